What follows belongs to an exercise in optimizing a design on an open flow for a short achievable clock period and few clock cycles; a production flow would make more cautious choices. RTL that was checked went through simulation tests only; none was proved equivalent to the original. The runs stand in the order in which they began. Some may have run side by side, so a run need not build on the results above it, and the first need not be the original design. The series may have gaps, and a smaller design here may also do less where the tests do not look. For run 4, only the layout was checked, not whether the RTL still works. No activity file was given, so power comes from the tool's default toggle rates.

`flow/design.v`:
```
package pcpu_pkg;
	typedef logic [16-1:0] word_t;
	typedef logic [8-1:0] addr_t;
	typedef logic [3-1:0] reg_idx_t;
	typedef enum logic [5-1:0]
	{
		OP_NOP = 5'b00000,
		OP_HALT = 5'b00001,
		OP_LOAD = 5'b00010,
		OP_STORE = 5'b00011,
		OP_ADD = 5'b01000,
		OP_ADDI = 5'b01001,
		OP_SUB = 5'b01010,
		OP_AND = 5'b01101,
		OP_OR = 5'b01110,
		OP_XOR = 5'b01111,
		OP_LDIH = 5'b10000,
		OP_JUMP = 5'b11000,
		OP_BZ = 5'b11010,
		OP_BNZ = 5'b11011
	} opcode_t;
	typedef enum logic
	{
		RUN_IDLE = 1'b0,
		RUN_EXEC = 1'b1
	} run_state_t;
	localparam logic [16-1:0] NOP_IR = {OP_NOP, {(16-5){1'b0}}};
endpackage
import pcpu_pkg::*;
module pcpu_fetch
(
	input logic clock,
	input logic reset,
	input logic i_enable,
	input logic i_start,
	input pcpu_pkg::word_t i_idata,
	input logic i_stall,
	input logic i_take_branch,
	input pcpu_pkg::addr_t i_target,
	input logic i_halted,
	output logic o_running,
	output pcpu_pkg::addr_t o_iaddr,
	output pcpu_pkg::word_t o_id_ir
);
	function automatic [5-1:0] op_of(input [16-1:0] ir);
		op_of = ir[16-1 -: 5];
	endfunction
	function automatic [3-1:0] r1_of(input [16-1:0] ir);
		r1_of = ir[10:8];  
	endfunction
	function automatic [3-1:0] r2_of(input [16-1:0] ir);
		r2_of = ir[6:4];
	endfunction
	function automatic [3-1:0] r3_of(input [16-1:0] ir);
		r3_of = ir[2:0];
	endfunction
	function automatic logic writes_r1(input [16-1:0] ir);
		case (op_of(ir))
			OP_LOAD, OP_LDIH, OP_ADDI, OP_ADD, OP_SUB, OP_AND, OP_OR, OP_XOR:
				writes_r1 = 1'b1;
			default:
				writes_r1 = 1'b0;
		endcase
	endfunction
	pcpu_pkg::run_state_t state;
	pcpu_pkg::run_state_t state_next;
	pcpu_pkg::addr_t pc;
	assign o_running = (state == RUN_EXEC);
	assign o_iaddr = pc;
	always_comb
	begin
		state_next = state;
		case (state)
			RUN_IDLE:
				if (i_enable && i_start)
					state_next = RUN_EXEC;
			RUN_EXEC:
				if (!i_enable || i_halted)  
					state_next = RUN_IDLE;
		endcase
	end
	always_ff @(posedge clock or posedge reset)
	begin
		if (reset)
			state <= RUN_IDLE;
		else
			state <= state_next;
	end
	always_ff @(posedge clock or posedge reset)
	begin
		if (reset)
		begin
			pc <= '0;
			o_id_ir <= NOP_IR;
		end
		else if (o_running)
		begin
			if (i_take_branch)
			begin
				pc <= i_target;
				o_id_ir <= NOP_IR;  
			end
			else if (op_of(o_id_ir) == OP_JUMP)
			begin
				pc <= o_id_ir[7:0];
				o_id_ir <= NOP_IR;
			end
			else if ((op_of(o_id_ir) != OP_HALT) && !i_stall)
			begin
				pc <= pc + 1'b1;
				o_id_ir <= i_idata;
			end
		end
	end
endmodule
import pcpu_pkg::*;
module pcpu_decode
(
	input logic clock,
	input logic reset,
	input logic i_running,
	input pcpu_pkg::word_t i_id_ir,
	input logic i_take_branch,
	input pcpu_pkg::word_t i_ex_result,
	input pcpu_pkg::word_t i_mem_ir,
	input pcpu_pkg::word_t i_mem_result,
	input pcpu_pkg::word_t i_ddata,
	input pcpu_pkg::word_t i_wb_ir,
	input pcpu_pkg::word_t i_wb_result,
	input pcpu_pkg::word_t i_rf_a,
	input pcpu_pkg::word_t i_rf_b,
	input pcpu_pkg::word_t i_rf_s,
	output pcpu_pkg::reg_idx_t o_rd_a,
	output pcpu_pkg::reg_idx_t o_rd_b,
	output pcpu_pkg::reg_idx_t o_rd_s,
	output logic o_stall,
	output pcpu_pkg::word_t o_ex_ir,
	output pcpu_pkg::word_t o_opa,
	output pcpu_pkg::word_t o_opb,
	output pcpu_pkg::word_t o_smdr
);
	function automatic [5-1:0] op_of(input [16-1:0] ir);
		op_of = ir[16-1 -: 5];
	endfunction
	function automatic [3-1:0] r1_of(input [16-1:0] ir);
		r1_of = ir[10:8];  
	endfunction
	function automatic [3-1:0] r2_of(input [16-1:0] ir);
		r2_of = ir[6:4];
	endfunction
	function automatic [3-1:0] r3_of(input [16-1:0] ir);
		r3_of = ir[2:0];
	endfunction
	function automatic logic writes_r1(input [16-1:0] ir);
		case (op_of(ir))
			OP_LOAD, OP_LDIH, OP_ADDI, OP_ADD, OP_SUB, OP_AND, OP_OR, OP_XOR:
				writes_r1 = 1'b1;
			default:
				writes_r1 = 1'b0;
		endcase
	endfunction
	logic [5-1:0] op;
	logic use_a;
	logic use_b;
	logic use_s;
	logic a_is_r1;
	logic load_use;
	pcpu_pkg::word_t imm;
	pcpu_pkg::word_t mem_val;
	pcpu_pkg::word_t fwd_a;
	pcpu_pkg::word_t fwd_b;
	pcpu_pkg::word_t fwd_s;
	function automatic pcpu_pkg::word_t forward(input pcpu_pkg::reg_idx_t r, input pcpu_pkg::word_t rf_val);
		if (writes_r1(o_ex_ir) && (op_of(o_ex_ir) != OP_LOAD) && (r1_of(o_ex_ir) == r))
			forward = i_ex_result;
		else if (writes_r1(i_mem_ir) && (r1_of(i_mem_ir) == r))
			forward = mem_val;
		else if (writes_r1(i_wb_ir) && (r1_of(i_wb_ir) == r))
			forward = i_wb_result;
		else
			forward = rf_val;
	endfunction
	assign op = op_of(i_id_ir);
	assign mem_val = (op_of(i_mem_ir) == OP_LOAD) ? i_ddata : i_mem_result;
	always_comb
	begin
		use_a = 1'b0;
		use_b = 1'b0;
		use_s = 1'b0;
		a_is_r1 = 1'b0;
		imm = '0;
		case (op)
			OP_ADD, OP_SUB, OP_AND, OP_OR, OP_XOR:
			begin
				use_a = 1'b1;
				use_b = 1'b1;
			end
			OP_LOAD, OP_STORE:
			begin
				use_a = 1'b1;
				use_s = (op == OP_STORE);
				imm = {12'd0, i_id_ir[3:0]};  
			end
			OP_ADDI, OP_BZ, OP_BNZ:
			begin
				use_a = 1'b1;
				a_is_r1 = 1'b1;
				imm = {8'd0, i_id_ir[7:0]};
			end
			OP_LDIH:
			begin
				use_a = 1'b1;
				a_is_r1 = 1'b1;
				imm = {i_id_ir[7:0], 8'd0};
			end
			default:
				imm = '0;
		endcase
	end
	assign o_rd_a = a_is_r1 ? r1_of(i_id_ir) : r2_of(i_id_ir);
	assign o_rd_b = r3_of(i_id_ir);
	assign o_rd_s = r1_of(i_id_ir);
	always_comb
	begin
		fwd_a = forward(o_rd_a, i_rf_a);
		fwd_b = forward(o_rd_b, i_rf_b);
		fwd_s = forward(o_rd_s, i_rf_s);
	end
	assign load_use = (op_of(o_ex_ir) == OP_LOAD)
		&& ((use_a && (r1_of(o_ex_ir) == o_rd_a))
		|| (use_b && (r1_of(o_ex_ir) == o_rd_b))
		|| (use_s && (r1_of(o_ex_ir) == o_rd_s)));
	assign o_stall = load_use;
	always_ff @(posedge clock or posedge reset)
	begin
		if (reset)
			o_ex_ir <= NOP_IR;
		else if (i_running)
		begin
			if (i_take_branch || load_use)
				o_ex_ir <= NOP_IR;
			else
				o_ex_ir <= i_id_ir;
		end
	end
	always_ff @(posedge clock)
	begin
		if (i_running)
		begin
			o_opa <= fwd_a;
			o_opb <= use_b ? fwd_b : imm;
			o_smdr <= fwd_s;
		end
	end
endmodule
import pcpu_pkg::*;
module pcpu_execute
(
	input logic clock,
	input logic reset,
	input logic i_running,
	input pcpu_pkg::word_t i_ex_ir,
	input pcpu_pkg::word_t i_opa,
	input pcpu_pkg::word_t i_opb,
	input pcpu_pkg::word_t i_smdr,
	output pcpu_pkg::word_t o_result,
	output logic o_take_branch,
	output pcpu_pkg::addr_t o_target,
	output pcpu_pkg::word_t o_mem_ir,
	output pcpu_pkg::word_t o_mem_result,
	output pcpu_pkg::addr_t o_daddr,
	output pcpu_pkg::word_t o_ddata,
	output logic o_dwe
);
	function automatic [5-1:0] op_of(input [16-1:0] ir);
		op_of = ir[16-1 -: 5];
	endfunction
	function automatic [3-1:0] r1_of(input [16-1:0] ir);
		r1_of = ir[10:8];  
	endfunction
	function automatic [3-1:0] r2_of(input [16-1:0] ir);
		r2_of = ir[6:4];
	endfunction
	function automatic [3-1:0] r3_of(input [16-1:0] ir);
		r3_of = ir[2:0];
	endfunction
	function automatic logic writes_r1(input [16-1:0] ir);
		case (op_of(ir))
			OP_LOAD, OP_LDIH, OP_ADDI, OP_ADD, OP_SUB, OP_AND, OP_OR, OP_XOR:
				writes_r1 = 1'b1;
			default:
				writes_r1 = 1'b0;
		endcase
	endfunction
	logic [5-1:0] op;
	logic sets_flags;
	logic zf;
	logic nf;
	logic dw;
	assign op = op_of(i_ex_ir);
	always_comb
	begin
		case (op)
			OP_SUB:
				o_result = i_opa - i_opb;
			OP_AND:
				o_result = i_opa & i_opb;
			OP_OR:
				o_result = i_opa | i_opb;
			OP_XOR:
				o_result = i_opa ^ i_opb;
			default:
				o_result = i_opa + i_opb;  
		endcase
	end
	always_comb
	begin
		case (op)
			OP_ADD, OP_SUB, OP_AND, OP_OR, OP_XOR, OP_ADDI, OP_LDIH:
				sets_flags = 1'b1;
			default:
				sets_flags = 1'b0;
		endcase
	end
	assign o_take_branch = ((op == OP_BZ) && zf) || ((op == OP_BNZ) && !zf);
	assign o_target = o_result[8-1:0];
	always_ff @(posedge clock or posedge reset)
	begin
		if (reset)
		begin
			zf <= 1'b0;
			nf <= 1'b0;
			o_mem_ir <= NOP_IR;
			dw <= 1'b0;
		end
		else if (i_running)
		begin
			if (sets_flags)
			begin
				zf <= (o_result == '0);
				nf <= o_result[16-1];
			end
			o_mem_ir <= i_ex_ir;
			dw <= (op == OP_STORE);
		end
	end
	always_ff @(posedge clock)
	begin
		if (i_running)
		begin
			o_mem_result <= o_result;
			o_ddata <= i_smdr;
		end
	end
	assign o_daddr = o_mem_result[8-1:0];
	assign o_dwe = dw && i_running;  
endmodule
import pcpu_pkg::*;
module pcpu_retire
(
	input logic clock,
	input logic reset,
	input logic i_running,
	input pcpu_pkg::word_t i_mem_ir,
	input pcpu_pkg::word_t i_mem_result,
	input pcpu_pkg::word_t i_ddata,
	input pcpu_pkg::reg_idx_t i_rd_a,
	input pcpu_pkg::reg_idx_t i_rd_b,
	input pcpu_pkg::reg_idx_t i_rd_s,
	output pcpu_pkg::word_t o_wb_ir,
	output pcpu_pkg::word_t o_wb_result,
	output pcpu_pkg::word_t o_rf_a,
	output pcpu_pkg::word_t o_rf_b,
	output pcpu_pkg::word_t o_rf_s,
	output logic o_halted
);
	function automatic [5-1:0] op_of(input [16-1:0] ir);
		op_of = ir[16-1 -: 5];
	endfunction
	function automatic [3-1:0] r1_of(input [16-1:0] ir);
		r1_of = ir[10:8];  
	endfunction
	function automatic [3-1:0] r2_of(input [16-1:0] ir);
		r2_of = ir[6:4];
	endfunction
	function automatic [3-1:0] r3_of(input [16-1:0] ir);
		r3_of = ir[2:0];
	endfunction
	function automatic logic writes_r1(input [16-1:0] ir);
		case (op_of(ir))
			OP_LOAD, OP_LDIH, OP_ADDI, OP_ADD, OP_SUB, OP_AND, OP_OR, OP_XOR:
				writes_r1 = 1'b1;
			default:
				writes_r1 = 1'b0;
		endcase
	endfunction
	pcpu_pkg::word_t regs [8];
	always_ff @(posedge clock or posedge reset)
	begin
		if (reset)
		begin
			o_wb_ir <= NOP_IR;
			for (int i = 0; i < 8; i++)
				regs[i] <= '0;
		end
		else if (i_running)
		begin
			o_wb_ir <= i_mem_ir;
			if (writes_r1(o_wb_ir))
				regs[r1_of(o_wb_ir)] <= o_wb_result;
		end
	end
	always_ff @(posedge clock)
	begin
		if (i_running)
			o_wb_result <= (op_of(i_mem_ir) == OP_LOAD) ? i_ddata : i_mem_result;
	end
	assign o_rf_a = regs[i_rd_a];
	assign o_rf_b = regs[i_rd_b];
	assign o_rf_s = regs[i_rd_s];  
	assign o_halted = (op_of(o_wb_ir) == OP_HALT);
endmodule
import pcpu_pkg::*;
module pcpu_top
(
	input logic clock,
	input logic reset,
	input logic i_enable,
	input logic i_start,
	input pcpu_pkg::word_t i_idata,
	input pcpu_pkg::word_t i_ddata,
	output pcpu_pkg::addr_t o_iaddr,
	output pcpu_pkg::addr_t o_daddr,
	output pcpu_pkg::word_t o_ddata,
	output logic o_dwe
);
	logic running;
	logic stall;
	logic take_branch;
	logic halted;
	pcpu_pkg::addr_t target;
	pcpu_pkg::reg_idx_t rd_a;
	pcpu_pkg::reg_idx_t rd_b;
	pcpu_pkg::reg_idx_t rd_s;
	pcpu_pkg::word_t id_ir;
	pcpu_pkg::word_t ex_ir;
	pcpu_pkg::word_t opa;
	pcpu_pkg::word_t opb;
	pcpu_pkg::word_t smdr;
	pcpu_pkg::word_t ex_result;
	pcpu_pkg::word_t mem_ir;
	pcpu_pkg::word_t mem_result;
	pcpu_pkg::word_t wb_ir;
	pcpu_pkg::word_t wb_result;
	pcpu_pkg::word_t rf_a;
	pcpu_pkg::word_t rf_b;
	pcpu_pkg::word_t rf_s;
	pcpu_fetch fetch_i
	(
		.clock(clock),
		.reset(reset),
		.i_enable(i_enable),
		.i_start(i_start),
		.i_idata(i_idata),
		.i_stall(stall),
		.i_take_branch(take_branch),
		.i_target(target),
		.i_halted(halted),
		.o_running(running),
		.o_iaddr(o_iaddr),
		.o_id_ir(id_ir)
	);
	pcpu_decode decode_i
	(
		.clock(clock),
		.reset(reset),
		.i_running(running),
		.i_id_ir(id_ir),
		.i_take_branch(take_branch),
		.i_ex_result(ex_result),
		.i_mem_ir(mem_ir),
		.i_mem_result(mem_result),
		.i_ddata(i_ddata),
		.i_wb_ir(wb_ir),
		.i_wb_result(wb_result),
		.i_rf_a(rf_a),
		.i_rf_b(rf_b),
		.i_rf_s(rf_s),
		.o_rd_a(rd_a),
		.o_rd_b(rd_b),
		.o_rd_s(rd_s),
		.o_stall(stall),
		.o_ex_ir(ex_ir),
		.o_opa(opa),
		.o_opb(opb),
		.o_smdr(smdr)
	);
	pcpu_execute execute_i
	(
		.clock(clock),
		.reset(reset),
		.i_running(running),
		.i_ex_ir(ex_ir),
		.i_opa(opa),
		.i_opb(opb),
		.i_smdr(smdr),
		.o_result(ex_result),
		.o_take_branch(take_branch),
		.o_target(target),
		.o_mem_ir(mem_ir),
		.o_mem_result(mem_result),
		.o_daddr(o_daddr),
		.o_ddata(o_ddata),
		.o_dwe(o_dwe)
	);
	pcpu_retire retire_i
	(
		.clock(clock),
		.reset(reset),
		.i_running(running),
		.i_mem_ir(mem_ir),
		.i_mem_result(mem_result),
		.i_ddata(i_ddata),
		.i_rd_a(rd_a),
		.i_rd_b(rd_b),
		.i_rd_s(rd_s),
		.o_wb_ir(wb_ir),
		.o_wb_result(wb_result),
		.o_rf_a(rf_a),
		.o_rf_b(rf_b),
		.o_rf_s(rf_s),
		.o_halted(halted)
	);
endmodule
```
`flow/run.sh`:
```
#!/bin/bash
# synth_recipe.tcl (not shown) runs the flow's synth.tcl, then flattens the netlist and writes it again
# the make line also repeats each setting of config.mk as NAME=value (left out here)
make -C /OpenROAD-flow-scripts/flow DESIGN_CONFIG=/design/flow/config.mk WORK_HOME=/design/flow/orfs CLKGATE_MAP_FILE= SYNTH_SCRIPT=/design/flow/synth_recipe.tcl finish
```
`flow/config.mk`:
```
export PLATFORM = sky130hd
export DESIGN_NAME = pcpu_top
export DESIGN_NICKNAME = pcpu_top
export VERILOG_FILES = /design/flow/design.v
export SDC_FILE = /design/flow/constraint.sdc
export NUM_CORES = 4
export LEC_CHECK = 0
export CAP_MARGIN = 20
export CORE_MARGIN = 2
export CORE_UTILIZATION = 40
export SLEW_MARGIN = 20
```
`flow/constraint.sdc`:
```
create_clock -name core_clock -period 5.5 [get_ports {clock}]
set_input_delay 1.1000 -clock core_clock [delete_from_list [all_inputs] [get_ports {clock}]]
set_output_delay 1.1000 -clock core_clock [all_outputs]
set_load 0.01 [all_outputs]
```
==> results of run 1 <==
[critical path, stage by stage (launching register included)]
cell and delay (ps):
dfrtp_1 460, nand2b_1 270, nor3_1 770, a31oi_1 200, a21oi_1 350, o21ai_0 190
xnor2_1 180, ha_1 370, and3_1 210, a221o_1 310, a21o_1 170, a31oi_1 230
xnor2_1 110, a22oi_1 360, mux2i_1 140, a22o_1 200
[final cells by class]
class | count | area (um2) | share of cell area (%)
Multi-Input combinational cell | 1310 | 9870 | 48.3
Sequential cell | 275 | 7370 | 36.0
Timing Repair Buffer | 114 | 1030 | 5.02
Clock buffer | 45 | 961 | 4.70
Tap cell | 592 | 741 | 3.62
Inverter | 84 | 319 | 1.56
Clock inverter | 13 | 165 | 0.808
[cells in the mapped netlist (18+ instances only)]
cell type,count,area (um2)
o22ai_1,36,225
nor3_1,24,120
mux2i_1,106,1060
a22oi_1,32,240
nor2_1,93,349
buf_2,19,95.1
ha_1,49,613
nor2b_1,21,131
mux2_2,164,1850
clkbuf_1,104,390
edfxtp_1,96,2880
a221oi_1,18,158
nand3_1,36,180
dfrtp_1,179,4480
a21oi_1,77,385
a22o_1,30,263
o21ai_0,126,631
nand2_1,163,612
a211oi_1,30,225
inv_1,80,300
xnor2_1,30,263
[layout by cell type, fill, tap and decap left out, types with 36 or more instances in the layout]
master,synthesis,routed
nand3_1,36,36
edfxtp_1,96,96
buf_4,10,46
clkdlybuf4s50_1,0,68
o21ai_0,126,126
nand2_1,163,163
ha_1,49,49
mux2i_1,106,103
dfrtp_1,179,174
inv_1,80,79
a21oi_1,77,77
nor2_1,93,91
mux2_2,164,164
o22ai_1,36,36
[metal layers]
layer  global-route usage, %  share of wire (%)  up-vias
met1                    34.5                 43     7512
met5                       0                  0        -
met4                    11.3                4.6        0
li1                        -                  -     6761
met3                    4.08                6.7      163
met2                    41.4                 46      647
[report_power, final]
group,total [W],switching [W],leakage (nW),internal (W)
clock,0.00227,0.000911,0.548,0.00136
combinational,0.00797,0.00480,4.54,0.00317
sequential,0.00439,0.00120,3.26,0.00319
total,0.0146,0.00692,8.35,0.00771
[sequential cells by signal, indices dropped and copies added (netlist names), 8 cells and up]
register,count
fetch_i.pc,8
decode_i.o_ex_ir,8
decode_i.o_opa,16
retire_i.o_wb_ir,8
execute_i.o_mem_ir,8
fetch_i.o_id_ir,16
decode_i.o_opb,16
retire_i.o_wb_result,16
execute_i.o_mem_result,16
retire_i.regs,128
decode_i.o_smdr,16
execute_i.o_ddata,16
[cells by family (layout without fill, tap and decap cells)]
group | count (synthesis) | count (layout) | synth area share [%]
compound gates | 490 | 490 | 18.4
xor+xnor | 45 | 45 | 2.18
fa+ha+maj | 50 | 50 | 3.50
buf+inv | 232 | 256 | 5.23
flops | 275 | 275 | 40.7
mux | 289 | 289 | 18.4
simple gates | 436 | 436 | 11.7
[stage by stage]
step	cell area, um2	utilization (%)
floorplan	18100	-
global placement	19300	43.5
detailed placement	19300	43.5
CTS	20400	46.0
global route	20400	46.0
finish	20400	46.0
[final timing paths]
path                                           start               endpoint  depth (start not counted)
worst max register to register  decode_i.o_ex_ir[13]     decode_i.o_opb[15]                         15
worst min-delay path              decode_i.o_smdr[9]   execute_i.o_ddata[9]                          0
max in group asynchronous                      reset    retire_i.regs[3][4]                          3
worst min register to register    decode_i.o_smdr[9]   execute_i.o_ddata[9]                          0
min in group asynchronous                      reset  execute_i.o_mem_ir[9]                          2
worst max-delay path            decode_i.o_ex_ir[13]     decode_i.o_opb[15]                         15
==> out/metrics.yaml, run 1 <==
outcome: "timing/DRC/antenna clean"
drt_first_pass_iters: 6
place_inst: 2375
n_antenna_cell: 0
die_x_um: 217
synth_area_um2: 18100
htreeDepth: 1
cts_setup_buffers: 0
vias: 15100
dp_hpwl_um: 43100
synth-edff-count: 96
fmax_mhz: 210
ys_warn_count: 5
synthCells: 1817
pre_cts_ws_ps: 870
numCtsBuffers: 31
leakage_nw: 8.35
synth_flop_cell: "dfrtp_1"
gr-total-overflow: 0
ant_nets: 0
grt_pass1_wl_um: 93000
fin_skew_ps: 10.5
ios: 69
nets: 1902
setup_viol: 0
route.detailed.wl_per_inst_um: 25.1
clk_pin_slew_ps: 60
hold_viol_final: 0
num_rows: 77
route.detailed.drc: 0
die_area_um2: 47000
start_util_pct: 40.7
postSynthNetCount: 1903
ctsResizeCount: 0
antenna_found_initial: 0
critPathMaxFanout: 9
root_buffer: "clkbuf_16"
whs_ps: 417
period_needed_ps: 4770
clockBufferDepth: 3
worstSetupPathType: "register to register"
ys_ff_latch: 275
synth_cell_types: 82
wl_um: 61200
maxSlewViolCount: 0
cts_tree: "built"
gp_congestion: 0.938
grt_usage_pct: 25.8
ctsHoldBuffers: 0
p_total_w: 0.0146
rsz0062_at_grt: "false"
power.density_nw_per_um2: 715
required_ps: 5840
avgSynthCellArea_um2: 9.96
worst_slack_ps: 728
max_slew_margin_pct: 22.4
fin_cells: 2433
drv_cap: 0
core_area_um2: 44400
start_kind: "register"
via_per_inst: 6.20
drive_above_1_share_pct: 17.1
cp_data_arrival_time_ps: 5110
async_flop_share_pct: 65.1
tns_ps: 0
nFillCells: 4138
io_buffers: 68
die_height_um: 217
end_kind: "register"
period_share_pct: 86.8
clk_latency_ps: 590
grt_pass1_vias: 14500
min_path_type: "register to register"
ir_drop_uv: 286
area_growth_pct: 13.0
worstMarginPinSlew_ps: 1160
cts.sinks: 275
reg2reg_slack_ps: 730
first_iter_violations: 1703
grt_max_degree: 78
ys_seq_area_share_pct: 40.7
Testbench counts, summed over its fixed seeds: cycles 49,779.
==> run 2, diff against run 1 <==
==> flow/design.v (replaced) <==
package pcpu_pkg;
	typedef logic [16-1:0] word_t;
	typedef logic [8-1:0] addr_t;
	typedef logic [3-1:0] reg_idx_t;
	typedef enum logic [5-1:0]
	{
		OP_NOP = 5'b00000,
		OP_HALT = 5'b00001,
		OP_LOAD = 5'b00010,
		OP_STORE = 5'b00011,
		OP_ADD = 5'b01000,
		OP_ADDI = 5'b01001,
		OP_SUB = 5'b01010,
		OP_AND = 5'b01101,
		OP_OR = 5'b01110,
		OP_XOR = 5'b01111,
		OP_LDIH = 5'b10000,
		OP_JUMP = 5'b11000,
		OP_BZ = 5'b11010,
		OP_BNZ = 5'b11011
	} opcode_t;
	typedef enum logic
	{
		RUN_IDLE = 1'b0,
		RUN_EXEC = 1'b1
	} run_state_t;
	localparam logic [16-1:0] NOP_IR = {OP_NOP, {(16-5){1'b0}}};
endpackage
import pcpu_pkg::*;
module pcpu_top
(
	input logic clock,
	input logic reset,
	input logic i_enable,
	input logic i_start,
	input pcpu_pkg::word_t i_idata,
	input pcpu_pkg::word_t i_ddata,
	output pcpu_pkg::addr_t o_iaddr,
	output pcpu_pkg::addr_t o_daddr,
	output pcpu_pkg::word_t o_ddata,
	output logic o_dwe
);
	logic running;
	logic halted;
	logic adv;
	pcpu_pkg::addr_t pc;
	pcpu_pkg::addr_t pc_next;
	logic [5-1:0] f_op;
	pcpu_pkg::reg_idx_t f_d;
	logic f_jump;
	logic f_br;
	logic f_halt;
	logic f_stall;
	logic f_taken;
	logic [7:0] f_base;
	logic f_alu;
	logic f_ld;
	logic f_st;
	pcpu_pkg::word_t ex_ir;
	logic ex_alu;  
	logic ex_ld;
	logic ex_st;
	logic ex_rr;  
	logic ex_imm_d;  
	logic ex_ldih;
	logic ex_sub;
	logic ex_and;
	logic ex_or;
	logic ex_xor;
	pcpu_pkg::reg_idx_t ex_d;
	pcpu_pkg::reg_idx_t ex_a;
	pcpu_pkg::reg_idx_t ex_b;
	pcpu_pkg::word_t va;
	pcpu_pkg::word_t vb;
	pcpu_pkg::word_t vd;
	pcpu_pkg::word_t opa;
	pcpu_pkg::word_t opb;
	pcpu_pkg::word_t ex_res;
	logic ex_z;
	logic z_next;
	logic zf;
	logic m_ld;
	logic m_st;
	pcpu_pkg::reg_idx_t m_d;
	pcpu_pkg::addr_t daddr;
	pcpu_pkg::word_t ddata;
	pcpu_pkg::word_t regs [8];
	function automatic pcpu_pkg::word_t rd(input pcpu_pkg::reg_idx_t r);
		if (m_ld && (m_d == r))
			rd = i_ddata;
		else
			rd = regs[r];
	endfunction
	assign adv = running || (i_enable && i_start && !m_st);
	always_ff @(posedge clock or posedge reset)
	begin
		if (reset)
			running <= 1'b0;
		else if (running)
			running <= i_enable;
		else
			running <= i_enable && i_start;
	end
	assign o_iaddr = pc;
	assign f_op = i_idata[15:11];
	assign f_d = i_idata[10:8];
	assign f_jump = (f_op == OP_JUMP);
	assign f_br = (f_op == OP_BZ) || (f_op == OP_BNZ);
	assign f_halt = (f_op == OP_HALT);
	assign f_ld = (f_op == OP_LOAD);
	assign f_st = (f_op == OP_STORE);
	always_comb
	begin
		case (f_op)
			OP_ADD, OP_ADDI, OP_SUB, OP_AND, OP_OR, OP_XOR, OP_LDIH:
				f_alu = 1'b1;
			default:
				f_alu = 1'b0;
		endcase
	end
	always_comb
	begin
		f_stall = 1'b0;
		if (ex_alu && (ex_d == f_d))
			f_base = ex_res[7:0];
		else if (ex_ld && (ex_d == f_d))
		begin
			f_base = regs[f_d][7:0];
			f_stall = f_br;  
		end
		else if (m_ld && (m_d == f_d))
			f_base = i_ddata[7:0];
		else
			f_base = regs[f_d][7:0];
	end
	assign z_next = ex_alu ? ex_z : zf;
	assign f_taken = f_br && (z_next == (f_op == OP_BZ));
	always_comb
	begin
		if (f_jump)
			pc_next = i_idata[7:0];
		else if (f_taken)
			pc_next = f_base + i_idata[7:0];
		else
			pc_next = pc + 1'b1;
	end
	always_ff @(posedge clock or posedge reset)
	begin
		if (reset)
		begin
			pc <= '0;
			halted <= 1'b0;
			ex_alu <= 1'b0;
			ex_ld <= 1'b0;
			ex_st <= 1'b0;
		end
		else if (adv)
		begin
			if (halted || f_halt || f_stall)
			begin
				halted <= halted || f_halt;
				ex_alu <= 1'b0;
				ex_ld <= 1'b0;
				ex_st <= 1'b0;
			end
			else
			begin
				pc <= pc_next;
				ex_alu <= f_alu;
				ex_ld <= f_ld;
				ex_st <= f_st;
			end
		end
	end
	always_ff @(posedge clock)
	begin
		if (adv)
		begin
			ex_ir <= i_idata;
			ex_rr <= (f_op == OP_ADD) || (f_op == OP_SUB) || (f_op == OP_AND)
				|| (f_op == OP_OR) || (f_op == OP_XOR);
			ex_imm_d <= (f_op == OP_ADDI) || (f_op == OP_LDIH);
			ex_ldih <= (f_op == OP_LDIH);
			ex_sub <= (f_op == OP_SUB);
			ex_and <= (f_op == OP_AND);
			ex_or <= (f_op == OP_OR);
			ex_xor <= (f_op == OP_XOR);
		end
	end
	assign ex_d = ex_ir[10:8];
	assign ex_a = ex_ir[6:4];
	assign ex_b = ex_ir[2:0];
	always_comb
	begin
		va = rd(ex_a);
		vb = rd(ex_b);
		vd = rd(ex_d);
	end
	always_comb
	begin
		opa = ex_imm_d ? vd : va;
		if (ex_rr)
			opb = vb;
		else if (ex_ldih)
			opb = {ex_ir[7:0], 8'd0};
		else
			opb = {8'd0, ex_ir[7:0]};
	end
	always_comb
	begin
		if (ex_sub)
			ex_res = opa - opb;
		else if (ex_and)
			ex_res = opa & opb;
		else if (ex_or)
			ex_res = opa | opb;
		else if (ex_xor)
			ex_res = opa ^ opb;
		else
			ex_res = opa + opb;
	end
	always_comb
	begin
		if (ex_sub || ex_xor)
			ex_z = (opa == opb);
		else if (ex_and)
			ex_z = ~|(opa & opb);
		else if (ex_or)
			ex_z = ~|(opa | opb);
		else
			ex_z = ((opa ^ opb) == {opa[14:0] | opb[14:0], 1'b0});
	end
	always_ff @(posedge clock or posedge reset)
	begin
		if (reset)
		begin
			zf <= 1'b0;
			m_ld <= 1'b0;
			m_st <= 1'b0;
			for (int i = 0; i < 8; i++)
				regs[i] <= '0;
		end
		else if (adv)
		begin
			if (ex_alu)
				zf <= ex_z;
			m_ld <= ex_ld;
			m_st <= ex_st;
			for (int i = 0; i < 8; i++)
			begin
				if (ex_alu && (ex_d == i))
					regs[i] <= ex_res;
				else if (m_ld && (m_d == i))
					regs[i] <= i_ddata;
			end
		end
	end
	always_ff @(posedge clock)
	begin
		if (adv)
		begin
			m_d <= ex_d;
			daddr <= va[7:0] + {4'd0, ex_ir[3:0]};
			ddata <= vd;
		end
	end
	assign o_daddr = daddr;
	assign o_ddata = ddata;
	assign o_dwe = m_st && running && !reset;
endmodule
==> run 2 against run 1 <==
Compared with the run above: clock power is 44% lower; sequential share of layout area down 10 points; hold slack better by 53 ps; first-iteration DRC count is 18% higher; die area decreased by 10%; final cell count is 9.4% higher; via count grew 8.5%; worst setup slack worse by 460 ps; fmax is 8.9% lower; synthesized cell count rose by 9.3%; core utilization is 2.3 points higher; highest routed layer unchanged; register-to-register slack got worse by 460 ps; critical endpoint is now regs[5][15].
==> out/metrics.yaml, run 2 <==
synth_xor_area_share_pct: 3.77  # was 2.18%
fin_skew_ps: 15.3  # was 10.5 ps
ctsHoldBuffers: 0  # unchanged
gp_congestion: 1.02  # was 0.938
busiest_layer: "met2"  # unchanged
num_rows: 73  # was 77
vias: 16400  # was 15100
end_kind: "register"  # unchanged
synth_fa_ha_area_share_pct: 5.27  # was 3.50%
drt_first_pass_iters: 6  # unchanged
yosys-top-cells-count: "nand2_1 (277), nor2_1 (183), o21ai_0 (182), a21oi_1 (175), dfrtp_1 (144)"  # was dfrtp_1 (179), mux2_2 (164), nand2_1 (163), o21ai_0 (126), mux2i_1 (106)
fmax_mhz: 191  # was 210 MHz
route.detailed.wl_per_inst_um: 25.7  # was 25.1 um
grt_pass1_vias: 15600  # was 14500
pre_cts_ws_ps: -147  # was 870 ps
pwr-share-clk_pct: 15.7  # was 15.5%
postSynthNetCount: 2088  # was 1903
core_area_um2: 39900  # was 44400 um2
period_share_pct: 95.2  # was 86.8%
ios: 69  # unchanged
worstMarginPinSlew_ps: 1140  # was 1160 ps
drive_above_1_share_pct: 16.1  # was 17.1%
leakage_nw: 8.31  # was 8.35 nW
cp_data_arrival_time_ps: 5590  # was 5110 ps
r2r_cells: 18  # was 15
avgSynthCellArea_um2: 8.18  # was 9.96 um2
power.density_nw_per_um2: 418  # was 715 nW/um2
seqPwrFrac_pct: 30.7  # was 30.0%
dp_hpwl_um: 49600  # was 43100 um
clk_pin_slew_ps: 80  # was 60 ps
synth_compound_area_share_pct: 21.6  # was 18.4%
p_comb_share_pct: 53.6  # was 54.5%
cts.sinks: 189  # was 275
numCtsBuffers: 17  # was 31
gr-total-overflow: 0  # unchanged
worst_slack_ps: 264  # was 728 ps
synth-edff-count: 45  # was 96
place_inst: 2623  # was 2375
final_cell_mix: "nand2_1 (277), buf_4 (197), nor2_1 (183)"  # was dfrtp_1 (174), mux2_2 (164), nand2_1 (163)
yosys.area.top_type: "dfrtp_1"  # unchanged
synth_area_um2: 16200  # was 18100 um2
grt_max_degree: 65  # was 78
synth.area.mux_share_pct: 15.5  # was 18.4%
setup_viol: 0  # unchanged
hold_viol_final: 0  # unchanged
yosys.area_share.simple_pct: 17.5  # was 11.7%
n_antenna_cell: 0  # unchanged
p_total_w: 0.00806  # was 0.0146 W
area_growth_pct: 18.8  # was 13.0%
async_flop_share_pct: 76.2  # was 65.1%
met3_usage_pct: 7.51  # was 4.08%
io_buffers: 68  # unchanged
critPathMaxFanout: 12  # was 9
start_kind: "register"  # unchanged
largest_reg_flops: 128  # unchanged
worstSetupPathType: "register to register"  # unchanged
required_ps: 5850  # was 5840 ps
max_slew_margin_pct: 24.0  # was 22.4%
synth.most_common_cell: "nand2_1"  # was dfrtp_1
via_per_inst: 6.15  # was 6.20
antenna_found_initial: 0  # unchanged
yosys-top-cells-area: "dfrtp_1 (22%), edfxtp_1 (8.3%), mux2i_1 (7.1%), mux4_2 (6.8%), nand2_1 (6.4%)"  # was dfrtp_1 (25%), edfxtp_1 (16%), mux2_2 (10%), mux2i_1 (5.9%), o21ai_0 (3.5%)
wl_um: 68500  # was 61200 um
ys_ff_latch: 189  # was 275
switching_share_pct: 44.1  # was 47.3%
grt_usage_pct: 32.9  # was 25.8%
min_path_type: "register to register"  # unchanged
met2_usage_pct: 50.9  # was 41.4%
clk_latency_ps: 470  # was 590 ps
htreeDepth: 4  # was 1
cts_tree: "built"  # unchanged
grt_pass1_wl_um: 102000  # was 93000 um
largest-register: "regs"  # was retire_i.regs
period_needed_ps: 5240  # was 4770 ps
start_util_pct: 40.7  # about the same
die_height_um: 206  # was 217 um
clockBufferDepth: 2  # was 3
synth_flop_cell: "dfrtp_1"  # unchanged
drv_cap: 0  # unchanged
ir_drop_uv: 162  # was 286 uV
route.detailed.drc: 0  # unchanged
synth_comb_area_leader: "compound AO/OA/AOI/OAI gates"  # unchanged
nets: 2226  # was 1902
outcome: "timing/DRC/antenna clean"  # unchanged
rsz0062_at_grt: "true"  # was false
die_area_um2: 42200  # was 47000 um2
ys_warn_count: 2  # was 5
synth_cell_types: 67  # was 82
root_buffer: "clkbuf_16"  # unchanged
synthCells: 1986  # was 1817
final_common_cell: "nand2_1"  # was dfrtp_1
whs_ps: 470  # was 417 ps
use_met1_pct: 44.5  # was 34.5%
intPower_w: 0.00451  # was 0.00771 W
whs_path_depth: 1  # was 0
die_x_um: 206  # was 217 um
first_iter_violations: 2003  # was 1703
largestRegisters: "regs: 128 flops, ddata: 16 flops, ex_ir: 11 flops"
fin_cells: 2661  # was 2433
ys_seq_area_share_pct: 30.5  # was 40.7%
ant_nets: 0  # unchanged
maxSlewViolCount: 0  # unchanged
p_sw_w: 0.00355  # was 0.00692 W
yosysTopAreaCellShare_pct: 22.2  # was 24.8%
run 2: changes by cell type in the layout (fill, tap and decap cells not counted), moves of 18 or more:
cell / delta
mux2_2: -141
a21oi_1: +97
o21ai_0: +53
mux4_2: +32
nand2_1: +114
a22oi_1: -18
edfxtp_1: -51
dfrtp_1: -30
a22o_1: -22
nor2_1: +92
buf_4: +151
run 2: worst paths after layout:
kind | end | start | slack [ps]
max in group asynchronous | regs[1][10] | reset | 2810
hold reg to reg | halted | halted | 470
setup / recovery | regs[5][15] | ex_ir[2] | 260
setup reg to reg | regs[5][15] | ex_ir[2] | 260
hold / removal | halted | halted | 470
min in group asynchronous | regs[6][2] | reset | 1460
run 2: cells by family (layout without fill, tap and decap cells):
| kind of cell | after synthesis | after routing |
|---|---|---|
| AOI/OAI and AO/OA | 581 | 581 |
| buffers and inverters | 247 | 397 |
| xor gates and xnor gates | 70 | 70 |
| adders and majority gates | 66 | 66 |
| and+or+nand+nor | 645 | 645 |
| muxes | 188 | 188 |
| DFF | 189 | 189 |
run 2: power by group through the flow:
stage,logic (W),clock network (W),registers (W)
floorplan,0.00265,0,0.00230
global placement,0.00415,0,0.00245
detailed placement,0.00419,0,0.00247
CTS,0.00422,0.00128,0.00244
global route,0.00469,0.00133,0.00252
finish,0.00432,0.00127,0.00247
run 2: layout make-up:
| class | count | area (um2) |
|---|---|---|
| tap | 525 | 657 |
| multi-input combinational | 1550 | 10400 |
| fill | 3877 | 20600 |
| clock buffer | 23 | 510 |
| timing repair buffer | 276 | 2370 |
| inverter | 90 | 345 |
| sequential | 189 | 4950 |
| clock inverter | 8 | 55.1 |
run 2: critical path: stages (launching register included):
cell	delay [ps]
edfxtp_1	720
buf_4	330
mux2_2	360
a221oi_1	250
mux2i_1	220
mux2_2	310
a21o_1	220
ha_1	330
buf_4	150
and2_1	120
a221oi_1	70
buf_4	170
a211oi_2	300
nor2_1	80
or4_1	530
a31oi_1	220
xnor2_1	210
a21oi_4	160
o31a_1	350
run 2: repair_timing:
action                     4_1_cts  5_1_grt
setup endpoints to repair        0       20
resized for setup                0       16
setup buffers                    0        7
run 2: routing by layer:
metal / wire, um / up-vias
met5: 0 / -
met4: 2780 / 0
met3: 6320 / 151
met2: 30700 / 833
met1: 28700 / 7988
li1: - / 7391
run 2: per-stage QoR:
stage               cell area, um2  setup TNS [ps]  util, %
CTS                          19200               0     48.1
global placement             18600           -37.2     46.6
detailed placement           18600            -147     46.6
floorplan                    16300           -56.1        -
finish                       19300               0     48.4
global route                 19300           -23.0     48.4
Testbench counts for the RTL of run 2, summed over its fixed seeds: cycles 39,107.
==> run 3, diff against run 2 <==
--- a/flow/config.mk
+++ b/flow/config.mk
@@ -8,4 +8,5 @@
 export CAP_MARGIN = 20
 export CORE_MARGIN = 2
 export CORE_UTILIZATION = 40
+export SETUP_SLACK_MARGIN = 2.0
 export SLEW_MARGIN = 20
==> run 3 against run 2 <==
Compared with the run above: final cell count is 2.4% higher; combinational power is 25% higher; clock skew is 0.74 ps higher; largest power group unchanged; count of clock-buffer cells in the layout is 4 lower; sequential share of layout area is 2.7 points lower; non-clock buffer count is 62 higher; hold slack better by 5.1 ps; via count is 5.0% higher; core utilization is 5.6 points higher; highest routed layer unchanged.
==> out/metrics.yaml, run 3 <==
gr-total-overflow: 0  # unchanged
nFillCells: 3601  # was 3877
cp_data_arrival_time_ps: 5370  # was 5590 ps
ir_drop_uv: 275  # was 162 uV
maxSlewViolCount: 0  # unchanged
ys_warn_count: 2  # unchanged
start_util_pct: 40.7  # unchanged
end_kind: "register"  # unchanged
fin_skew_ps: 16.0  # was 15.3 ps
drive_above_1_share_pct: 27.5  # was 16.1%
numCtsBuffers: 17  # unchanged
whs_path_depth: 1  # unchanged
setup_viol: 0  # unchanged
avgSynthCellArea_um2: 8.18  # unchanged
yosys.area.top_type: "dfrtp_1"  # unchanged
synth_area_um2: 16200  # unchanged
reg2reg_slack_ps: 520  # was 260 ps
synth_cell_types: 67  # unchanged
ant_nets: 0  # unchanged
design_area_um2: 21500  # was 19300 um2
yosys-top-cells-area: "dfrtp_1 (22%), edfxtp_1 (8.3%), mux2i_1 (7.1%), mux4_2 (6.8%), nand2_1 (6.4%)"  # unchanged
rsz0062_at_grt: "true"  # unchanged
root_buffer: "clkbuf_16"  # unchanged
drv_cap: 0  # unchanged
core_area_um2: 39900  # unchanged
period_share_pct: 90.6  # was 95.2%
async_flop_share_pct: 76.2  # unchanged
clockBufferDepth: 2  # unchanged
first_iter_violations: 2041  # was 2003
num_rows: 73  # unchanged
die_area_um2: 42200  # unchanged
required_ps: 5890  # was 5850 ps
power.density_nw_per_um2: 425  # was 418 nW/um2
critPathMaxFanout: 14  # was 12
largest-register: "regs"  # unchanged
cts_tree: "built"  # unchanged
vias: 17200  # was 16400
grt_usage_pct: 34.4  # was 32.9%
max_slew_margin_pct: 14.0  # was 24.0%
drt_first_pass_iters: 6  # unchanged
synth_flop_cell: "dfrtp_1"  # unchanged
htreeDepth: 4  # unchanged
worstSetupPathType: "register to register"  # unchanged
route.detailed.drc: 0  # unchanged
clk_pin_slew_ps: 70  # was 80 ps
clk_latency_ps: 490  # was 470 ps
grt_pass1_wl_um: 106000  # was 102000 um
synth.most_common_cell: "nand2_1"  # unchanged
final_cell_mix: "nand2_1 (272), buf_4 (186), nor2_1 (160)"  # was nand2_1 (277), buf_4 (197), nor2_1 (183)
period_needed_ps: 4980  # was 5240 ps
worstMarginPinSlew_ps: 1290  # was 1140 ps
start_kind: "register"  # unchanged
outcome: "timing/DRC/antenna clean"  # unchanged
area_growth_pct: 32.5  # was 18.8%
dp_hpwl_um: 49400  # was 49600 um
antenna_found_initial: 1  # was 0
ys_ff_latch: 189  # unchanged
ios: 69  # unchanged
yosys-top-cells-count: "nand2_1 (277), nor2_1 (183), o21ai_0 (182), a21oi_1 (175), dfrtp_1 (144)"  # unchanged
grt_max_degree: 118  # was 65
tns_ps: 0  # unchanged
leakage_nw: 8.96  # was 8.31 nW
largestRegisters: "regs: 128 flops, ddata: 16 flops, ex_ir: 11 flops"  # unchanged
fmax_mhz: 201  # was 191 MHz
die_x_um: 206  # unchanged
gp_congestion: 0.978  # was 1.02
min_path_type: "register to register"  # unchanged
postPlaceCellArea_um2: 18400  # was 18600 um2
largest_reg_flops: 128  # unchanged
hold_viol_final: 0  # unchanged
io_buffers: 68  # unchanged
ctsHoldBuffers: 0  # unchanged
grt_pass1_vias: 16500  # was 15600
nets: 2289  # was 2226
cts.sinks: 189  # unchanged
synth-edff-count: 45  # unchanged
postSynthNetCount: 2088  # unchanged
r2r_cells: 24  # was 18
via_per_inst: 6.30  # was 6.15
final_common_cell: "nand2_1"  # unchanged
die_height_um: 206  # unchanged
synthCells: 1986  # unchanged
yosysTopAreaCellShare_pct: 22.2  # unchanged
ys_seq_area_share_pct: 30.5  # unchanged
route.detailed.wl_per_inst_um: 26.6  # was 25.7 um
wl_um: 72600  # was 68500 um
-- run 3: worst max-delay path, stage by stage, from the launching register on --
cell	delay, ps
edfxtp_1	520
buf_6	200
buf_12	160
mux4_2	310
mux2i_2	230
nand2_1	90
o211ai_1	120
o21ai_2	110
ha_2	200
inv_2	60
fa_2	420
mux2i_1	130
o21ai_1	80
a21oi_1	160
mux2i_2	130
a21oi_2	210
ha_1	250
a21o_1	190
a21oi_2	190
o21ai_2	90
o41ai_2	350
xor2_1	200
xnor2_1	130
mux2i_1	100
a221oi_2	240
-- run 3: stage by stage --
| stage | hold WS (ps) | util [%] | std cells | setup WS (ps) | power, W |
|---|---|---|---|---|---|
| CTS | 477 | 51.7 | 2698 | 593 | 0.00855 |
| global placement | 442 | 46.1 | 2572 | 103 | 0.00653 |
| finish | 475 | 53.9 | 2726 | 517 | 0.00915 |
| detailed placement | 461 | 46.1 | 2572 | -57.9 | 0.00659 |
| global route | 493 | 53.9 | 2725 | 276 | 0.00959 |
| floorplan | 425 | - | 1986 | 729 | 0.00505 |
-- run 3: path summary, 6_finish.rpt --
check,end,startpoint
worst max-delay path,pc[7],ex_ir[1]
worst min-delay path,halted,halted
worst max register to register,pc[7],ex_ir[1]
worst min register to register,halted,halted
max in group asynchronous,regs[7][4],reset
min in group asynchronous,regs[2][2],reset
-- run 3: cell families (layout without fill, tap and decap cells) --
group                      count (synthesis)  in the layout  share of synthesized area, %
and+or+nand+nor                          645            646                          17.5
AOI/OAI and AO/OA                        581            581                          21.6
buffers and inverters                    247            460                          5.86
DFF                                      189            189                          30.5
muxes                                    188            188                          15.5
xor gates and xnor gates                  70             70                          3.77
adders and majority gates                 66             66                          5.27
other                                      0              1                             0
-- run 3: where the power goes --
part | leakage [nW] | switching (W) | internal, W
clock network | 0.271 | 0.000642 | 0.000614
logic | 6.40 | 0.00287 | 0.00252
registers | 2.29 | 0.000586 | 0.00191
total | 8.96 | 0.00410 | 0.00505
-- run 3: timing repair --
| item | 4_1_cts | 5_1_grt |
|---|---|---|
| setup buffers | 87 | 26 |
| pin swaps | 59 | 69 |
| endpoints found under the setup margin | 131 | 130 |
| gates resized for setup | 209 | 154 |
| cloned | 7 | 1 |
-- run 3: area by class of cell --
| type | instances | area, um2 | area share, % |
|---|---|---|---|
| Multi-Input combinational cell | 1551 | 11700 | 54.1 |
| Sequential cell | 189 | 4950 | 23.0 |
| Timing Repair Buffer | 338 | 3350 | 15.6 |
| Tap cell | 525 | 657 | 3.05 |
| Clock buffer | 19 | 454 | 2.11 |
| Inverter | 90 | 347 | 1.61 |
| Clock inverter | 13 | 105 | 0.488 |
| Antenna cell | 1 | 2.50 | 0.0116 |
-- run 3: routing by layer --
| metal | routed length, um | track usage, % | share of wire (%) |
|---|---|---|---|
| met1 | 28500 | 44.9 | 39 |
| met2 | 33100 | 53.7 | 46 |
| met3 | 7360 | 7.51 | 10 |
| met4 | 3640 | 17.0 | 5.0 |
| met5 | 0 | 0 | 0 |
==> run 4, diff against run 3 <==
==> flow/design.v (replaced) <==
package pcpu_pkg;
	typedef logic [16-1:0] word_t;
	typedef logic [8-1:0] addr_t;
	typedef logic [3-1:0] reg_idx_t;
	typedef enum logic [5-1:0]
	{
		OP_NOP = 5'b00000,
		OP_HALT = 5'b00001,
		OP_LOAD = 5'b00010,
		OP_STORE = 5'b00011,
		OP_ADD = 5'b01000,
		OP_ADDI = 5'b01001,
		OP_SUB = 5'b01010,
		OP_AND = 5'b01101,
		OP_OR = 5'b01110,
		OP_XOR = 5'b01111,
		OP_LDIH = 5'b10000,
		OP_JUMP = 5'b11000,
		OP_BZ = 5'b11010,
		OP_BNZ = 5'b11011
	} opcode_t;
	typedef enum logic
	{
		RUN_IDLE = 1'b0,
		RUN_EXEC = 1'b1
	} run_state_t;
	localparam logic [16-1:0] NOP_IR = {OP_NOP, {(16-5){1'b0}}};
endpackage
import pcpu_pkg::*;
module pcpu_top
(
	input logic clock,
	input logic reset,
	input logic i_enable,
	input logic i_start,
	input pcpu_pkg::word_t i_idata,
	input pcpu_pkg::word_t i_ddata,
	output pcpu_pkg::addr_t o_iaddr,
	output pcpu_pkg::addr_t o_daddr,
	output pcpu_pkg::word_t o_ddata,
	output logic o_dwe
);
	logic running;
	logic halted;
	logic adv;
	pcpu_pkg::addr_t pc;
	pcpu_pkg::addr_t pc_next;
	logic [5-1:0] f_op;
	pcpu_pkg::reg_idx_t f_d;
	pcpu_pkg::reg_idx_t f_a;
	pcpu_pkg::reg_idx_t f_b;
	pcpu_pkg::reg_idx_t f_ia;
	logic f_jump;
	logic f_br;
	logic f_halt;
	logic f_stall;
	logic f_taken;
	logic f_alu;
	logic f_ld;
	logic f_st;
	logic f_rr;
	logic f_immd;
	logic f_sub;
	pcpu_pkg::word_t f_fa;
	pcpu_pkg::word_t f_fb;
	pcpu_pkg::word_t f_fd;
	pcpu_pkg::word_t f_opb;
	logic ex_alu;  
	logic ex_ld;
	logic ex_st;
	logic ex_cin;  
	logic ex_and;
	logic ex_or;
	logic ex_xor;
	logic ex_a_ld;  
	logic ex_b_ld;
	logic ex_d_ld;
	pcpu_pkg::reg_idx_t ex_d;
	pcpu_pkg::word_t ex_opa;
	pcpu_pkg::word_t ex_opb;
	pcpu_pkg::word_t ex_opd;
	pcpu_pkg::word_t a;
	pcpu_pkg::word_t b;
	pcpu_pkg::word_t sum;
	pcpu_pkg::word_t ex_res;
	logic ex_z;
	logic z_next;
	logic zf;
	logic m_ld;
	logic m_st;
	pcpu_pkg::reg_idx_t m_d;
	pcpu_pkg::addr_t daddr;
	pcpu_pkg::word_t ddata;
	pcpu_pkg::word_t regs [8];
	function automatic pcpu_pkg::word_t fwd(input pcpu_pkg::reg_idx_t r);
		if (ex_alu && (ex_d == r))
			fwd = ex_res;
		else if (m_ld && (m_d == r))
			fwd = i_ddata;
		else
			fwd = regs[r];
	endfunction
	assign adv = running || (i_enable && i_start && !m_st);
	always_ff @(posedge clock or posedge reset)
	begin
		if (reset)
			running <= 1'b0;
		else if (running)
			running <= i_enable;
		else
			running <= i_enable && i_start;
	end
	assign o_iaddr = pc;
	assign f_op = i_idata[15:11];
	assign f_d = i_idata[10:8];
	assign f_a = i_idata[6:4];
	assign f_b = i_idata[2:0];
	assign f_jump = (f_op == OP_JUMP);
	assign f_br = (f_op == OP_BZ) || (f_op == OP_BNZ);
	assign f_halt = (f_op == OP_HALT);
	assign f_ld = (f_op == OP_LOAD);
	assign f_st = (f_op == OP_STORE);
	assign f_sub = (f_op == OP_SUB);
	assign f_immd = (f_op == OP_ADDI) || (f_op == OP_LDIH);
	assign f_rr = (f_op == OP_ADD) || (f_op == OP_SUB) || (f_op == OP_AND)
		|| (f_op == OP_OR) || (f_op == OP_XOR);
	assign f_alu = f_rr || f_immd;
	assign f_ia = f_immd ? f_d : f_a;
	assign f_stall = f_br && ((((ex_alu || ex_ld) && (ex_d == f_d))) || (m_ld && (m_d == f_d)));
	assign z_next = ex_alu ? ex_z : zf;
	assign f_taken = f_br && (z_next == (f_op == OP_BZ));
	always_comb
	begin
		if (f_jump)
			pc_next = i_idata[7:0];
		else if (f_taken)
			pc_next = regs[f_d][7:0] + i_idata[7:0];
		else
			pc_next = pc + 1'b1;
	end
	always_comb
	begin
		f_fa = fwd(f_ia);
		f_fb = fwd(f_b);
		f_fd = fwd(f_d);
		if (f_rr)
			f_opb = f_sub ? ~f_fb : f_fb;
		else if (f_op == OP_LDIH)
			f_opb = {i_idata[7:0], 8'd0};
		else if (f_immd)
			f_opb = {8'd0, i_idata[7:0]};
		else
			f_opb = {12'd0, i_idata[3:0]};
	end
	always_ff @(posedge clock or posedge reset)
	begin
		if (reset)
		begin
			pc <= '0;
			halted <= 1'b0;
			ex_alu <= 1'b0;
			ex_ld <= 1'b0;
			ex_st <= 1'b0;
		end
		else if (adv)
		begin
			if (halted || f_halt || f_stall)
			begin
				halted <= halted || f_halt;
				ex_alu <= 1'b0;
				ex_ld <= 1'b0;
				ex_st <= 1'b0;
			end
			else
			begin
				pc <= pc_next;
				ex_alu <= f_alu;
				ex_ld <= f_ld;
				ex_st <= f_st;
			end
		end
	end
	always_ff @(posedge clock)
	begin
		if (adv)
		begin
			ex_d <= f_d;
			ex_cin <= f_sub;
			ex_and <= (f_op == OP_AND);
			ex_or <= (f_op == OP_OR);
			ex_xor <= (f_op == OP_XOR);
			ex_a_ld <= ex_ld && (ex_d == f_ia);
			ex_b_ld <= ex_ld && (ex_d == f_b) && f_rr;
			ex_d_ld <= ex_ld && (ex_d == f_d);
			ex_opa <= f_fa;
			ex_opb <= f_opb;
			ex_opd <= f_fd;
		end
	end
	always_comb
	begin
		a = ex_a_ld ? i_ddata : ex_opa;
		if (ex_b_ld)
			b = ex_cin ? ~i_ddata : i_ddata;
		else
			b = ex_opb;
	end
	assign sum = a + b + {15'd0, ex_cin};
	always_comb
	begin
		if (ex_and)
			ex_res = a & b;
		else if (ex_or)
			ex_res = a | b;
		else if (ex_xor)
			ex_res = a ^ b;
		else
			ex_res = sum;
	end
	always_comb
	begin
		if (ex_and)
			ex_z = ~|(a & b);
		else if (ex_or)
			ex_z = ~|(a | b);
		else if (ex_xor)
			ex_z = (a == b);
		else
			ex_z = ((a ^ b) == {a[14:0] | b[14:0], ex_cin});
	end
	always_ff @(posedge clock or posedge reset)
	begin
		if (reset)
		begin
			zf <= 1'b0;
			m_ld <= 1'b0;
			m_st <= 1'b0;
			for (int i = 0; i < 8; i++)
				regs[i] <= '0;
		end
		else if (adv)
		begin
			if (ex_alu)
				zf <= ex_z;
			m_ld <= ex_ld;
			m_st <= ex_st;
			for (int i = 0; i < 8; i++)
			begin
				if (ex_alu && (ex_d == i))
					regs[i] <= ex_res;
				else if (m_ld && (m_d == i))
					regs[i] <= i_ddata;
			end
		end
	end
	always_ff @(posedge clock)
	begin
		if (adv)
		begin
			m_d <= ex_d;
			daddr <= sum[7:0];
			ddata <= ex_d_ld ? i_ddata : ex_opd;
		end
	end
	assign o_daddr = daddr;
	assign o_ddata = ddata;
	assign o_dwe = m_st && running && !reset;
endmodule
==> run 4 against run 3 <==
Compared with the run above: largest cell class unchanged; sequential power grew 16%; sequential cell count grew 40; power shrank 10%; fmax grew 32%; die area grew 5.9%; combinational power shrank about 40%; largest power group unchanged.
==> out/metrics.yaml, run 4 <==
period_share_pct: 68.8  # was 90.6%
core_area_um2: 42800  # was 39900 um2
io_buffers: 68  # unchanged
grt_max_degree: 64  # was 118
grt_usage_pct: 31.7  # was 34.4%
route.detailed.wl_per_inst_um: 26.0  # was 26.6 um
hold_viol_final: 0  # unchanged
num_rows: 76  # was 73
grt_pass1_wl_um: 106000  # about the same
grt_pass1_vias: 16300  # was 16500
gp_congestion: 0.985  # was 0.978
crit_buf_inv: 3  # unchanged
cts_tree: "built"  # unchanged
die_x_um: 212  # was 206 um
fmax_mhz: 264  # was 201 MHz
cpPeakStageDelay_ps: 510  # was 520 ps
yosysTopAreaCellShare_pct: 20.9  # was 22.2%
cp_data_arrival_time_ps: 4250  # was 5370 ps
final_cell_mix: "nand2_1 (276), nor2_1 (214), buf_4 (165)"  # was nand2_1 (272), buf_4 (186), nor2_1 (160)
gr-total-overflow: 0  # unchanged
synth_cell_types: 79  # was 67
whs_ps: 458  # was 475 ps
critical_path.slowest_cell: "or4_4"  # was edfxtp_1
synth.most_common_cell: "nand2_1"  # unchanged
final_common_cell: "nand2_1"  # unchanged
intPower_w: 0.00501  # was 0.00505 W
maxSlewViolCount: 0  # unchanged
yosys-top-cells-area: "dfrtp_1 (21%), edfxtp_1 (15%), nand2_1 (6.1%), o21ai_0 (5.9%), a21oi_1 (5.4%)"  # was dfrtp_1 (22%), edfxtp_1 (8.3%), mux2i_1 (7.1%), mux4_2 (6.8%), nand2_1 (6.4%)
postSynthNetCount: 2169  # was 2088
ys_warn_count: 2  # unchanged
cts.sinks: 229  # was 189
synth_area_um2: 17200  # was 16200 um2
antenna_found_initial: 1  # unchanged
synth_flop_cell: "dfrtp_1"  # unchanged
p_sw_w: 0.00318  # was 0.00410 W
p_comb_share_pct: 39.7  # was 59.0%
switching_share_pct: 38.8  # was 44.8%
largest_reg_flops: 128  # unchanged
numCtsBuffers: 29  # was 17
area_growth_pct: 24.7  # was 32.5%
dp_hpwl_um: 51000  # was 49400 um
end_kind: "register"  # unchanged
start_kind: "primary input"  # was register
drt_first_pass_iters: 8  # was 6
route.detailed.drc: 0  # unchanged
ios: 69  # unchanged
vias: 17300  # was 17200
critical-path-top-delay-family: "simple AND/OR/NAND/NOR gates"  # was compound AO/OA/AOI/OAI gates
via_per_inst: 6.24  # was 6.30
ir_drop_uv: 260  # was 275 uV
largest-register: "regs"  # unchanged
cp_common_cell: "mux2i_2"
nets: 2281  # was 2289
drv_cap: 0  # unchanged
p_total_w: 0.00820  # was 0.00915 W
async_flop_share_pct: 62.9  # was 76.2%
period_needed_ps: 3790  # was 4980 ps
tns_ps: 0  # unchanged
synth-edff-count: 85  # was 45
ys_ff_latch: 229  # was 189
nFillCells: 4023  # was 3601
clk_latency_ps: 590  # was 490 ps
setup_viol: 0  # unchanged
first_iter_violations: 1971  # was 2041
min_path_type: "register to register"  # unchanged
yosys-top-cells-count: "nand2_1 (281), nor2_1 (227), o21ai_0 (203), a21oi_1 (187), dfrtp_1 (144)"  # was nand2_1 (277), nor2_1 (183), o21ai_0 (182), a21oi_1 (175), dfrtp_1 (144)
power.density_nw_per_um2: 382  # was 425 nW/um2
die_height_um: 212  # was 206 um
outcome: "timing/DRC/antenna clean"  # unchanged
rsz0062_at_grt: "true"  # unchanged
htreeDepth: 1  # was 4
critPathMaxFanout: 8  # was 14
worstMarginPinSlew_ps: 1210  # was 1290 ps
die_area_um2: 44800  # was 42200 um2
cp_cell_sequence: "dlygate4sd2_1 > mux2i_2 > inv_1 > ha_4 > xor2_2 > nand4_1 > or4_4 > a311oi_4 > mux2i_2 > buf_4 > nor2_4 > nand2b_4 > a31oi_1 > o22a_1"  # was buf_6 > buf_12 > mux4_2 > mux2i_2 > nand2_1 > o211ai_1 > o21ai_2 > ha_2 > inv_2 > fa_2 > mux2i_1 > o21ai_1 > a21oi_1 > mux2i_2 > a21oi_2 > ha_1 > a21o_1 > a21oi_2 > o21ai_2 > o41ai_2 > xor2_1 > xnor2_1 > mux2i_1 > a221oi_2
drive_above_1_share_pct: 22.7  # was 27.5%
ys_seq_area_share_pct: 35.7  # was 30.5%
max_slew_margin_pct: 19.0  # was 14.0%
clk_pin_slew_ps: 60  # was 70 ps
clockBufferDepth: 3  # was 2
ant_nets: 0  # unchanged
worstSetupPathType: "primary input to register"  # was register to register
root_buffer: "clkbuf_16"  # unchanged
required_ps: 5960  # was 5890 ps
yosys.area.top_type: "dfrtp_1"  # unchanged
synthCells: 2089  # was 1986
avgSynthCellArea_um2: 8.25  # was 8.18 um2
fin_skew_ps: 14.3  # was 16.0 ps
wl_um: 72100  # was 72600 um
leakage_nw: 8.59  # was 8.96 nW
seqPwrFrac_pct: 35.3  # was 27.3%
pwr-share-clk_pct: 25.0  # was 13.7%
start_util_pct: 40.3  # was 40.7%
## run 4: cell count changes in the layout (fill, tap and decap cells not counted), sizes merged, moves of 16 or more
cell,change
clkdlybuf4s50,-29
edfxtp,+40
a221oi,+30
buf,-53
o221ai,-16
mux4,-29
inv,-29
mux2,+19
clkbuf,+23
nor2,+44
o21ai,+31
mux2i,-29
ha,-21
## run 4: repair_timing
item / CTS / global route
setup buffers: 65 / 25
resized for setup: 225 / 53
hold buffers: 0 / 0
endpoints found under the setup margin: 153 / 117
gates cloned: 1 / 2
pin swaps: 70 / 34
## run 4: cell families after synthesis
kind of cell / synth area share (%)
adder cells (fa/ha/maj): 3.33
AND/OR/NAND/NOR: 17.1
XOR/XNOR: 3.66
AO/OA/AOI/OAI: 23.8
buffers and inverters: 6.01
multiplexers: 10.4
flip-flops: 35.7
## run 4: path summary, 6_finish.rpt
check	start	end	slack (ps)	cells after the start
setup / recovery	i_ddata[10]	pc[6]	1710	14
hold / removal	halted	halted	460	1
setup reg to reg	ex_a_ld	pc[6]	1730	15
hold reg to reg	halted	halted	460	1
max in group asynchronous	reset	regs[4][12]	2920	4
min in group asynchronous	reset	pc[7]	1140	3
## run 4: power groups by stage
stage,clock network (W),logic (W),registers [W]
final,0.00205,0.00325,0.00289
after global routing,0.00213,0.00351,0.00294
after CTS,0.00207,0.00305,0.00286
after detailed placement,0,0.00274,0.00288
after global placement,0,0.00271,0.00287
after floorplan,0,0.00196,0.00269
## run 4: metrics by stage
stage | worst slack, ps | std cells | util, % | area [um2]
floorplan | 730 | 2089 | - | 17700
global placement | 486 | 2623 | 44.0 | 18800
detailed placement | 483 | 2623 | 44.0 | 18800
CTS | 1740 | 2743 | 49.2 | 21100
global route | 1590 | 2770 | 50.2 | 21500
finish | 1710 | 2771 | 50.2 | 21500
## run 4: area by class of cell
type | count | area (um2) | area share, %
Timing Repair Buffer | 264 | 2260 | 10.5
Sequential cell | 229 | 6160 | 28.7
Antenna cell | 1 | 2.50 | 0.0116
Tap cell | 546 | 683 | 3.18
Clock inverter | 13 | 153 | 0.710
Clock buffer | 41 | 865 | 4.02
Inverter | 66 | 262 | 1.22
Multi-Input combinational cell | 1611 | 11100 | 51.7
## run 4: layer usage
metal | GRT usage [%] | up-vias | share of wire (%)
li1 | - | 7785 | -
met1 | 41.7 | 8290 | 40
met2 | 50.6 | 989 | 45
met3 | 5.44 | 229 | 9.0
met4 | 15.1 | 0 | 5.3
met5 | 0 | - | 0
## run 4: worst reg2reg max path, cell delays in order, from the launching register on
cell	delay [ps]
edfxtp_1	440
buf_6	170
buf_6	140
mux2i_2	220
inv_1	110
ha_4	330
xor2_2	160
nand4_1	100
or4_4	540
a311oi_4	420
mux2i_2	130
buf_4	160
nor2_4	230
nand2b_4	190
a31oi_1	80
o22a_1	230
==> run 5, diff against run 4 <==
--- a/flow/design.v
+++ b/flow/design.v
@@ -54,7 +54,13 @@
 	logic f_br;
 	logic f_halt;
 	logic f_stall;
-	logic f_taken;
+	logic f_bz;
+	logic f_bnz;
+	pcpu_pkg::addr_t f_seq;
+	pcpu_pkg::addr_t f_target;
+	pcpu_pkg::addr_t f_tgts [8];
+	pcpu_pkg::addr_t pc_z0;
+	pcpu_pkg::addr_t pc_z1;
 	logic f_alu;
 	logic f_ld;
 	logic f_st;
@@ -72,9 +78,6 @@
 	logic ex_and;
 	logic ex_or;
 	logic ex_xor;
-	logic ex_a_ld;  
-	logic ex_b_ld;
-	logic ex_d_ld;
 	pcpu_pkg::reg_idx_t ex_d;
 	pcpu_pkg::word_t ex_opa;
 	pcpu_pkg::word_t ex_opb;
@@ -92,6 +95,53 @@
 	pcpu_pkg::addr_t daddr;
 	pcpu_pkg::word_t ddata;
 	pcpu_pkg::word_t regs [8];
+	function automatic [15:0] add16(input [15:0] x, input [15:0] y, input cin);
+		logic [15:0] p;
+		logic [15:0] g;
+		logic [15:0] t;
+		logic [15:0] gn;
+		logic [15:0] tn;
+		p = x ^ y;
+		g = x & y;
+		g[0] = g[0] | (p[0] & cin);
+		t = p;
+		for (int k = 1; k < 16; k = k * 2)
+		begin
+			gn = g;
+			tn = t;
+			for (int i = k; i < 16; i++)
+			begin
+				gn[i] = g[i] | (t[i] & g[i - k]);
+				tn[i] = t[i] & t[i - k];
+			end
+			g = gn;
+			t = tn;
+		end
+		add16 = p ^ {g[14:0], cin};
+	endfunction
+	function automatic [7:0] add8(input [7:0] x, input [7:0] y);
+		logic [7:0] p;
+		logic [7:0] g;
+		logic [7:0] t;
+		logic [7:0] gn;
+		logic [7:0] tn;
+		p = x ^ y;
+		g = x & y;
+		t = p;
+		for (int k = 1; k < 8; k = k * 2)
+		begin
+			gn = g;
+			tn = t;
+			for (int i = k; i < 8; i++)
+			begin
+				gn[i] = g[i] | (t[i] & g[i - k]);
+				tn[i] = t[i] & t[i - k];
+			end
+			g = gn;
+			t = tn;
+		end
+		add8 = p ^ {g[6:0], 1'b0};
+	endfunction
 	function automatic pcpu_pkg::word_t fwd(input pcpu_pkg::reg_idx_t r);
 		if (ex_alu && (ex_d == r))
 			fwd = ex_res;
@@ -116,7 +166,9 @@
 	assign f_a = i_idata[6:4];
 	assign f_b = i_idata[2:0];
 	assign f_jump = (f_op == OP_JUMP);
-	assign f_br = (f_op == OP_BZ) || (f_op == OP_BNZ);
+	assign f_bz = (f_op == OP_BZ);
+	assign f_bnz = (f_op == OP_BNZ);
+	assign f_br = f_bz || f_bnz;
 	assign f_halt = (f_op == OP_HALT);
 	assign f_ld = (f_op == OP_LOAD);
 	assign f_st = (f_op == OP_STORE);
@@ -126,18 +178,31 @@
 		|| (f_op == OP_OR) || (f_op == OP_XOR);
 	assign f_alu = f_rr || f_immd;
 	assign f_ia = f_immd ? f_d : f_a;
-	assign f_stall = f_br && ((((ex_alu || ex_ld) && (ex_d == f_d))) || (m_ld && (m_d == f_d)));
+	assign f_stall = (f_br && (((ex_alu || ex_ld) && (ex_d == f_d)) || (m_ld && (m_d == f_d))))
+		|| (ex_ld && (((f_alu || f_ld || f_st) && (ex_d == f_ia)) || (f_rr && (ex_d == f_b))
+		|| (f_st && (ex_d == f_d))));
 	assign z_next = ex_alu ? ex_z : zf;
-	assign f_taken = f_br && (z_next == (f_op == OP_BZ));
+	assign f_seq = add8(pc, 8'd1);
+	always_comb
+	begin
+		for (int i = 0; i < 8; i++)
+			f_tgts[i] = add8(regs[i][7:0], i_idata[7:0]);
+	end
+	assign f_target = f_tgts[f_d];
 	always_comb
 	begin
 		if (f_jump)
-			pc_next = i_idata[7:0];
-		else if (f_taken)
-			pc_next = regs[f_d][7:0] + i_idata[7:0];
-		else
-			pc_next = pc + 1'b1;
-	end
+		begin
+			pc_z0 = i_idata[7:0];
+			pc_z1 = i_idata[7:0];
+		end
+		else
+		begin
+			pc_z0 = f_bnz ? f_target : f_seq;
+			pc_z1 = f_bz ? f_target : f_seq;
+		end
+	end
+	assign pc_next = z_next ? pc_z1 : pc_z0;
 	always_comb
 	begin
 		f_fa = fwd(f_ia);
@@ -189,23 +254,14 @@
 			ex_and <= (f_op == OP_AND);
 			ex_or <= (f_op == OP_OR);
 			ex_xor <= (f_op == OP_XOR);
-			ex_a_ld <= ex_ld && (ex_d == f_ia);
-			ex_b_ld <= ex_ld && (ex_d == f_b) && f_rr;
-			ex_d_ld <= ex_ld && (ex_d == f_d);
 			ex_opa <= f_fa;
 			ex_opb <= f_opb;
 			ex_opd <= f_fd;
 		end
 	end
-	always_comb
-	begin
-		a = ex_a_ld ? i_ddata : ex_opa;
-		if (ex_b_ld)
-			b = ex_cin ? ~i_ddata : i_ddata;
-		else
-			b = ex_opb;
-	end
-	assign sum = a + b + {15'd0, ex_cin};
+	assign a = ex_opa;
+	assign b = ex_opb;
+	assign sum = add16(a, b, ex_cin);
 	always_comb
 	begin
 		if (ex_and)
@@ -259,7 +315,7 @@
 		begin
 			m_d <= ex_d;
 			daddr <= sum[7:0];
-			ddata <= ex_d_ld ? i_ddata : ex_opd;
+			ddata <= ex_opd;
 		end
 	end
 	assign o_daddr = daddr;
--- a/flow/config.mk
+++ b/flow/config.mk
@@ -8,5 +8,5 @@
 export CAP_MARGIN = 20
 export CORE_MARGIN = 2
 export CORE_UTILIZATION = 40
-export SETUP_SLACK_MARGIN = 2.0
+export SETUP_SLACK_MARGIN = 3.0
 export SLEW_MARGIN = 20
==> run 5 against run 4 <==
Compared with the run above: still clean; worst setup slack improved by 480 ps; sequential cell count is 3 lower; final cell count grew 11%; global-route usage up 4.7 points; critical path type unchanged; critical endpoint is now ex_opd[1]; highest routed layer unchanged.
==> out/metrics.yaml, run 5 <==
outcome: "timing/DRC/antenna clean"  # unchanged
ys_seq_area_share_pct: 32.0  # was 35.7%
end_kind: "register"  # unchanged
cp_data_arrival_time_ps: 3610  # was 4250 ps
synth_flop_cell: "dfrtp_1"  # unchanged
design_area_um2: 25800  # was 21500 um2
hold_viol_final: 0  # unchanged
start_kind: "primary input"  # unchanged
whs_ps: 419  # was 458 ps
yosys-top-cells-area: "dfrtp_1 (19%), edfxtp_1 (13%), o21ai_0 (6.8%), ha_1 (5.9%), nand2_1 (5.2%)"  # was dfrtp_1 (21%), edfxtp_1 (15%), nand2_1 (6.1%), o21ai_0 (5.9%), a21oi_1 (5.4%)
clk_latency_ps: 580  # was 590 ps
ios: 69  # unchanged
vias: 20800  # was 17300
ant_nets: 0  # unchanged
fmax_mhz: 303  # was 264 MHz
n_antenna_cell: 0  # was 1
root_buffer: "clkbuf_16"  # unchanged
cts_tree: "built"  # unchanged
route.detailed.drc: 0  # unchanged
area_growth_pct: 36.5  # was 24.7%
setup_viol: 0  # unchanged
power.density_nw_per_um2: 395  # was 382 nW/um2
synth-edff-count: 82  # was 85
htreeDepth: 1  # unchanged
grt_pass1_wl_um: 132000  # was 106000 um
clk_pin_slew_ps: 60  # about the same
ir_drop_uv: 194  # was 260 uV
first_iter_violations: 3076  # was 1971
min_path_type: "register to register"  # unchanged
period_share_pct: 60.1  # was 68.8%
grt_max_degree: 104  # was 64
grt_usage_pct: 36.3  # was 31.7%
via_per_inst: 6.78  # was 6.24
postPlaceCellArea_um2: 20500  # was 18800 um2
grt_pass1_vias: 19300  # was 16300
route.detailed.wl_per_inst_um: 31.1  # was 26.0 um
drive_above_1_share_pct: 30.1  # was 22.7%
wl_um: 95500  # was 72100 um
worstMarginPinSlew_ps: 1380  # was 1210 ps
async_flop_share_pct: 63.7  # was 62.9%
nets: 2579  # was 2281
pre_cts_ws_ps: 623  # was 483 ps
p_total_w: 0.0102  # was 0.00820 W
die_area_um2: 49100  # was 44800 um2
fin_skew_ps: 11.7  # was 14.3 ps
core_area_um2: 46700  # was 42800 um2
synthCells: 2270  # was 2089
ctsHoldBuffers: 0  # unchanged
yosysTopAreaCellShare_pct: 19.0  # was 20.9%
yosys.area.top_type: "dfrtp_1"  # unchanged
critPathMaxFanout: 28  # was 8
rsz0062_at_grt: "true"  # unchanged
avgSynthCellArea_um2: 8.34  # was 8.25 um2
gp_congestion: 0.966  # was 0.985
worst_slack_ps: 2200  # was 1710 ps
antenna_found_initial: 0  # was 1
worstSetupPathType: "primary input to register"  # unchanged
postSynthNetCount: 2405  # was 2169
yosys-top-cells-count: "nand2_1 (262), o21ai_0 (257), a21oi_1 (193), nor2_1 (187), dfrtp_1 (144)"  # was nand2_1 (281), nor2_1 (227), o21ai_0 (203), a21oi_1 (187), dfrtp_1 (144)
synth_area_um2: 18900  # was 17200 um2
start_util_pct: 40.6  # was 40.3%
ys_warn_count: 3  # was 2
required_ps: 5810  # was 5960 ps
num_rows: 79  # was 76
max_slew_margin_pct: 7.95  # was 19.0%
period_needed_ps: 3300  # was 3790 ps
leakage_nw: 10.3  # was 8.59 nW
tns_ps: 0  # unchanged
die_x_um: 222  # was 212 um
dp_hpwl_um: 59500  # was 51000 um
synth.most_common_cell: "nand2_1"  # unchanged
largest_reg_flops: 128  # unchanged
drt_first_pass_iters: 19  # was 8
largest-register: "regs"  # unchanged
synth_cell_types: 83  # was 79
drv_cap: 0  # unchanged
final_common_cell: "nand2_1"  # unchanged
numCtsBuffers: 28  # was 29
ys_ff_latch: 226  # was 229
gr-total-overflow: 0  # unchanged
maxSlewViolCount: 0  # unchanged
final_cell_mix: "nand2_1 (239), o21ai_1 (151), dfrtp_1 (142)"  # was nand2_1 (276), nor2_1 (214), buf_4 (165)
io_buffers: 68  # unchanged
clockBufferDepth: 3  # unchanged
cts.sinks: 226  # was 229
die_height_um: 222  # was 212 um
run 5: repair_timing:
action,in CTS,in global routing
endpoints found under the hold margin,0,0
endpoints found under the setup margin,299,189
gates resized for setup,473,249
setup buffers,99,65
pin swaps,114,98
cloned,20,9
run 5: per-layer routing:
| metal | global-route usage (%) | routed length, um | share of wire (%) | up-vias |
|---|---|---|---|---|
| met3 | 11.4 | 13100 | 14 | 448 |
| met5 | 0 | 0 | 0 | - |
| met1 | 46.8 | 35500 | 37 | 10100 |
| li1 | - | - | - | 8753 |
| met2 | 53.2 | 39100 | 41 | 1574 |
| met4 | 22.3 | 7860 | 8.2 | 0 |
run 5: cell type report:
type,count,area (um2)
tap,607,759
sequential,226,6070
clock buffer,32,746
fill,4114,20800
timing repair buffer,305,3400
inverter,71,288
multi-input combinational,1812,14300
clock inverter,19,241
run 5: path summary, 6_finish.rpt:
| path | cells after the start | slack, ps | to | startpoint |
|---|---|---|---|---|
| min in group asynchronous | 4 | 770 | zf | reset |
| worst min register to register | 0 | 420 | ddata[6] | ex_opd[6] |
| max in group asynchronous | 4 | 4170 | regs[4][7] | reset |
| worst max register to register | 12 | 2220 | pc[4] | ex_opa[4] |
| worst max-delay path | 6 | 2200 | ex_opd[1] | i_idata[8] |
| worst min-delay path | 0 | 420 | ddata[6] | ex_opd[6] |
run 5: logic make-up after synthesis:
group,after synthesis,synth area share (%)
buffers and inverters,243,5.12
AO/OA/AOI/OAI,762,24.6
AND/OR/NAND/NOR,698,16.9
XOR/XNOR,87,4.02
multiplexers,155,10.4
adder cells (fa/ha/maj),99,6.94
flip-flops,226,32.0
run 5: critical path, stage by stage:
cell and delay, ps:
buf_4 300, buf_4 370, xor2_1 120, nor3_2 300
nand2_2 670, mux2i_2 720
run 5: report_power, final:
part	switching, W	leakage, nW	internal (W)
Combinational	0.00268	7.12	0.00228
Clock	0.000818	0.491	0.00121
Sequential	0.000906	2.68	0.00230
run 5: metrics by stage:
step,util (%),std cells
final,55.4,3072
after global routing,55.4,3072
after CTS,51.6,2997
after detailed placement,43.9,2827
after global placement,43.9,2827
after floorplan,-,2270
Testbench counts for the RTL of run 5, summed over its fixed seeds: cycles 39,817.
==> run 6, diff against run 5 <==
--- a/flow/design.v
+++ b/flow/design.v
@@ -61,6 +61,10 @@
 	pcpu_pkg::addr_t f_tgts [8];
 	pcpu_pkg::addr_t pc_z0;
 	pcpu_pkg::addr_t pc_z1;
+	pcpu_pkg::addr_t f_seq2;
+	pcpu_pkg::addr_t f_prev;
+	logic f_nop;
+	logic f_ctl;
 	logic f_alu;
 	logic f_ld;
 	logic f_st;
@@ -78,6 +82,9 @@
 	logic ex_and;
 	logic ex_or;
 	logic ex_xor;
+	logic ex_a_byp;  
+	logic ex_b_byp;
+	logic ex_d_byp;
 	pcpu_pkg::reg_idx_t ex_d;
 	pcpu_pkg::word_t ex_opa;
 	pcpu_pkg::word_t ex_opb;
@@ -90,11 +97,50 @@
 	logic z_next;
 	logic zf;
 	logic m_ld;
+	logic m_alu;
+	logic m_wr;
+	pcpu_pkg::word_t m_res;
+	pcpu_pkg::word_t mem_val;
 	logic m_st;
 	pcpu_pkg::reg_idx_t m_d;
 	pcpu_pkg::addr_t daddr;
 	pcpu_pkg::word_t ddata;
 	pcpu_pkg::word_t regs [8];
+	localparam int NC = 32;
+	localparam logic [1:0] CT_NOP = 2'd0;
+	localparam logic [1:0] CT_JUMP = 2'd1;
+	localparam logic [1:0] CT_BZ = 2'd2;
+	localparam logic [1:0] CT_BNZ = 2'd3;
+	logic c_v [NC];
+	logic [2:0] c_tag [NC];
+	logic [1:0] c_ty [NC];
+	pcpu_pkg::reg_idx_t c_d [NC];
+	pcpu_pkg::addr_t c_tgt [NC];
+	pcpu_pkg::addr_t c_base [NC];  
+	logic [4:0] l_idx;
+	logic l_hit;
+	logic [1:0] l_ty;
+	pcpu_pkg::addr_t l_tgt;
+	logic fold;
+	pcpu_pkg::addr_t fold_pc;
+	logic [4:0] w_idx;
+	logic [1:0] w_ty;
+	logic k_chk;
+	logic k_bnz;
+	pcpu_pkg::reg_idx_t k_d;
+	pcpu_pkg::addr_t k_base;
+	pcpu_pkg::addr_t k_tgt;
+	logic [8-1:0] k_eq;
+	pcpu_pkg::addr_t k_alt;  
+	pcpu_pkg::addr_t k_b;  
+	logic k_hz;
+	logic k_tok;
+	logic misp;
+	logic k_bad0;
+	logic f_hold;
+	logic f_go;
+	pcpu_pkg::addr_t pc_n0;
+	pcpu_pkg::addr_t pc_n1;
 	function automatic [15:0] add16(input [15:0] x, input [15:0] y, input cin);
 		logic [15:0] p;
 		logic [15:0] g;
@@ -143,10 +189,8 @@
 		add8 = p ^ {g[6:0], 1'b0};
 	endfunction
 	function automatic pcpu_pkg::word_t fwd(input pcpu_pkg::reg_idx_t r);
-		if (ex_alu && (ex_d == r))
-			fwd = ex_res;
-		else if (m_ld && (m_d == r))
-			fwd = i_ddata;
+		if (m_wr && (m_d == r))
+			fwd = mem_val;
 		else
 			fwd = regs[r];
 	endfunction
@@ -178,7 +222,9 @@
 		|| (f_op == OP_OR) || (f_op == OP_XOR);
 	assign f_alu = f_rr || f_immd;
 	assign f_ia = f_immd ? f_d : f_a;
-	assign f_stall = (f_br && (((ex_alu || ex_ld) && (ex_d == f_d)) || (m_ld && (m_d == f_d))))
+	assign f_ctl = f_jump || f_br || f_halt;
+	assign f_nop = !(f_alu || f_ld || f_st || f_ctl);
+	assign f_stall = (f_br && (((ex_alu || ex_ld) && (ex_d == f_d)) || (m_wr && (m_d == f_d))))
 		|| (ex_ld && (((f_alu || f_ld || f_st) && (ex_d == f_ia)) || (f_rr && (ex_d == f_b))
 		|| (f_st && (ex_d == f_d))));
 	assign z_next = ex_alu ? ex_z : zf;
@@ -202,7 +248,64 @@
 			pc_z1 = f_bz ? f_target : f_seq;
 		end
 	end
-	assign pc_next = z_next ? pc_z1 : pc_z0;
+	assign f_seq2 = add8(pc, 8'd2);
+	assign f_prev = add8(pc, 8'hff);
+	assign l_idx = pc[4:0];
+	assign l_hit = c_v[l_idx] && (c_tag[l_idx] == pc[7:5]);
+	assign l_ty = c_ty[l_idx];
+	assign l_tgt = c_tgt[l_idx];
+	assign fold = l_hit && !f_ctl;
+	assign fold_pc = ((l_ty == CT_JUMP) || (l_ty == CT_BNZ)) ? l_tgt : f_seq2;
+	assign k_hz = ((ex_alu || ex_ld) && (ex_d == k_d)) || (m_wr && (m_d == k_d));
+	always_comb
+	begin
+		for (int i = 0; i < 8; i++)
+			k_eq[i] = (regs[i][7:0] == k_base);
+	end
+	assign k_tok = k_eq[k_d] && !k_hz;
+	assign k_bad0 = k_chk && k_bnz && !k_tok;  
+	assign misp = z_next ? k_chk : k_bad0;
+	assign f_hold = halted || f_halt || f_stall;
+	assign pc_n1 = k_chk ? (k_bnz ? k_alt : (k_tok ? k_tgt : k_b))
+		: (f_hold ? pc : (fold ? fold_pc : pc_z1));
+	assign pc_n0 = k_bad0 ? k_b : (f_hold ? pc : (fold ? fold_pc : pc_z0));
+	assign pc_next = z_next ? pc_n1 : pc_n0;
+	assign f_go = !f_hold && (z_next ? !k_chk : !k_bad0);
+	assign w_idx = f_prev[4:0];
+	assign w_ty = f_jump ? CT_JUMP : (f_bz ? CT_BZ : (f_bnz ? CT_BNZ : CT_NOP));
+	always_ff @(posedge clock or posedge reset)
+	begin
+		if (reset)
+		begin
+			for (int i = 0; i < NC; i++)
+				c_v[i] <= 1'b0;
+		end
+		else if (!halted && (f_jump || f_br || f_nop))
+			c_v[w_idx] <= 1'b1;
+	end
+	always_ff @(posedge clock)
+	begin
+		if (!halted && (f_jump || f_br || f_nop))
+		begin
+			c_tag[w_idx] <= f_prev[7:5];
+			c_ty[w_idx] <= w_ty;
+			c_d[w_idx] <= f_d;
+			c_tgt[w_idx] <= f_jump ? i_idata[7:0] : f_target;
+			c_base[w_idx] <= regs[f_d][7:0];
+		end
+	end
+	always_ff @(posedge clock)
+	begin
+		if (adv)
+		begin
+			k_bnz <= (l_ty == CT_BNZ);
+			k_d <= c_d[l_idx];
+			k_base <= c_base[l_idx];
+			k_tgt <= l_tgt;
+			k_alt <= f_seq2;
+			k_b <= f_seq;
+		end
+	end
 	always_comb
 	begin
 		f_fa = fwd(f_ia);
@@ -226,23 +329,16 @@
 			ex_alu <= 1'b0;
 			ex_ld <= 1'b0;
 			ex_st <= 1'b0;
+			k_chk <= 1'b0;
 		end
 		else if (adv)
 		begin
-			if (halted || f_halt || f_stall)
-			begin
-				halted <= halted || f_halt;
-				ex_alu <= 1'b0;
-				ex_ld <= 1'b0;
-				ex_st <= 1'b0;
-			end
-			else
-			begin
-				pc <= pc_next;
-				ex_alu <= f_alu;
-				ex_ld <= f_ld;
-				ex_st <= f_st;
-			end
+			pc <= pc_next;
+			halted <= halted || (f_halt && !misp);
+			ex_alu <= f_go && f_alu;
+			ex_ld <= f_go && f_ld;
+			ex_st <= f_go && f_st;
+			k_chk <= f_go && fold && ((l_ty == CT_BZ) || (l_ty == CT_BNZ));
 		end
 	end
 	always_ff @(posedge clock)
@@ -254,13 +350,16 @@
 			ex_and <= (f_op == OP_AND);
 			ex_or <= (f_op == OP_OR);
 			ex_xor <= (f_op == OP_XOR);
+			ex_a_byp <= ex_alu && (ex_d == f_ia);
+			ex_b_byp <= ex_alu && (ex_d == f_b) && f_rr;
+			ex_d_byp <= ex_alu && (ex_d == f_d);
 			ex_opa <= f_fa;
 			ex_opb <= f_opb;
 			ex_opd <= f_fd;
 		end
 	end
-	assign a = ex_opa;
-	assign b = ex_opb;
+	assign a = ex_a_byp ? m_res : ex_opa;
+	assign b = ex_b_byp ? (m_res ^ {16{ex_cin}}) : ex_opb;
 	assign sum = add16(a, b, ex_cin);
 	always_comb
 	begin
@@ -290,6 +389,7 @@
 		begin
 			zf <= 1'b0;
 			m_ld <= 1'b0;
+			m_alu <= 1'b0;
 			m_st <= 1'b0;
 			for (int i = 0; i < 8; i++)
 				regs[i] <= '0;
@@ -299,13 +399,12 @@
 			if (ex_alu)
 				zf <= ex_z;
 			m_ld <= ex_ld;
+			m_alu <= ex_alu;
 			m_st <= ex_st;
 			for (int i = 0; i < 8; i++)
 			begin
-				if (ex_alu && (ex_d == i))
-					regs[i] <= ex_res;
-				else if (m_ld && (m_d == i))
-					regs[i] <= i_ddata;
+				if (m_wr && (m_d == i))
+					regs[i] <= mem_val;
 			end
 		end
 	end
@@ -314,10 +413,13 @@
 		if (adv)
 		begin
 			m_d <= ex_d;
+			m_res <= ex_res;
 			daddr <= sum[7:0];
-			ddata <= ex_opd;
+			ddata <= ex_d_byp ? m_res : ex_opd;
 		end
 	end
+	assign m_wr = m_alu || m_ld;
+	assign mem_val = m_ld ? i_ddata : m_res;
 	assign o_daddr = daddr;
 	assign o_ddata = ddata;
 	assign o_dwe = m_st && running && !reset;
==> run 6 against run 5 <==
Compared with the run above: still clean; combinational power increased to 3.6 times the previous value; synthesized cell count increased by 70%; register-to-register slack got worse by 340 ps; sequential power increased to 4.0 times the previous value; via count increased by 89%; count of clock-buffer cells in the layout increased by 121; core utilization decreased by 0.43 points; critical path depth increased by 11; non-clock buffer count increased by 429; power increased to 3.8 times the previous value; largest cell class is now registers.
==> out/metrics.yaml, run 6 <==
start_util_pct: 40.4  # was 40.6%
rsz0062_at_grt: "true"  # unchanged
grt_max_degree: 125  # was 104
die_height_um: 366  # was 222 um
io_buffers: 68  # unchanged
r2r_start: "ex_a_byp"  # was ex_opa[4]
ys_warn_count: 4  # was 3
hold_viol_final: 0  # unchanged
synth-edff-count: 905  # was 82
end_kind: "register"  # unchanged
clockBufferDepth: 3  # unchanged
drt_first_pass_iters: 8  # was 19
cp_cell_sequence: "buf_6 > buf_16 > buf_6 > mux2i_4 > buf_4 > ha_1 > xor2_1 > nand4_1 > nor4_1 > o21bai_1 > a21oi_2 > a31oi_4 > mux2i_4 > a221o_2 > nand2_4 > a211o_1 > o221ai_1"  # was buf_4 > buf_4 > xor2_1 > nor3_2 > nand2_2 > mux2i_2
wl_um: 207000  # was 95500 um
start_kind: "register"  # was primary input
num_rows: 132  # was 79
tns_ps: 0  # unchanged
root_buffer: "clkbuf_16"  # unchanged
min_path_type: "register to register"  # unchanged
outcome: "timing/DRC/antenna clean"  # unchanged
nets: 4600  # was 2579
yosys-top-cells-count: "edfxtp_1 (905), nand2_1 (348), nor2_1 (253), a21oi_1 (239), mux4_2 (238)"  # was nand2_1 (262), o21ai_0 (257), a21oi_1 (193), nor2_1 (187), dfrtp_1 (144)
drv_cap: 0  # unchanged
async_flop_share_pct: 16.4  # was 63.7%
whs_path_depth: 1  # was 0
yosys-top-cells-area: "edfxtp_1 (52%), mux4_2 (10%), dfrtp_1 (8.5%), mux2i_1 (2.7%), nand2_1 (2.5%)"  # was dfrtp_1 (19%), edfxtp_1 (13%), o21ai_0 (6.8%), ha_1 (5.9%), nand2_1 (5.2%)
largestRegisters: "c_base: 256 flops, c_tgt: 256 flops, regs: 128 flops"
antenna_found_initial: 5  # was 0
cpPeakStageDelay_ps: 440  # was 720 ps
dp_hpwl_um: 104000  # was 59500 um
drive_above_1_share_pct: 36.9  # was 30.1%
area_growth_pct: 36.0  # was 36.5%
vias: 39400  # was 20800
max_slew_margin_pct: 20.8  # was 7.95%
die_area_um2: 134000  # was 49100 um2
clk_latency_ps: 800  # was 580 ps
synth_flop_cell: "edfxtp_1"  # was dfrtp_1
pre_cts_ws_ps: 453  # was 623 ps
synth.most_common_cell: "edfxtp_1"  # was nand2_1
grt_pass1_vias: 37700  # was 19300
min_to: "c_v[19]"  # was ddata[6]
nFillCells: 10100  # was 4114
worstMarginPinSlew_ps: 1150  # was 1380 ps
ios: 69  # unchanged
period_needed_ps: 3620  # was 3300 ps
synthCells: 3854  # was 2270
via_per_inst: 6.26  # was 6.78
die_x_um: 366  # was 222 um
ir_drop_uv: 352  # was 194 uV
yosys.area.top_type: "edfxtp_1"  # was dfrtp_1
reg2reg_slack_ps: 1880  # was 2220 ps
synth_cell_types: 81  # was 83
fin_util_pct: 55.0  # was 55.4%
htreeDepth: 3  # was 1
worst_slack_ps: 1880  # was 2200 ps
grt_usage_pct: 29.3  # was 36.3%
cts.sinks: 1083  # was 226
synth_area_um2: 52500  # was 18900 um2
core_area_um2: 130000  # was 46700 um2
hold_start: "c_v[19]"  # was ex_opd[6]
ctsHoldBuffers: 0  # unchanged
critical-path-top-delay-family: "compound AO/OA/AOI/OAI gates"  # was simple AND/OR/NAND/NOR gates
crit_buf_inv: 4  # was 2
fmax_mhz: 276  # was 303 MHz
cts_tree: "built"  # unchanged
fin_skew_ps: 84.7  # was 11.7 ps
power.density_nw_per_um2: 543  # was 395 nW/um2
postSynthNetCount: 3999  # was 2405
route.detailed.drc: 0  # unchanged
avgSynthCellArea_um2: 13.6  # was 8.34 um2
final_cell_mix: "edfxtp_1 (905), nand2_1 (302), mux4_2 (238)"  # was nand2_1 (239), o21ai_1 (151), dfrtp_1 (142)
gr-total-overflow: 0  # unchanged
numCtsBuffers: 113  # was 28
route.detailed.wl_per_inst_um: 32.9  # was 31.1 um
first_iter_violations: 5477  # was 3076
final_common_cell: "edfxtp_1"  # was nand2_1
cp_data_arrival_time_ps: 4240  # was 3610 ps
gp_congestion: 0.919  # was 0.966
maxSlewViolCount: 0  # unchanged
r2r_end: "pc[0]"  # was pc[4]
required_ps: 6120  # was 5810 ps
critical_path.slowest_cell: "edfxtp_1"  # was mux2i_2
ant_nets: 0  # unchanged
leakage_nw: 25.6  # was 10.3 nW
grt_pass1_wl_um: 284000  # was 132000 um
ys_seq_area_share_pct: 60.3  # was 32.0%
clk_pin_slew_ps: 60  # about the same
period_share_pct: 65.8  # was 60.1%
r2r_cells: 17  # was 12
critPathMaxFanout: 8  # was 28
setup_viol: 0  # unchanged
yosysTopAreaCellShare_pct: 51.8  # was 19.0%
ys_ff_latch: 1083  # was 226
worstSetupPathType: "register to register"  # was primary input to register
-- run 6: cell count changes after synthesis, sizes merged, moves of 35 or more --
cell | previous run | this run
edfxtp | 82 | 905
mux2i | 99 | 143
nand2 | 262 | 348
xnor2 | 47 | 129
clkbuf | 129 | 172
buf | 43 | 89
mux4 | 29 | 239
nor2 | 189 | 254
a21oi | 194 | 239
or2 | 1 | 37
o21ai | 279 | 234
xor2 | 40 | 75
-- run 6: repair_timing --
item / CTS / global route
gates resized for setup: 1004 / 297
setup endpoints to repair: 1680 / 1265
setup buffers: 321 / 79
gates cloned: 113 / 17
pin swaps: 143 / 151
-- run 6: logic make-up after synthesis --
group	synth area share, %
flops	60.3
simple gates	8.15
compound gates	8.67
mux	14.0
buf+inv	2.78
xor+xnor	3.42
fa+ha+maj	2.74
-- run 6: final cells by class --
type                            count  area [um2]  area share [%]
Timing Repair Buffer              734       10900            15.2
Clock inverter                     60         691           0.968
Clock buffer                      153        3070            4.30
Tap cell                         1742        2180            3.05
Inverter                           95         428           0.600
Sequential cell                  1083       31700            44.4
Antenna cell                        3        7.51          0.0105
Timing Repair inverter              1        8.76          0.0123
Multi-Input combinational cell   2427       22400            31.4
-- run 6: power breakdown --
group	internal, W	switching, W	total (W)	leakage [nW]
combinational	0.00869	0.00937	0.0181	13.3
sequential	0.0110	0.00175	0.0128	10.5
clock	0.00441	0.00352	0.00793	1.82
-- run 6: per-stage QoR --
step	std cells	hold WS, ps	area (um2)	power [W]
after global placement	5552	448	56100	0.0244
after floorplan	3854	430	53100	0.0204
after detailed placement	5552	449	56100	0.0245
after CTS	6199	464	69100	0.0366
final	6298	486	71400	0.0388
after global routing	6295	497	71400	0.0399
-- run 6: layer usage --
| layer | GRT usage (%) | part of all wire (%) | vias to the layer above |
|---|---|---|---|
| met5 | 0 | 0.018 | - |
| met4 | 16.1 | 7.7 | 6 |
| met3 | 6.90 | 11 | 822 |
| met2 | 46.4 | 46 | 2877 |
| met1 | 37.2 | 35 | 19700 |
| li1 | - | - | 16000 |
-- run 6: worst max path at each step --
stage	start	endpoint	slack (ps)	cells after the start
floorplan	reset	o_dwe	200	2
global placement	i_idata[14]	ex_opa[13]	560	11
detailed placement	i_idata[14]	ex_opa[7]	450	11
CTS	ex_a_byp	pc[4]	1960	18
global route	ex_a_byp	pc[0]	1770	16
finish	ex_a_byp	pc[0]	1880	17
Testbench counts for the RTL of run 6, summed over its fixed seeds: cycles 34,707.
==> run 7, diff against run 6 <==
--- a/flow/design.v
+++ b/flow/design.v
@@ -117,6 +117,7 @@
 	pcpu_pkg::reg_idx_t c_d [NC];
 	pcpu_pkg::addr_t c_tgt [NC];
 	pcpu_pkg::addr_t c_base [NC];  
+	pcpu_pkg::addr_t c_next [NC];  
 	logic [4:0] l_idx;
 	logic l_hit;
 	logic [1:0] l_ty;
@@ -139,6 +140,8 @@
 	logic k_bad0;
 	logic f_hold;
 	logic f_go;
+	logic f_go0;
+	logic f_go1;
 	pcpu_pkg::addr_t pc_n0;
 	pcpu_pkg::addr_t pc_n1;
 	function automatic [15:0] add16(input [15:0] x, input [15:0] y, input cin);
@@ -224,9 +227,7 @@
 	assign f_ia = f_immd ? f_d : f_a;
 	assign f_ctl = f_jump || f_br || f_halt;
 	assign f_nop = !(f_alu || f_ld || f_st || f_ctl);
-	assign f_stall = (f_br && (((ex_alu || ex_ld) && (ex_d == f_d)) || (m_wr && (m_d == f_d))))
-		|| (ex_ld && (((f_alu || f_ld || f_st) && (ex_d == f_ia)) || (f_rr && (ex_d == f_b))
-		|| (f_st && (ex_d == f_d))));
+	assign f_stall = f_br && (((ex_alu || ex_ld) && (ex_d == f_d)) || (m_wr && (m_d == f_d)));
 	assign z_next = ex_alu ? ex_z : zf;
 	assign f_seq = add8(pc, 8'd1);
 	always_comb
@@ -255,7 +256,7 @@
 	assign l_ty = c_ty[l_idx];
 	assign l_tgt = c_tgt[l_idx];
 	assign fold = l_hit && !f_ctl;
-	assign fold_pc = ((l_ty == CT_JUMP) || (l_ty == CT_BNZ)) ? l_tgt : f_seq2;
+	assign fold_pc = c_next[l_idx];
 	assign k_hz = ((ex_alu || ex_ld) && (ex_d == k_d)) || (m_wr && (m_d == k_d));
 	always_comb
 	begin
@@ -264,13 +265,13 @@
 	end
 	assign k_tok = k_eq[k_d] && !k_hz;
 	assign k_bad0 = k_chk && k_bnz && !k_tok;  
-	assign misp = z_next ? k_chk : k_bad0;
 	assign f_hold = halted || f_halt || f_stall;
 	assign pc_n1 = k_chk ? (k_bnz ? k_alt : (k_tok ? k_tgt : k_b))
 		: (f_hold ? pc : (fold ? fold_pc : pc_z1));
 	assign pc_n0 = k_bad0 ? k_b : (f_hold ? pc : (fold ? fold_pc : pc_z0));
-	assign pc_next = z_next ? pc_n1 : pc_n0;
-	assign f_go = !f_hold && (z_next ? !k_chk : !k_bad0);
+	assign f_go1 = !f_hold && !k_chk;
+	assign f_go0 = !f_hold && !k_bad0;
+	assign {pc_next, f_go, misp} = z_next ? {pc_n1, f_go1, k_chk} : {pc_n0, f_go0, k_bad0};
 	assign w_idx = f_prev[4:0];
 	assign w_ty = f_jump ? CT_JUMP : (f_bz ? CT_BZ : (f_bnz ? CT_BNZ : CT_NOP));
 	always_ff @(posedge clock or posedge reset)
@@ -291,6 +292,7 @@
 			c_ty[w_idx] <= w_ty;
 			c_d[w_idx] <= f_d;
 			c_tgt[w_idx] <= f_jump ? i_idata[7:0] : f_target;
+			c_next[w_idx] <= f_jump ? i_idata[7:0] : (f_bnz ? f_target : f_seq);
 			c_base[w_idx] <= regs[f_d][7:0];
 		end
 	end
@@ -312,7 +314,7 @@
 		f_fb = fwd(f_b);
 		f_fd = fwd(f_d);
 		if (f_rr)
-			f_opb = f_sub ? ~f_fb : f_fb;
+			f_opb = f_fb;
 		else if (f_op == OP_LDIH)
 			f_opb = {i_idata[7:0], 8'd0};
 		else if (f_immd)
@@ -350,17 +352,17 @@
 			ex_and <= (f_op == OP_AND);
 			ex_or <= (f_op == OP_OR);
 			ex_xor <= (f_op == OP_XOR);
-			ex_a_byp <= ex_alu && (ex_d == f_ia);
-			ex_b_byp <= ex_alu && (ex_d == f_b) && f_rr;
-			ex_d_byp <= ex_alu && (ex_d == f_d);
+			ex_a_byp <= (ex_alu || ex_ld) && (ex_d == f_ia);
+			ex_b_byp <= (ex_alu || ex_ld) && (ex_d == f_b) && f_rr;
+			ex_d_byp <= (ex_alu || ex_ld) && (ex_d == f_d);
 			ex_opa <= f_fa;
 			ex_opb <= f_opb;
 			ex_opd <= f_fd;
 		end
 	end
-	assign a = ex_a_byp ? m_res : ex_opa;
-	assign b = ex_b_byp ? (m_res ^ {16{ex_cin}}) : ex_opb;
-	assign sum = add16(a, b, ex_cin);
+	assign a = ex_a_byp ? mem_val : ex_opa;
+	assign b = ex_b_byp ? mem_val : ex_opb;
+	assign sum = add16(a, b ^ {16{ex_cin}}, ex_cin);
 	always_comb
 	begin
 		if (ex_and)
@@ -378,10 +380,10 @@
 			ex_z = ~|(a & b);
 		else if (ex_or)
 			ex_z = ~|(a | b);
-		else if (ex_xor)
+		else if (ex_xor || ex_cin)
 			ex_z = (a == b);
 		else
-			ex_z = ((a ^ b) == {a[14:0] | b[14:0], ex_cin});
+			ex_z = ((a ^ b) == {a[14:0] | b[14:0], 1'b0});
 	end
 	always_ff @(posedge clock or posedge reset)
 	begin
@@ -415,7 +417,7 @@
 			m_d <= ex_d;
 			m_res <= ex_res;
 			daddr <= sum[7:0];
-			ddata <= ex_d_byp ? m_res : ex_opd;
+			ddata <= ex_d_byp ? mem_val : ex_opd;
 		end
 	end
 	assign m_wr = m_alu || m_ld;
==> run 7 against run 6 <==
Compared with the run above: worst setup slack worse by 200 ps; critical path type unchanged; synthesized cell count grew 8.6%; still clean; power grew 22%; global-route usage is 2.6 points higher; die area is 18% higher; non-clock buffer count increased by 210.
==> out/metrics.yaml, run 7 <==
end_kind: "register"  # unchanged
route.detailed.drc: 0  # unchanged
worst_slack_ps: 1680  # was 1880 ps
seqPwrFrac_pct: 32.7  # was 33.0%
numCtsBuffers: 142  # was 113
htreeDepth: 4  # was 3
pre_cts_ws_ps: 246  # was 453 ps
cpPeakStageDelay_ps: 520  # was 440 ps
gr-total-overflow: 0  # unchanged
grt_max_degree: 145  # was 125
reg2reg_slack_ps: 1680  # was 1880 ps
grt_pass1_vias: 44000  # was 37700
fin_cells: 7167  # was 6298
ant_nets: 0  # unchanged
async_flop_share_pct: 13.3  # was 16.4%
final_common_cell: "edfxtp_1"  # unchanged
die_height_um: 398  # was 366 um
wl_um: 266000  # was 207000 um
yosys.area.top_type: "edfxtp_1"  # unchanged
drt_first_pass_iters: 6  # was 8
hold_viol_final: 0  # unchanged
route.detailed.wl_per_inst_um: 37.2  # was 32.9 um
dp_hpwl_um: 118000  # was 104000 um
synth_cell_types: 97  # was 81
first_iter_violations: 7293  # was 5477
max_slew_margin_pct: 36.6  # was 20.8%
clockBufferDepth: 3  # unchanged
crit_buf_inv: 1  # was 4
final_cell_mix: "edfxtp_1 (1161), mux4_2 (327), buf_4 (279)"  # was edfxtp_1 (905), nand2_1 (302), mux4_2 (238)
cts_tree: "built"  # unchanged
num_rows: 144  # was 132
ys_warn_count: 4  # unchanged
cp_cell_sequence: "buf_12 > mux2i_4 > nor2_2 > a21oi_2 > xnor2_1 > ha_1 > a21o_1 > a21o_1 > a21oi_2 > o211a_4 > o21ai_4 > o31a_1 > or4_1 > a31oi_2 > xnor2_1 > a221o_1"  # was buf_6 > buf_16 > buf_6 > mux2i_4 > buf_4 > ha_1 > xor2_1 > nand4_1 > nor4_1 > o21bai_1 > a21oi_2 > a31oi_4 > mux2i_4 > a221o_2 > nand2_4 > a211o_1 > o221ai_1
power.density_nw_per_um2: 550  # was 543 nW/um2
min_path_type: "register to register"  # unchanged
clk_latency_ps: 860  # was 800 ps
rsz0062_at_grt: "true"  # unchanged
synth_area_um2: 62100  # was 52500 um2
yosysTopAreaCellShare_pct: 56.1  # was 51.8%
outcome: "timing/DRC/antenna clean"  # unchanged
setup_viol: 0  # unchanged
worstSetupPathType: "register to register"  # unchanged
core_area_um2: 154000  # was 130000 um2
p_comb_share_pct: 46.8  # was 46.6%
critPathMaxFanout: 5  # was 8
die_x_um: 398  # was 366 um
p_sw_w: 0.0179  # was 0.0146 W
ir_drop_uv: 440  # was 352 uV
ctsHoldBuffers: 0  # unchanged
fin_skew_ps: 78.4  # was 84.7 ps
required_ps: 6040  # was 6120 ps
postSynthNetCount: 4343  # was 3999
vias: 46200  # was 39400
synth.most_common_cell: "edfxtp_1"  # unchanged
switching_share_pct: 37.7  # was 37.8%
area_growth_pct: 38.8  # was 36.0%
synth-edff-count: 1161  # was 905
ys_ff_latch: 1339  # was 1083
period_needed_ps: 3820  # was 3620 ps
cts.sinks: 1339  # was 1083
place_inst: 6213  # was 5552
ios: 69  # unchanged
synth_flop_cell: "edfxtp_1"  # unchanged
tns_ps: 0  # unchanged
yosys-top-cells-count: "edfxtp_1 (1161), mux4_2 (327), nand2_1 (315), nor2_1 (312), o21ai_0 (203)"  # was edfxtp_1 (905), nand2_1 (348), nor2_1 (253), a21oi_1 (239), mux4_2 (238)
avgSynthCellArea_um2: 14.8  # was 13.6 um2
synthCells: 4185  # was 3854
grt_usage_pct: 31.8  # was 29.3%
cp_data_arrival_time_ps: 4360  # was 4240 ps
nets: 5169  # was 4600
clk_pin_slew_ps: 60  # about the same
start_kind: "register"  # unchanged
drv_cap: 0  # unchanged
maxSlewViolCount: 0  # unchanged
via_per_inst: 6.45  # was 6.26
grt_pass1_wl_um: 351000  # was 284000 um
leakage_nw: 30.5  # was 25.6 nW
ys_seq_area_share_pct: 63.3  # was 60.3%
critical_path.slowest_cell: "dfrtp_4"  # was edfxtp_1
yosys-top-cells-area: "edfxtp_1 (56%), mux4_2 (12%), dfrtp_1 (7.2%), ha_1 (2.3%), nand2_1 (1.9%)"  # was edfxtp_1 (52%), mux4_2 (10%), dfrtp_1 (8.5%), mux2i_1 (2.7%), nand2_1 (2.5%)
design_area_um2: 86300  # was 71400 um2
pwr-share-clk_pct: 20.5  # about the same
die_area_um2: 158000  # was 134000 um2
critical-path-top-delay-family: "compound AO/OA/AOI/OAI gates"  # unchanged
gp_congestion: 0.925  # was 0.919
period_share_pct: 69.5  # was 65.8%
intPower_w: 0.0296  # was 0.0241 W
io_buffers: 68  # unchanged
fmax_mhz: 262  # was 276 MHz
start_util_pct: 40.3  # was 40.4%
drive_above_1_share_pct: 39.8  # was 36.9%
worstMarginPinSlew_ps: 945  # was 1150 ps
root_buffer: "clkbuf_16"  # unchanged
postPlaceCellArea_um2: 66600  # was 56100 um2
antenna_found_initial: 8  # was 5
largestRegisters: "c_base: 256 flops, c_next: 256 flops, c_tgt: 256 flops"  # was c_base: 256 flops, c_tgt: 256 flops, regs: 128 flops
## run 7: per-layer routing
metal / share of wire, % / routed length [um] / global-route usage [%] / vias up
met2: 44 / 117000 / 48.9 / 3757
met1: 33 / 88600 / 39.3 / 23200
met5: 0.016 / 43 / 0 / -
met4: 9.7 / 25800 / 21.7 / 6
li1: - / - / - / 18100
met3: 13 / 34600 / 8.67 / 1087
## run 7: worst paths after layout
| path | from | to | cells past startpoint |
|---|---|---|---|
| worst max-delay path | m_ld | m_res[15] | 16 |
| worst min register to register | c_v[30] | c_v[30] | 1 |
| worst min-delay path | c_v[30] | c_v[30] | 1 |
| min in group asynchronous | reset | running | 4 |
| max in group asynchronous | reset | regs[3][2] | 5 |
| worst max register to register | m_ld | m_res[15] | 16 |
## run 7: power by group through the flow
| stage | combinational, W | clock (W) | sequential (W) |
|---|---|---|---|
| floorplan | 0.00924 | 0 | 0.0146 |
| global placement | 0.0130 | 0 | 0.0156 |
| detailed placement | 0.0132 | 0 | 0.0157 |
| CTS | 0.0196 | 0.00960 | 0.0153 |
| global route | 0.0228 | 0.0101 | 0.0155 |
| finish | 0.0222 | 0.00972 | 0.0155 |
## run 7: logic make-up (layout without fill, tap and decap cells)
kind of cell               count (synthesis)  after routing  share of synthesized area (%)
DFF                                     1339           1339                           63.3
xor gates and xnor gates                 182            182                           2.57
other                                      0              4                              0
adders and majority gates                122            122                           2.57
AOI/OAI and AO/OA                        798            799                           8.37
muxes                                    452            452                           13.9
buffers and inverters                    356           1287                           2.36
and+or+nand+nor                          936            938                           6.92
## run 7: repair_timing
action                                 4_1_cts  5_1_grt
pin swaps                                  157      150
setup buffers                              392      114
gates cloned                               164       27
setup endpoints to repair                 2259     1807
endpoints found under the hold margin        0        0
resized for setup                         1163      327
## run 7: stage by stage
step                      hold WS [ps]  util, %  total power [W]
after floorplan                    430        -           0.0238
after global placement             445     43.2           0.0286
after detailed placement           449     43.2           0.0288
after CTS                          397     53.9           0.0445
after global routing               494     55.9           0.0485
final                              479     55.9           0.0475
## run 7: final cells by class
cell class | instances | area, um2
Multi-Input combinational cell | 2493 | 24800
Clock inverter | 80 | 865
Tap cell | 2044 | 2560
Sequential cell | 1339 | 39400
Timing Repair inverter | 1 | 16.3
Inverter | 90 | 394
Fill cell | 11500 | 68000
Antenna cell | 4 | 10.0
Timing Repair Buffer | 944 | 14500
Clock buffer | 172 | 3770
Testbench counts for the RTL of run 7, summed over its fixed seeds: cycles 33,883.
==> run 8, diff against run 7 <==
--- a/flow/design.v
+++ b/flow/design.v
@@ -82,9 +82,15 @@
 	logic ex_and;
 	logic ex_or;
 	logic ex_xor;
-	logic ex_a_byp;  
-	logic ex_b_byp;
-	logic ex_d_byp;
+	logic ex_a_ba;
+	logic ex_a_bl;
+	logic ex_b_ba;
+	logic ex_b_bl;
+	logic ex_d_ba;
+	logic ex_d_bl;
+	logic f_a_byp;
+	logic f_b_byp;
+	logic f_d_byp;
 	pcpu_pkg::reg_idx_t ex_d;
 	pcpu_pkg::word_t ex_opa;
 	pcpu_pkg::word_t ex_opb;
@@ -115,13 +121,10 @@
 	logic [2:0] c_tag [NC];
 	logic [1:0] c_ty [NC];
 	pcpu_pkg::reg_idx_t c_d [NC];
-	pcpu_pkg::addr_t c_tgt [NC];
-	pcpu_pkg::addr_t c_base [NC];  
 	pcpu_pkg::addr_t c_next [NC];  
 	logic [4:0] l_idx;
 	logic l_hit;
 	logic [1:0] l_ty;
-	pcpu_pkg::addr_t l_tgt;
 	logic fold;
 	pcpu_pkg::addr_t fold_pc;
 	logic [4:0] w_idx;
@@ -129,9 +132,7 @@
 	logic k_chk;
 	logic k_bnz;
 	pcpu_pkg::reg_idx_t k_d;
-	pcpu_pkg::addr_t k_base;
-	pcpu_pkg::addr_t k_tgt;
-	logic [8-1:0] k_eq;
+	logic k_hz0;  
 	pcpu_pkg::addr_t k_alt;  
 	pcpu_pkg::addr_t k_b;  
 	logic k_hz;
@@ -225,6 +226,9 @@
 		|| (f_op == OP_OR) || (f_op == OP_XOR);
 	assign f_alu = f_rr || f_immd;
 	assign f_ia = f_immd ? f_d : f_a;
+	assign f_a_byp = (ex_alu || ex_ld) && (ex_d == f_ia);
+	assign f_b_byp = (ex_alu || ex_ld) && (ex_d == f_b) && f_rr;
+	assign f_d_byp = (ex_alu || ex_ld) && (ex_d == f_d);
 	assign f_ctl = f_jump || f_br || f_halt;
 	assign f_nop = !(f_alu || f_ld || f_st || f_ctl);
 	assign f_stall = f_br && (((ex_alu || ex_ld) && (ex_d == f_d)) || (m_wr && (m_d == f_d)));
@@ -254,19 +258,13 @@
 	assign l_idx = pc[4:0];
 	assign l_hit = c_v[l_idx] && (c_tag[l_idx] == pc[7:5]);
 	assign l_ty = c_ty[l_idx];
-	assign l_tgt = c_tgt[l_idx];
 	assign fold = l_hit && !f_ctl;
 	assign fold_pc = c_next[l_idx];
 	assign k_hz = ((ex_alu || ex_ld) && (ex_d == k_d)) || (m_wr && (m_d == k_d));
-	always_comb
-	begin
-		for (int i = 0; i < 8; i++)
-			k_eq[i] = (regs[i][7:0] == k_base);
-	end
-	assign k_tok = k_eq[k_d] && !k_hz;
+	assign k_tok = !k_hz && !k_hz0;
 	assign k_bad0 = k_chk && k_bnz && !k_tok;  
 	assign f_hold = halted || f_halt || f_stall;
-	assign pc_n1 = k_chk ? (k_bnz ? k_alt : (k_tok ? k_tgt : k_b))
+	assign pc_n1 = k_chk ? (k_bnz ? k_alt : k_b)
 		: (f_hold ? pc : (fold ? fold_pc : pc_z1));
 	assign pc_n0 = k_bad0 ? k_b : (f_hold ? pc : (fold ? fold_pc : pc_z0));
 	assign f_go1 = !f_hold && !k_chk;
@@ -281,8 +279,16 @@
 			for (int i = 0; i < NC; i++)
 				c_v[i] <= 1'b0;
 		end
-		else if (!halted && (f_jump || f_br || f_nop))
-			c_v[w_idx] <= 1'b1;
+		else
+		begin
+			for (int i = 0; i < NC; i++)
+			begin
+				if (!halted && (f_jump || f_br || f_nop) && (w_idx == i))
+					c_v[i] <= !(f_br && m_wr && (m_d == f_d));
+				else if (c_ty[i][1] && m_wr && (m_d == c_d[i]))
+					c_v[i] <= 1'b0;
+			end
+		end
 	end
 	always_ff @(posedge clock)
 	begin
@@ -291,9 +297,7 @@
 			c_tag[w_idx] <= f_prev[7:5];
 			c_ty[w_idx] <= w_ty;
 			c_d[w_idx] <= f_d;
-			c_tgt[w_idx] <= f_jump ? i_idata[7:0] : f_target;
 			c_next[w_idx] <= f_jump ? i_idata[7:0] : (f_bnz ? f_target : f_seq);
-			c_base[w_idx] <= regs[f_d][7:0];
 		end
 	end
 	always_ff @(posedge clock)
@@ -302,8 +306,7 @@
 		begin
 			k_bnz <= (l_ty == CT_BNZ);
 			k_d <= c_d[l_idx];
-			k_base <= c_base[l_idx];
-			k_tgt <= l_tgt;
+			k_hz0 <= m_wr && (m_d == c_d[l_idx]);
 			k_alt <= f_seq2;
 			k_b <= f_seq;
 		end
@@ -352,16 +355,19 @@
 			ex_and <= (f_op == OP_AND);
 			ex_or <= (f_op == OP_OR);
 			ex_xor <= (f_op == OP_XOR);
-			ex_a_byp <= (ex_alu || ex_ld) && (ex_d == f_ia);
-			ex_b_byp <= (ex_alu || ex_ld) && (ex_d == f_b) && f_rr;
-			ex_d_byp <= (ex_alu || ex_ld) && (ex_d == f_d);
-			ex_opa <= f_fa;
-			ex_opb <= f_opb;
-			ex_opd <= f_fd;
+			ex_a_ba <= ex_alu && (ex_d == f_ia);
+			ex_a_bl <= ex_ld && (ex_d == f_ia);
+			ex_b_ba <= ex_alu && (ex_d == f_b) && f_rr;
+			ex_b_bl <= ex_ld && (ex_d == f_b) && f_rr;
+			ex_d_ba <= ex_alu && (ex_d == f_d);
+			ex_d_bl <= ex_ld && (ex_d == f_d);
+			ex_opa <= f_a_byp ? '0 : f_fa;
+			ex_opb <= f_b_byp ? '0 : f_opb;
+			ex_opd <= f_d_byp ? '0 : f_fd;
 		end
 	end
-	assign a = ex_a_byp ? mem_val : ex_opa;
-	assign b = ex_b_byp ? mem_val : ex_opb;
+	assign a = ({16{ex_a_ba}} & m_res) | ({16{ex_a_bl}} & i_ddata) | ex_opa;
+	assign b = ({16{ex_b_ba}} & m_res) | ({16{ex_b_bl}} & i_ddata) | ex_opb;
 	assign sum = add16(a, b ^ {16{ex_cin}}, ex_cin);
 	always_comb
 	begin
@@ -417,7 +423,7 @@
 			m_d <= ex_d;
 			m_res <= ex_res;
 			daddr <= sum[7:0];
-			ddata <= ex_d_byp ? mem_val : ex_opd;
+			ddata <= ({16{ex_d_ba}} & m_res) | ({16{ex_d_bl}} & i_ddata) | ex_opd;
 		end
 	end
 	assign m_wr = m_alu || m_ld;
==> run 8 against run 7 <==
Compared with the run above: highest routed layer unchanged; design area decreased by 31%; via count decreased by 24%; clock skew decreased by 31 ps; largest power group unchanged; global-route usage is 3.7 points lower; synthesized area fell by 31%; core utilization is 0.36 points lower; register-to-register slack improved by 340 ps; sequential cell count fell by 524; worst setup slack better by 340 ps.
==> out/metrics.yaml, run 8 <==
outcome: "timing/DRC/antenna clean"  # unchanged
cp_cell_sequence: "buf_6 > buf_16 > a221oi_4 > buf_4 > inv_2 > ha_4 > nor4_1 > and3_1 > a22oi_2 > a21oi_4 > buf_6 > o221a_4 > buf_6 > and3_4 > a222oi_1 > o21ai_1"  # was buf_12 > mux2i_4 > nor2_2 > a21oi_2 > xnor2_1 > ha_1 > a21o_1 > a21o_1 > a21oi_2 > o211a_4 > o21ai_4 > o31a_1 > or4_1 > a31oi_2 > xnor2_1 > a221o_1
required_ps: 6060  # was 6040 ps
clockBufferDepth: 3  # unchanged
io_buffers: 68  # unchanged
worstMarginPinSlew_ps: 938  # was 945 ps
whs_ps: 484  # was 479 ps
area_growth_pct: 37.9  # was 38.8%
start_util_pct: 40.3  # about the same
synth-edff-count: 637  # was 1161
end_kind: "register"  # unchanged
synth_area_um2: 43100  # was 62100 um2
ys_ff_latch: 815  # was 1339
max_slew_margin_pct: 37.5  # was 36.6%
r2r_start: "ex_b_ba"  # was m_ld
ys_warn_count: 4  # unchanged
largest_reg_flops: 256
die_height_um: 332  # was 398 um
synth_xor_area_share_pct: 4.13  # was 2.57%
synth_compound_area_share_pct: 12.7  # was 8.37%
synth_fa_ha_area_share_pct: 3.70  # was 2.57%
final_common_cell: "edfxtp_1"  # unchanged
yosys.area.top_type: "edfxtp_1"  # unchanged
postSynthNetCount: 3610  # was 4343
fin_skew_ps: 47.1  # was 78.4 ps
synth_comb_area_leader: "multiplexers"  # unchanged
cts.sinks: 815  # was 1339
cp_common_cell: "buf_6"
wl_um: 170000  # was 266000 um
wl_met1_um: 63000  # was 88600 um
multiInputGateArea_um2: 22300  # was 24800 um2
nFillCells: 8327  # was 11500
p_total_w: 0.0307  # was 0.0475 W
grt_pass1_vias: 33000  # was 44000
routed-wl-met2_um: 77600  # was 117000 um
gp_congestion: 0.923  # was 0.925
power.density_nw_per_um2: 517  # was 550 nW/um2
synthCells: 3452  # was 4185
ys_seq_area_share_pct: 54.7  # was 63.3%
cp_data_arrival_time_ps: 4050  # was 4360 ps
drt_first_pass_iters: 9  # was 6
worstSetupPathType: "register to register"  # unchanged
start_kind: "register"  # unchanged
place_inst: 4836  # was 6213
ios: 69  # unchanged
cpPeakStageDelay_ps: 470  # was 520 ps
hold_viol_final: 0  # unchanged
via_per_inst: 6.43  # was 6.45
yosys-top-cells-count: "edfxtp_1 (637), nand2_1 (277), nor2_1 (238), o21ai_0 (189), a21oi_1 (184)"  # was edfxtp_1 (1161), mux4_2 (327), nand2_1 (315), nor2_1 (312), o21ai_0 (203)
drv_cap: 0  # unchanged
fin_cells: 5442  # was 7167
core_area_um2: 107000  # was 154000 um2
avgSynthCellArea_um2: 12.5  # was 14.8 um2
yosys.area_share.simple_pct: 9.05  # was 6.92%
period_needed_ps: 3480  # was 3820 ps
synth.most_common_cell: "edfxtp_1"  # unchanged
drive_above_1_share_pct: 37.3  # was 39.8%
topRoutingLayerUsed: "met5"  # unchanged
leakage_nw: 21.2  # was 30.5 nW
critical_path.slowest_cell: "edfxtp_1"  # was dfrtp_4
regArea_um2: 23600  # was 39400 um2
grt_max_degree: 74  # was 145
route.detailed.wl_per_inst_um: 31.2  # was 37.2 um
yosys-top-cells-area: "edfxtp_1 (44%), dfrtp_1 (10%), mux4_2 (8.5%), ha_1 (3.3%), mux2i_1 (2.8%)"  # was edfxtp_1 (56%), mux4_2 (12%), dfrtp_1 (7.2%), ha_1 (2.3%), nand2_1 (1.9%)
gr-total-overflow: 0  # unchanged
final_cell_mix: "edfxtp_1 (637), buf_4 (277), nand2_1 (248)"  # was edfxtp_1 (1161), mux4_2 (327), buf_4 (279)
route.detailed.drc: 0  # unchanged
critPathMaxFanout: 6  # was 5
first_iter_violations: 4908  # was 7293
maxSlewViolCount: 0  # unchanged
synth_cell_types: 88  # was 97
dp_hpwl_um: 92600  # was 118000 um
ir_drop_uv: 311  # was 440 uV
largestRegisters: "c_next: 256 flops, regs: 128 flops"  # was c_base: 256 flops, c_next: 256 flops, c_tgt: 256 flops
setup_viol: 0  # unchanged
nets: 4132  # was 5169
tns_ps: 0  # unchanged
ant_nets: 0  # unchanged
rsz0062_at_grt: "true"  # unchanged
numCtsBuffers: 88  # was 142
synth.area.mux_share_pct: 12.7  # was 13.9%
vias: 35000  # was 46200
critical-path-top-delay-family: "compound AO/OA/AOI/OAI gates"  # unchanged
die_x_um: 332  # was 398 um
wl_met3_um: 18100  # was 34600 um
critPathLaunch: "ex_b_ba"  # was m_ld
synth_flop_cell: "edfxtp_1"  # unchanged
grt_pass1_wl_um: 230000  # was 351000 um
cts_tree: "built"  # unchanged
crit_buf_inv: 6  # was 1
root_buffer: "clkbuf_16"  # unchanged
async_flop_share_pct: 21.8  # was 13.3%
period_share_pct: 63.3  # was 69.5%
htreeDepth: 3  # was 4
antenna_found_initial: 6  # was 8
min_path_type: "register to register"  # unchanged
yosysTopAreaCellShare_pct: 44.4  # was 56.1%
die_area_um2: 110000  # was 158000 um2
clk_latency_ps: 710  # was 860 ps
hold_start: "zf"  # was c_v[30]
fmax_mhz: 287  # was 262 MHz
num_rows: 120  # was 144
grt_usage_pct: 28.2  # was 31.8%
clk_pin_slew_ps: 60  # about the same
largest-register: "c_next"
## run 8: cell types whose count changed in the layout (fill, tap and decap cells not counted), moves of 50 or more
cell | previous run | this run
edfxtp_1 | 1161 | 637
mux4_2 | 327 | 163
buf_16 | 158 | 42
buf_12 | 185 | 100
nor2_1 | 255 | 176
buf_8 | 71 | 21
## run 8: cell families after synthesis
kind of cell	count (synthesis)
adder cells (fa/ha/maj)	122
AO/OA/AOI/OAI	825
buffers and inverters	313
AND/OR/NAND/NOR	836
flip-flops	815
multiplexers	338
XOR/XNOR	203
## run 8: what timing repair did
| action | in CTS | in global routing |
|---|---|---|
| setup buffers | 218 | 139 |
| resized for setup | 913 | 365 |
| pin swaps | 174 | 160 |
| cloned | 55 | 39 |
| setup endpoints to repair | 1285 | 1029 |
| hold buffers | 0 | 0 |
## run 8: worst paths after layout
kind                       slack, ps  depth (start not counted)         end
hold reg to reg                  480                          1          zf
hold / removal                   480                          1          zf
min in group asynchronous        740                          5  regs[2][1]
setup reg to reg                2020                         16       pc[6]
setup / recovery                2020                         16       pc[6]
max in group asynchronous       3070                          7  regs[6][1]
## run 8: per-layer routing
| metal | up-vias | track usage [%] |
|---|---|---|
| met5 | - | 0 |
| met4 | 10 | 13.0 |
| met3 | 645 | 5.87 |
| met2 | 2438 | 44.8 |
| met1 | 17500 | 37.0 |
| li1 | 14400 | - |
## run 8: final cells by class
cell class / instances / share of cell area, %
Sequential cell: 815 / 39.8
Clock inverter: 30 / 0.594
Antenna cell: 3 / 0.0126
Inverter: 78 / 0.575
Timing Repair Buffer: 655 / 14.4
Multi-Input combinational cell: 2333 / 37.6
Tap cell: 1403 / 2.96
Timing Repair inverter: 3 / 0.0484
Clock buffer: 122 / 4.08
## run 8: worst register-to-register path: stages, from the launching register on
cell and delay [ps]:
edfxtp_1 470, buf_6 180, buf_16 150, a221oi_4 350
buf_4 180, inv_2 40, ha_4 270, nor4_1 60
and3_1 200, a22oi_2 250, a21oi_4 130, buf_6 130
o221a_4 250, buf_6 130, and3_4 170, a222oi_1 320
o21ai_1 110
## run 8: metrics by stage
stage / instance area (um2) / util, % / setup WS (ps)
6_report: 59400 / 55.6 / 2020
3_5_place_dp: 46200 / 43.2 / 497
3_3_place_gp: 46100 / 43.2 / 34.8
4_1_cts: 55900 / 52.3 / 2080
5_1_grt: 59400 / 55.6 / 1900
2_1_floorplan: 43500 / - / 196
## run 8: report_power, final
| group | total (W) | internal, W | leakage [nW] | switching, W |
|---|---|---|---|---|
| clock network | 0.00588 | 0.00328 | 1.34 | 0.00260 |
| registers | 0.00971 | 0.00840 | 8.04 | 0.00131 |
| logic | 0.0151 | 0.00723 | 11.9 | 0.00789 |
Testbench counts for the RTL of run 8, summed over its fixed seeds: cycles 33,953.
==> run 9, diff against run 8 <==
--- a/flow/config.mk
+++ b/flow/config.mk
@@ -8,5 +8,5 @@
 export CAP_MARGIN = 20
 export CORE_MARGIN = 2
 export CORE_UTILIZATION = 40
-export SETUP_SLACK_MARGIN = 3.0
+export SETUP_SLACK_MARGIN = 2.6
 export SLEW_MARGIN = 20
==> run 9 against run 8 <==
Compared with the run above: clock power about the same; sequential cell count unchanged; non-clock buffer count fell by 181; synthesized cell count unchanged; critical path type unchanged; highest routed layer unchanged.
==> out/metrics.yaml, run 9 <==
largestRegisters: "c_next: 256 flops, regs: 128 flops"  # unchanged
crit_buf_inv: 2  # was 6
critical_path.slowest_cell: "edfxtp_1"  # unchanged
area_growth_pct: 27.0  # was 37.9%
wl_um: 152000  # was 170000 um
n_antenna_cell: 0  # was 3
postSynthNetCount: 3610  # unchanged
synthCells: 3452  # unchanged
hold_viol_final: 0  # unchanged
cp_cell_sequence: "buf_6 > a221o_2 > ha_4 > or4_4 > nor4_2 > nand4_1 > a21oi_4 > buf_4 > o221a_4 > nand2_1 > o22ai_2 > a222oi_1 > o21ai_1"  # was buf_6 > buf_16 > a221oi_4 > buf_4 > inv_2 > ha_4 > nor4_1 > and3_1 > a22oi_2 > a21oi_4 > buf_6 > o221a_4 > buf_6 > and3_4 > a222oi_1 > o21ai_1
clk_pin_slew_ps: 60  # about the same
route.detailed.drc: 0  # unchanged
cp_data_arrival_time_ps: 4030  # was 4050 ps
largest-register: "c_next"  # unchanged
design_area_um2: 54700  # was 59400 um2
reg2reg_slack_ps: 2080  # was 2020 ps
final_cell_mix: "edfxtp_1 (637), buf_4 (275), nand2_1 (266)"  # was edfxtp_1 (637), buf_4 (277), nand2_1 (248)
end_kind: "register"  # unchanged
yosys-top-cells-count: "edfxtp_1 (637), nand2_1 (277), nor2_1 (238), o21ai_0 (189), a21oi_1 (184)"  # unchanged
critPathMaxFanout: 5  # was 6
largest_reg_flops: 256  # unchanged
start_util_pct: 40.3  # unchanged
root_buffer: "clkbuf_16"  # unchanged
grt_usage_pct: 26.7  # was 28.2%
die_height_um: 332  # unchanged
vias: 32800  # was 35000
ys_ff_latch: 815  # unchanged
fin_skew_ps: 48.1  # was 47.1 ps
synth_flop_cell: "edfxtp_1"  # unchanged
outcome: "timing/DRC/antenna clean"  # unchanged
yosys-top-cells-area: "edfxtp_1 (44%), dfrtp_1 (10%), mux4_2 (8.5%), ha_1 (3.3%), mux2i_1 (2.8%)"  # unchanged
pre_cts_ws_ps: 266  # was 497 ps
clockBufferDepth: 3  # unchanged
fin_cells: 5263  # was 5442
synth_cell_types: 88  # unchanged
cpPeakStageDelay_ps: 470  # about the same
postPlaceCellArea_um2: 46200  # about the same
cts_tree: "built"  # unchanged
yosys.area.top_type: "edfxtp_1"  # unchanged
period_share_pct: 62.2  # was 63.3%
ant_nets: 0  # unchanged
worst_slack_ps: 2080  # was 2020 ps
dp_hpwl_um: 95800  # was 92600 um
place_inst: 4845  # was 4836
min_path_type: "register to register"  # unchanged
grt_max_degree: 124  # was 74
io_buffers: 68  # unchanged
setup_viol: 0  # unchanged
yosysTopAreaCellShare_pct: 44.4  # unchanged
p_total_w: 0.0284  # was 0.0307 W
antenna_found_initial: 3  # was 6
max_slew_margin_pct: 28.3  # was 37.5%
die_area_um2: 110000  # unchanged
tns_ps: 0  # unchanged
ys_warn_count: 4  # unchanged
maxSlewViolCount: 0  # unchanged
ios: 69  # unchanged
first_iter_violations: 3786  # was 4908
worstMarginPinSlew_ps: 1050  # was 938 ps
die_x_um: 332  # unchanged
htreeDepth: 3  # unchanged
async_flop_share_pct: 21.8  # unchanged
drt_first_pass_iters: 6  # was 9
ys_seq_area_share_pct: 54.7  # unchanged
leakage_nw: 19.4  # was 21.2 nW
gp_congestion: 0.935  # was 0.923
rsz0062_at_grt: "true"  # unchanged
fmax_mhz: 292  # was 287 MHz
numCtsBuffers: 88  # unchanged
gr-total-overflow: 0  # unchanged
synth.most_common_cell: "edfxtp_1"  # unchanged
synth-edff-count: 637  # unchanged
num_rows: 120  # unchanged
core_area_um2: 107000  # unchanged
ir_drop_uv: 280  # was 311 uV
synth_area_um2: 43100  # unchanged
clk_latency_ps: 710  # about the same
grt_pass1_vias: 31900  # was 33000
critical-path-top-delay-family: "compound AO/OA/AOI/OAI gates"  # unchanged
via_per_inst: 6.22  # was 6.43
final_common_cell: "edfxtp_1"  # unchanged
period_needed_ps: 3420  # was 3480 ps
nets: 3945  # was 4132
worstSetupPathType: "register to register"  # unchanged
power.density_nw_per_um2: 519  # was 517 nW/um2
start_kind: "register"  # unchanged
grt_pass1_wl_um: 218000  # was 230000 um
avgSynthCellArea_um2: 12.5  # unchanged
required_ps: 6100  # was 6060 ps
ctsHoldBuffers: 0  # unchanged
drive_above_1_share_pct: 30.5  # was 37.3%
cts.sinks: 815  # unchanged
route.detailed.wl_per_inst_um: 28.9  # was 31.2 um
drv_cap: 0  # unchanged
## run 9: repair_timing
| action | 4_1_cts | 5_1_grt |
|---|---|---|
| gates resized for setup | 544 | 173 |
| pin swaps | 135 | 80 |
| setup endpoints to repair | 1031 | 554 |
| gates cloned | 22 | 11 |
| setup buffers | 160 | 62 |
## run 9: worst paths after layout
kind	start	endpoint	cells after the start
max	ex_b_ba	pc[6]	13
min	zf	zf	1
max reg2reg	ex_b_ba	pc[6]	13
min reg2reg	zf	zf	1
max in group asynchronous	reset	regs[4][13]	5
min in group asynchronous	reset	running	5
## run 9: kinds of logic (layout without fill, tap and decap cells)
group,Yosys count,in the layout,synth area share (%)
and+or+nand+nor,836,838,9.05
AOI/OAI and AO/OA,825,825,12.7
DFF,815,815,54.7
muxes,338,340,12.7
buffers and inverters,313,717,2.93
xor gates and xnor gates,203,203,4.13
adders and majority gates,122,122,3.70
## run 9: per-stage QoR
step | utilization [%] | hold WS, ps
after floorplan | - | 448
after global placement | 43.2 | 464
after detailed placement | 43.2 | 474
after CTS | 49.8 | 488
after global routing | 51.2 | 494
final | 51.2 | 488
## run 9: layer usage
layer  routed length (um)  vias to the layer above  GRT usage, %
met4                 8400                        2          12.7
li1                     -                    14000             -
met3                12400                      448          4.28
met5                   13                        -             0
met2                71400                     1693          43.1
met1                59800                    16600          35.4
## run 9: cell type report
cell class	instances	area [um2]
fillers	9071	52200
flip-flops and latches	815	23600
multi-input cells	2328	20900
repair buffers	474	5250
clock buffers	122	2430
well taps	1403	1760
clock inverters	41	433
inverters	78	348
repair inverters	2	20.0
## run 9: power by group
| group | switching [W] | internal [W] | total (W) |
|---|---|---|---|
| clock network | 0.00258 | 0.00332 | 0.00590 |
| registers | 0.00131 | 0.00840 | 0.00970 |
| logic | 0.00691 | 0.00586 | 0.0128 |
## run 9: worst register-to-register path: stages (launching register included)
cell,delay (ps)
edfxtp_1,470
buf_6,190
a221o_2,430
ha_4,260
or4_4,410
nor4_2,250
nand4_1,230
a21oi_4,250
buf_4,150
o221a_4,200
nand2_1,90
o22ai_2,210
a222oi_1,110
o21ai_1,100
==> run 10, diff against run 9 <==
--- a/flow/config.mk
+++ b/flow/config.mk
@@ -8,5 +8,5 @@
 export CAP_MARGIN = 20
 export CORE_MARGIN = 2
 export CORE_UTILIZATION = 40
-export SETUP_SLACK_MARGIN = 2.6
+export SETUP_SLACK_MARGIN = 2.3
 export SLEW_MARGIN = 20
==> run 10 against run 9 <==
Compared with the run above: clock power is 0.8% lower; count of clock-buffer cells in the layout decreased by 10; first-iteration DRC count decreased by 1.9%; hold slack got worse by 2.9 ps; largest cell class unchanged.
==> out/metrics.yaml, run 10 <==
maxSlewViolCount: 0  # unchanged
largestRegisters: "c_next: 256 flops, regs: 128 flops"  # unchanged
ys_seq_area_share_pct: 54.7  # unchanged
clk_latency_ps: 710  # about the same
setup_viol: 0  # unchanged
fin_skew_ps: 43.3  # was 48.1 ps
required_ps: 6070  # was 6100 ps
synth-edff-count: 637  # unchanged
drive_above_1_share_pct: 24.8  # was 30.5%
period_needed_ps: 3530  # was 3420 ps
route.detailed.wl_per_inst_um: 28.5  # was 28.9 um
num_rows: 120  # unchanged
power.density_nw_per_um2: 518  # was 519 nW/um2
cts.sinks: 815  # unchanged
numCtsBuffers: 87  # was 88
r2r_start: "pc[0]"  # was ex_b_ba
worstMarginPinSlew_ps: 1010  # was 1050 ps
htreeDepth: 3  # unchanged
gp_congestion: 0.950  # was 0.935
ys_warn_count: 4  # unchanged
avgSynthCellArea_um2: 12.5  # unchanged
cp_cell_sequence: "ha_4 > and3_4 > ha_4 > a221o_1 > a221oi_2 > a311oi_2 > o211ai_1 > or4_4 > buf_12 > mux2_4 > o211ai_1 > nand3_1"  # was buf_6 > a221o_2 > ha_4 > or4_4 > nor4_2 > nand4_1 > a21oi_4 > buf_4 > o221a_4 > nand2_1 > o22ai_2 > a222oi_1 > o21ai_1
grt_usage_pct: 26.0  # was 26.7%
min_path_type: "register to register"  # unchanged
period_share_pct: 64.2  # was 62.2%
worstSetupPathType: "register to register"  # unchanged
io_buffers: 68  # unchanged
outcome: "timing/DRC/antenna clean"  # unchanged
ctsHoldBuffers: 0  # unchanged
min_to: "zf"  # unchanged
drt_first_pass_iters: 7  # was 6
synthCells: 3452  # unchanged
p_total_w: 0.0270  # was 0.0284 W
end_kind: "register"  # unchanged
start_util_pct: 40.3  # unchanged
antenna_found_initial: 2  # was 3
wl_um: 146000  # was 152000 um
grt_pass1_vias: 31000  # was 31900
max_slew_margin_pct: 32.3  # was 28.3%
postSynthNetCount: 3610  # unchanged
synth_cell_types: 88  # unchanged
leakage_nw: 18.4  # was 19.4 nW
die_x_um: 332  # unchanged
first_iter_violations: 3714  # was 3786
cts_tree: "built"  # unchanged
reg2reg_slack_ps: 1970  # was 2080 ps
fin_util_pct: 48.7  # was 51.2%
yosys.area.top_type: "edfxtp_1"  # unchanged
final_common_cell: "edfxtp_1"  # unchanged
drv_cap: 0  # unchanged
clockBufferDepth: 3  # unchanged
critical-path-top-delay-family: "compound AO/OA/AOI/OAI gates"  # unchanged
tns_ps: 0  # unchanged
whs_path_depth: 1  # unchanged
r2r_cells: 12  # was 13
largest_reg_flops: 256  # unchanged
largest-register: "c_next"  # unchanged
yosys-top-cells-count: "edfxtp_1 (637), nand2_1 (277), nor2_1 (238), o21ai_0 (189), a21oi_1 (184)"  # unchanged
start_kind: "register"  # unchanged
final_cell_mix: "edfxtp_1 (637), nand2_1 (268), buf_4 (215)"  # was edfxtp_1 (637), buf_4 (275), nand2_1 (266)
via_per_inst: 6.18  # was 6.22
r2r_end: "pc[0]"  # was pc[6]
async_flop_share_pct: 21.8  # unchanged
hold_viol_final: 0  # unchanged
yosys-top-cells-area: "edfxtp_1 (44%), dfrtp_1 (10%), mux4_2 (8.5%), ha_1 (3.3%), mux2i_1 (2.8%)"  # unchanged
hold_start: "zf"  # unchanged
synth_area_um2: 43100  # unchanged
ir_drop_uv: 301  # was 280 uV
route.detailed.drc: 0  # unchanged
synth.most_common_cell: "edfxtp_1"  # unchanged
nets: 3822  # was 3945
synth_flop_cell: "edfxtp_1"  # unchanged
critical_path.slowest_cell: "or4_4"  # was edfxtp_1
ant_nets: 0  # unchanged
die_area_um2: 110000  # unchanged
grt_max_degree: 133  # was 124
clk_pin_slew_ps: 60  # about the same
cp_data_arrival_time_ps: 4100  # was 4030 ps
cpPeakStageDelay_ps: 610  # was 470 ps
critPathLaunch: "pc[0]"  # was ex_b_ba
yosysTopAreaCellShare_pct: 44.4  # unchanged
gr-total-overflow: 0  # unchanged
dp_hpwl_um: 93100  # was 95800 um
root_buffer: "clkbuf_16"  # unchanged
ios: 69  # unchanged
vias: 31800  # was 32800
rsz0062_at_grt: "true"  # unchanged
area_growth_pct: 20.9  # was 27.0%
critPathMaxFanout: 6  # was 5
die_height_um: 332  # unchanged
core_area_um2: 107000  # unchanged
ys_ff_latch: 815  # unchanged
crit_buf_inv: 1  # was 2
grt_pass1_wl_um: 213000  # was 218000 um
fmax_mhz: 283  # was 292 MHz
## run 10: cell counts after synthesis
No cell type changed its count.
## run 10: cells by family (layout without fill, tap and decap cells)
family          Yosys count  after routing  share of synthesized area (%)
xor+xnor                203            203                           4.13
flops                   815            815                           54.7
other cells               0              1                              0
buf+inv                 313            591                           2.93
fa+ha+maj               122            122                           3.70
compound gates          825            825                           12.7
simple gates            836            839                           9.05
mux                     338            340                           12.7
## run 10: per-stage QoR
step	hold WS (ps)	worst slack (ps)	instances	instance area [um2]
finish	485	1970	5139	52100
global route	501	1950	5139	52100
CTS	484	2120	5096	51100
detailed placement	470	16.6	4843	46100
global placement	465	67.3	4842	46100
floorplan	448	196	3452	43300
## run 10: worst reg2reg max path, delay by kind of cell (launching register included)
family | cells | cell delay (ps)
compound gates | 5 | 1140
simple gates | 3 | 960
flops | 1 | 520
fa+ha+maj | 2 | 320
mux | 1 | 290
buf+inv | 1 | 180
## run 10: how the worst max path moves through the flow
stage	endpoint	cells past startpoint	slack [ps]
floorplan	o_dwe	2	200
global placement	c_next[0][7]	10	70
detailed placement	c_next[0][7]	10	20
CTS	pc[0]	12	2120
global route	pc[1]	13	1950
finish	pc[0]	12	1970
## run 10: power by group
part / total (W) / internal [W] / switching (W)
combinational: 0.0115 / 0.00508 / 0.00639
sequential: 0.00966 / 0.00839 / 0.00127
clock: 0.00585 / 0.00324 / 0.00261
## run 10: layer usage
metal | track usage, % | vias up | wire length, um
met3 | 4.20 | 356 | 11600
met4 | 12.2 | 2 | 7540
met5 | 0 | - | 14
met1 | 34.3 | 16100 | 58300
li1 | - | 13700 | -
met2 | 41.9 | 1603 | 69000
## run 10: what timing repair did
| item | in CTS | in global routing |
|---|---|---|
| cloned | 14 | 6 |
| gates resized for setup | 295 | 140 |
| pin swaps | 75 | 57 |
| setup buffers | 79 | 36 |
| endpoints found under the setup margin | 851 | 538 |
| endpoints found under the hold margin | 0 | 0 |
## run 10: layout make-up
type	count	area, um2
fill	9259	54800
sequential	815	23600
multi-input combinational	2329	20000
timing repair buffer	352	3570
clock buffer	112	2300
tap	1403	1760
clock inverter	48	508
inverter	78	344
timing repair inverter	1	7.51
antenna	1	2.50

what the ideal ports hide:
How much do the figures lean on ideal ports? The routed layouts below were timed once more, with nothing changed but the port constraints. Step 1 sets driving cells, clkbuf_16 on the clock port and buf_2 on the other inputs (assumed; they add their load-dependent delay and slew). Step 2, shift: input delay + t, output delay - t, t = (earliest + latest rising clock arrival at the registers) / 2. This alone moves slack from input paths to output paths. a / b / c = ideal ports / drivers / drivers and shift; a / b = the first two.
| run | t, ns | slack for setup (ns) | cell pins on the clock port's net |
|---|---|---|---|
| run 1 | 0.642 | 0.728 / 0.728 / 0.728 | 1 |
| run 2 | 0.518 | 0.264 / 0.264 / -0.063 | 1 |
| run 3 | 0.547 | 0.517 / 0.517 / 0.061 | 1 |
| run 4 | 0.635 | 1.714 / 1.730 / 1.109 | 1 |
| run 5 | 0.635 | 2.197 / 2.216 / 1.594 | 1 |
| run 6 | 0.831 | 1.880 / 1.880 / 1.336 | 1 |
| run 7 | 0.900 | 1.677 / 1.678 / 0.886 | 1 |
| run 8 | 0.759 | 2.017 / 2.017 / 1.297 | 1 |
| run 9 | 0.758 | 2.079 / 2.079 / 1.367 | 1 |
| run 10 | 0.762 | 1.970 / 1.970 / 1.368 | 1 |
With both steps, setup timing fails in run 2, where it was met with ideal ports. For run 7, which loses most, drivers alone change the setup slack by +0.001 ns; drivers and shift together by -0.791 ns.
